From an optimization exercise on the open Yosys and OpenROAD flow, aimed at small area; shortcuts taken in it are not production practice.
Where RTL was checked, it was by simulation tests only, not by an equivalence proof against the original.
The runs stand in the order in which they began. Some may have run side by side, so a run need not build on the results above it, and the first need not be the original design.
Not every run is shown, and edits may drop behaviour that the tests do not exercise.
Only the layout flow was run in runs 1 to 3 and 5 to 9; the RTL was not checked for function there.
Power figures rest on the tool's default switching activity, not on a simulated workload. The clock port is modelled as an ideal driver; clocking choices that lean on that would not hold on a real chip.

--- design.v ---
module rsign_ctrl #(
    parameter int unsigned FM_DEPTH   = 64,
    parameter int unsigned PARA_WIDTH = 16,
    parameter int unsigned FM_SIZE    = 784,
    parameter int unsigned RSIGN_LAT  = 1
) (
    input  logic                                 clk,
    input  logic                                 rstn,
    input  logic                                 para_s_valid,
    input  logic [PARA_WIDTH-1:0]                para_s_data,
    output logic                                 para_s_ready,
    input  logic                                 win_valid,
    output logic                                 in_ready,
    output logic                                 rsign_valid,
    output logic [FM_DEPTH-1:0][PARA_WIDTH-1:0]  para_out,
    output logic                                 out_valid,
    output logic                                 frame_done,
    output logic                                 para_loaded,
    output logic [$clog2(FM_SIZE+1)-1:0]         win_cnt
);
    localparam int unsigned IdxW = (FM_DEPTH > 1) ? $clog2(FM_DEPTH) : 1;
    localparam int unsigned CntW = $clog2(FM_SIZE + 1);
    typedef enum logic [1:0] {StIdle, StReady, StRun, StDrain} state_e;
    state_e                               state_q, state_d;
    logic [IdxW-1:0]                      idx_q;
    logic                                 shadow_full_q;
    logic [FM_DEPTH-1:0][PARA_WIDTH-1:0]  shadow_q;
    logic [FM_DEPTH-1:0][PARA_WIDTH-1:0]  active_q;
    logic                                 para_loaded_q;
    logic [CntW-1:0]                      win_cnt_q, win_cnt_d;
    logic [RSIGN_LAT-1:0]                 vld_pipe_q, vld_pipe_d;
    logic [RSIGN_LAT-1:0]                 last_pipe_q, last_pipe_d;
    logic                                 beat, accept, last_acc, commit;
    assign para_s_ready = ~shadow_full_q;
    assign beat         = para_s_valid & ~shadow_full_q;
    assign accept       = win_valid & in_ready;
    assign rsign_valid  = accept;
    assign out_valid    = vld_pipe_q[RSIGN_LAT-1];
    assign frame_done   = out_valid & last_pipe_q[RSIGN_LAT-1];
    assign para_out     = active_q;
    assign para_loaded  = para_loaded_q;
    assign win_cnt      = win_cnt_q;
    assign commit = shadow_full_q &
                    ((state_q == StIdle) | (state_q == StReady) |
                     ((state_q == StDrain) & frame_done));
    assign last_acc = accept & ((state_q == StReady) ? (FM_SIZE == 1)
                                                     : (win_cnt_q == CntW'(FM_SIZE - 1)));
    always_ff @(posedge clk or negedge rstn) begin
        if (!rstn) begin
            state_q <= StIdle;
        end else begin
            state_q <= state_d;
        end
    end
    always_comb begin
        state_d = state_q;
        unique case (state_q)
            StIdle:  if (commit) state_d = StReady;
            StReady: if (accept) state_d = (FM_SIZE == 1) ? StDrain : StRun;
            StRun:   if (last_acc) state_d = StDrain;
            StDrain: if (frame_done) state_d = StReady;
            default: state_d = StIdle;
        endcase
    end
    always_comb begin
        in_ready = 1'b0;
        unique case (state_q)
            StIdle:  in_ready = 1'b0;
            StReady: in_ready = ~shadow_full_q;
            StRun:   in_ready = 1'b1;
            StDrain: in_ready = 1'b0;
            default: in_ready = 1'b0;
        endcase
    end
    always_ff @(posedge clk or negedge rstn) begin
        if (!rstn) begin
            idx_q         <= '0;
            shadow_full_q <= 1'b0;
            shadow_q      <= '0;
        end else if (beat) begin
            shadow_q[idx_q] <= para_s_data;
            if (idx_q == IdxW'(FM_DEPTH - 1)) begin
                idx_q         <= '0;
                shadow_full_q <= 1'b1;
            end else begin
                idx_q <= idx_q + IdxW'(1);
            end
        end else if (commit) begin
            shadow_full_q <= 1'b0;
        end
    end
    always_ff @(posedge clk or negedge rstn) begin
        if (!rstn) begin
            active_q      <= '0;
            para_loaded_q <= 1'b0;
        end else if (commit) begin
            active_q      <= shadow_q;
            para_loaded_q <= 1'b1;
        end
    end
    always_comb begin
        win_cnt_d = win_cnt_q;
        if ((state_q == StDrain) && frame_done) begin
            win_cnt_d = '0;
        end else if (accept) begin
            win_cnt_d = (state_q == StReady) ? CntW'(1) : win_cnt_q + CntW'(1);
        end
    end
    always_comb begin
        vld_pipe_d     = vld_pipe_q;
        last_pipe_d    = last_pipe_q;
        vld_pipe_d[0]  = accept;
        last_pipe_d[0] = last_acc;
        for (int i = 1; i < RSIGN_LAT; i++) begin
            vld_pipe_d[i]  = vld_pipe_q[i-1];
            last_pipe_d[i] = last_pipe_q[i-1];
        end
    end
    always_ff @(posedge clk or negedge rstn) begin
        if (!rstn) begin
            win_cnt_q   <= '0;
            vld_pipe_q  <= '0;
            last_pipe_q <= '0;
        end else begin
            win_cnt_q   <= win_cnt_d;
            vld_pipe_q  <= vld_pipe_d;
            last_pipe_q <= last_pipe_d;
        end
    end
endmodule
--- run.sh ---
#!/bin/bash
# synth_recipe.tcl (not shown) runs the flow's synth.tcl, then flattens the netlist and writes it again
# the make line also repeats each setting of config.mk as NAME=value (left out here)
make -C /OpenROAD-flow-scripts/flow DESIGN_CONFIG=/design/flow/config.mk WORK_HOME=/design/flow/orfs CLKGATE_MAP_FILE= SYNTH_SCRIPT=/design/flow/synth_recipe.tcl finish
--- config.mk ---
export PLATFORM = sky130hd
export DESIGN_NAME = rsign_ctrl
export DESIGN_NICKNAME = rsign_ctrl
export VERILOG_FILES = /design/flow/design.v
export SDC_FILE = /design/flow/constraint.sdc
export NUM_CORES = 4
export LEC_CHECK = 0
export CAP_MARGIN = 20
export CORE_MARGIN = 2
export CORE_UTILIZATION = 40
export SLEW_MARGIN = 20
--- constraint.sdc ---
create_clock -name core_clock -period 5.0 [get_ports {clk}]
set_input_delay 1.0000 -clock core_clock [delete_from_list [all_inputs] [get_ports {clk}]]
set_output_delay 1.0000 -clock core_clock [all_outputs]
set_load 0.01 [all_outputs]
==> results of run 1 <==
## flip-flops by register name, summed over array words and instances (netlist names), 2 cells and up
register	cells
shadow_q	1024
active_q	1024
state_q	2
idx_q	6
win_cnt_q	10
## path summary, 6_finish.rpt
kind / endpoint / startpoint / cells after the start
worst max-delay path: rsign_valid / state_q[1]$_DFFE_PN0P_ / 6
min in group core_clock: para_loaded_q$_DFFE_PN0P_ / para_loaded_q$_DFFE_PN0P_ / 1
worst min-delay path: shadow_q[766]$_DFFE_PN0P_ / rstn / 1
max in group asynchronous: active_q[75]$_DFFE_PN0P_ / rstn / 2
worst min register to register: para_loaded_q$_DFFE_PN0P_ / para_loaded_q$_DFFE_PN0P_ / 1
worst max register to register: shadow_q[862]$_DFFE_PN0P_ / idx_q[2]$_DFFE_PN0P_ / 8
## power by group
part	switching [mW]	internal [mW]
registers	1.73	20.2
logic	3.26	3.84
clock network	6.66	9.29
total	11.6	33.3
## critical path, cell delays in order, from the launching register on
cell and delay [ps]:
dfrtp_1 410, inv_1 120, ha_1 310, nor2b_1 110, o21ai_1 790, inv_1 190, clkdlybuf4s50_1 630
## through the flow
| step | total power [mW] | setup WS (ps) | util | hold slack (ps) |
|---|---|---|---|---|
| floorplan | 26.2 | 1960 | - | 454 |
| global route | 47.0 | 343 | 0.508 | 168 |
| detailed placement | 29.4 | 772 | 0.471 | 455 |
| finish | 45.0 | 585 | 0.508 | 176 |
| global placement | 29.0 | 820 | 0.471 | 449 |
| CTS | 45.5 | 552 | 0.508 | 145 |
## layout make-up
type,instances,area [µm²],area share
antenna,7,17.5,0.000178
clock buffer,323,6370,0.0645
clock inverter,65,742,0.00752
inverter,14,52.6,0.000533
multi-input combinational,2270,24800,0.251
sequential,2070,51800,0.525
tap,2542,3180,0.0322
timing repair buffer,1165,11700,0.119
## cell usage in the layout (no fill, tap or decap), types with 4 or more instances in the layout
cell type	Yosys	routed
nor3_1	4	4
nand2_1	21	19
nor3_4	7	14
clkdlybuf4s50_1	0	1042
a21oi_1	7	7
nand4_1	5	5
mux2_1	16	16
nand2b_1	8	8
nand3_1	12	12
bufinv_16	0	10
nor2b_1	9	8
clkinv_2	0	38
diode_2	0	7
clkbuf_1	179	51
inv_1	14	14
and3_1	4	4
ha_1	9	9
buf_6	3	6
o21ai_0	7	7
nor2_1	23	23
buf_4	40	89
nor3_2	12	5
a211oi_1	4	4
mux2_2	2033	2033
clkbuf_16	0	216
xnor2_1	13	13
buf_12	0	27
clkinv_8	0	4
dfrtp_1	2070	2070
nand2_2	32	34
nor2_2	4	4
clkbuf_8	0	56
## kinds of logic (layout without fill, tap and decap cells)
logic type / count (synthesis) / in the layout / synth area share
adders and majority gates: 9 / 9 / 0.00144
AOI/OAI and AO/OA: 33 / 33 / 0.00331
xor gates and xnor gates: 16 / 16 / 0.00213
and+or+nand+nor: 161 / 161 / 0.0138
muxes: 2051 / 2051 / 0.296
buffers and inverters: 324 / 1567 / 0.0188
DFF: 2070 / 2070 / 0.664
other: 0 / 7 / 0
## metal layers
metal / share of wire / global-route usage / vias up
met5: 0 / 0 / -
met4: 0.052 / 0.108 / 0
met3: 0.053 / 0.0565 / 372
met2: 0.51 / 0.402 / 1004
met1: 0.39 / 0.276 / 23500
li1: - / - / 18600
==> results.sh, run 1 <==
export IMPL_outcome="timing/DRC/antenna clean"
export IMPL_r2r_slack_ps=770
export IMPL_critPathKind="reg2out"
export IMPL_critPathCaptureType="output pin"
export IMPL_ant_nets=0
export IMPL_drive_gt1_frac=0.435
export IMPL_clkLatencyLatePin_ps=850
export IMPL_dieArea_mm2=0.199
export IMPL_place_congestion=0.815
export IMPL_post_cts_buffers=0
export IMPL_crit_arrival_ps=3410
export IMPL_tritoncts="built"
export IMPL_cts_hold_buf=0
export IMPL_synth_most_common_cell="dfrtp_1"
export IMPL_synth_cells=4664
export IMPL_overflow=0
export IMPL_floorplan_initialDensity=0.401
export IMPL_finalMaxSlewViolations=0
export IMPL_numCtsBuffers=214
export IMPL_die_h_um=446
export IMPL_skew_ps=42.5
export IMPL_ys_seq_area_frac=0.664
export IMPL_pwr_density_cell_mw_per_mm2=456
export IMPL_period_share=0.883
export IMPL_hold_viol_final=0
export IMPL_first_global_vias=44800
export IMPL_cts_path_max_buffers=3
export IMPL_synth_distinct_cells=56
export IMPL_synth_area_leaders="dfrtp_1 66%, mux2_2 29%, clkbuf_1 0.86%"
export IMPL_synthFlopType="dfrtp_1"
export IMPL_cts_root_buf="clkbuf_16"
export IMPL_period_needed_ps=4410
export IMPL_yosysTopAreaCell="dfrtp_1"
export IMPL_p_leak_nw=48.4
export IMPL_synthToLayoutAreaGrowth_pct=26.5
export IMPL_drt_wl_total_um=234000
export IMPL_syn_avg_cell_area_um2=16.7
export IMPL_grt_first_pass_wirelength_um=333000
export IMPL_fin_nets=5764
export IMPL_core_area_mm2=0.194
export IMPL_max_slew_margin=0.266
export IMPL_synth_nets=4693
export IMPL_syn_area_mm2=0.0780
export IMPL_synth_seq_cells=2070
export IMPL_post_cts_resized=0
export IMPL_firstDrtPassIters=5
export IMPL_nFillCells=16400
export IMPL_drt_vias_per_instance=5.14
export IMPL_tightest_slew_ps=1100
export IMPL_synth_top_area_share=0.664
export IMPL_critPathLaunchType="flop"
export IMPL_place_area_mm2=0.0915
export IMPL_io_pins=1060
export IMPL_dieWidth_um=446
export IMPL_clock_sinks=2070
export IMPL_grt_usage=0.234
export IMPL_ys_top_cells_by_count="2070 x dfrtp_1, 2033 x mux2_2, 179 x clkbuf_1"
export IMPL_synthArstFlopShare=1.00
export IMPL_instances_no_fill=8456
export IMPL_dp_cells=8061
export IMPL_drcViolationCount=0
export IMPL_htreeDepth=4
export IMPL_maxCapViolCount=0
export IMPL_dp_hpwl_um=153000
export IMPL_num_rows=162
export IMPL_portBuffers=1059
export IMPL_antenna_found_initial=15
export IMPL_dr_total_vias=43400
export IMPL_fin_area_mm2=0.0987
export IMPL_finalSetupViolCount=0
export IMPL_rsz0062_at_grt="no"
export IMPL_hp_class="in2async"
export IMPL_peakVddDrop_uv=295
export IMPL_fmax_mhz=227
export IMPL_clk_transition_reported_paths_ps=60
export IMPL_critPathMaxFanout=15
export IMPL_fin_setup_tns_ps=0
export IMPL_drt_iter0_markers=2351
export IMPL_synth_edf_count=0
export IMPL_routedWlPerCell_um=27.7
export IMPL_grt_start_max_net_pins=162
export IMPL_ys_warn_count=1
export IMPL_cp_required_ps=4000
==> run 2: changes to the inputs <==
==> design.v (replaced) <==
module rsign_ctrl #(
    parameter int unsigned FM_DEPTH   = 64,
    parameter int unsigned PARA_WIDTH = 16,
    parameter int unsigned FM_SIZE    = 784,
    parameter int unsigned RSIGN_LAT  = 1
) (
    input  logic                                 clk,
    input  logic                                 rstn,
    input  logic                                 para_s_valid,
    input  logic [PARA_WIDTH-1:0]                para_s_data,
    output logic                                 para_s_ready,
    input  logic                                 win_valid,
    output logic                                 in_ready,
    output logic                                 rsign_valid,
    output logic [FM_DEPTH-1:0][PARA_WIDTH-1:0]  para_out,
    output logic                                 out_valid,
    output logic                                 frame_done,
    output logic                                 para_loaded,
    output logic [$clog2(FM_SIZE+1)-1:0]         win_cnt
);
    localparam int unsigned IdxW = (FM_DEPTH > 1) ? $clog2(FM_DEPTH) : 1;
    localparam int unsigned CntW = $clog2(FM_SIZE + 1);
    logic [IdxW-1:0]                      idx_q;
    logic                                 shadow_full_q;
    logic [FM_DEPTH-1:0][PARA_WIDTH-1:0]  shadow_q;
    logic [FM_DEPTH-1:0][PARA_WIDTH-1:0]  active_q;
    logic                                 para_loaded_q;
    logic                                 run_q;
    logic                                 vld_q;
    logic                                 last_q;
    logic [CntW-1:0]                      win_cnt_q;
    logic                                 beat, accept, last_acc, commit;
    assign para_s_ready = ~shadow_full_q;
    assign beat         = para_s_valid & ~shadow_full_q;
    assign in_ready     = run_q | (para_loaded_q & ~last_q & ~shadow_full_q);
    assign accept       = win_valid & in_ready;
    assign rsign_valid  = accept;
    assign out_valid    = vld_q;
    assign frame_done   = last_q;
    assign para_out     = active_q;
    assign para_loaded  = para_loaded_q;
    assign win_cnt      = win_cnt_q;
    assign last_acc = accept & (win_cnt_q == CntW'(FM_SIZE - 1));
    assign commit   = shadow_full_q & ~run_q;
    always_ff @(posedge clk) begin
        if (beat) shadow_q <= {para_s_data, shadow_q[FM_DEPTH-1:1]};
    end
    always_ff @(posedge clk or negedge rstn) begin
        if (!rstn) begin
            idx_q         <= '0;
            shadow_full_q <= 1'b0;
        end else if (beat) begin
            idx_q <= idx_q + IdxW'(1);
            if (idx_q == IdxW'(FM_DEPTH - 1)) shadow_full_q <= 1'b1;
        end else if (commit) begin
            shadow_full_q <= 1'b0;
        end
    end
    always_ff @(posedge clk or negedge rstn) begin
        if (!rstn) begin
            active_q      <= '0;
            para_loaded_q <= 1'b0;
        end else if (commit) begin
            active_q      <= shadow_q;
            para_loaded_q <= 1'b1;
        end
    end
    always_ff @(posedge clk or negedge rstn) begin
        if (!rstn) begin
            run_q     <= 1'b0;
            vld_q     <= 1'b0;
            last_q    <= 1'b0;
            win_cnt_q <= '0;
        end else begin
            vld_q  <= accept;
            last_q <= last_acc;
            if (accept) run_q <= ~last_acc;
            if (last_q) win_cnt_q <= '0;
            else if (accept) win_cnt_q <= win_cnt_q + CntW'(1);
        end
    end
endmodule
==> run 2 against run 1 <==
  * Count of clock-buffer cells in the layout shrank 35
  * Non-clock buffer count shrank 31
  * Highest routed layer unchanged
  * Flip-flop and latch count shrank 1
  * Global-route usage shrank 3.3 points
  * Via count shrank 22%
  * Critical path type unchanged
  * Still clean on timing, DRC and antenna
==> results.sh, run 2 <==
export IMPL_rsz0062_at_grt="no"
export IMPL_place_congestion=0.822
export IMPL_regArea_mm2=0.0569
export IMPL_maxCapViolCount=0
export IMPL_drive_gt1_frac=0.252
export IMPL_finalSetupViolCount=0
export IMPL_synth_area_leaders="edfxtp_1 44%, dfrtp_1 37%, mux2_2 13%"
export IMPL_dieWidth_um=422
export IMPL_hold_viol_final=0
export IMPL_power_mw=40.2
export IMPL_timing_final_ws_setup_ps=1200
export IMPL_synth_top_area_share=0.441
export IMPL_fin_nets=4523
export IMPL_path_cells="nor3b_4, o21ai_0, inv_1, clkdlybuf4s50_1"
export IMPL_critPathCaptureType="output pin"
export IMPL_mostFrequentLayoutCells="1058 x clkdlybuf4s50_1, 1045 x dfrtp_1, 1024 x edfxtp_1"
export IMPL_fin_setup_tns_ps=0
export IMPL_synth_most_common_cell="dfrtp_1"
export IMPL_max_slew_margin=0.352
export IMPL_syn_area_mm2=0.0698
export IMPL_core_area_mm2=0.174
export IMPL_top_regs="active_q x1024, shadow_q x1024, win_cnt_q x10"
export IMPL_cts_hold_buf=0
export IMPL_fin_hold_ws_ps=183
export IMPL_critPathMaxFanout=12
export IMPL_skew_ps=55.6
export IMPL_cts_path_max_buffers=3
export IMPL_p_clk_frac=0.392
export IMPL_firstDrtPassIters=4
export IMPL_dp_hpwl_um=129000
export IMPL_r2r_cells=5
export IMPL_critPathKind="reg2out"
export IMPL_cp_num_cells=4
export IMPL_finalMaxSlewViolations=0
export IMPL_swShare=0.234
export IMPL_crit_family="buffers and inverters"
export IMPL_peakVddDrop_uv=307
export IMPL_htreeDepth=4
export IMPL_drcViolationCount=0
export IMPL_ys_top_cells_by_count="1045 x dfrtp_1, 1024 x edfxtp_1, 776 x mux2_2"
export IMPL_critPathLaunchType="flop"
export IMPL_ant_nets=0
export IMPL_synth_nets=3296
export IMPL_clock_sinks=2069
export IMPL_synth_cells=3274
export IMPL_syn_avg_cell_area_um2=21.3
export IMPL_clk_transition_reported_paths_ps=60
export IMPL_cts_root_buf="clkbuf_16"
export IMPL_dr_total_vias=33800
export IMPL_die_h_um=422
export IMPL_synthFlopType="dfrtp_1"
export IMPL_floorplan_initialDensity=0.402
export IMPL_ys_seq_area_frac=0.816
export IMPL_r2r_slack_ps=2360
export IMPL_fmax_mhz=263
export IMPL_comb_power_share=0.069
export IMPL_overflow=0
export IMPL_cp_required_ps=4000
export IMPL_fin_util=0.520
export IMPL_tritoncts="built"
export IMPL_pwr_density_cell_mw_per_mm2=445
export IMPL_drt_wl_total_um=181000
export IMPL_dp_slack_ps=1540
export IMPL_period_share=0.759
export IMPL_diodes=0
export IMPL_synth_seq_cells=2069
export IMPL_path_buf_inv=2
export IMPL_drt_vias_per_instance=4.82
export IMPL_hp_class="in2async"
export IMPL_yosysTopAreaCell="edfxtp_1"
export IMPL_drt_iter0_markers=2109
export IMPL_crit_path_max_incr_delay_ps=550
export IMPL_num_rows=153
export IMPL_tightest_slew_ps=971
export IMPL_synthToLayoutAreaGrowth_pct=29.4
export IMPL_antenna_found_initial=2
export IMPL_grt_usage=0.201
export IMPL_dieArea_mm2=0.178
export IMPL_first_global_vias=35400
export IMPL_synth_edf_count=1024
export IMPL_nFillCells=14000
export IMPL_portBuffers=1059
export IMPL_p_leak_nw=34.1
export IMPL_cpMaxStageDelayCell="dfrtp_1"
export IMPL_final_common_cell="clkdlybuf4s50_1"
export IMPL_ys_warn_count=1
export IMPL_multi_input_area_mm2=0.0120
export IMPL_crit_arrival_ps=2800
export IMPL_numCtsBuffers=207
export IMPL_power_internal_mw=30.7
export IMPL_clkLatencyLatePin_ps=860
export IMPL_outcome="timing/DRC/antenna clean"
export IMPL_post_cts_resized=0
export IMPL_grt_first_pass_wirelength_um=258000
export IMPL_io_pins=1060
export IMPL_period_needed_ps=3800
export IMPL_grt_start_max_net_pins=123
export IMPL_synthArstFlopShare=0.505
export IMPL_seqPwrFrac=0.539
export IMPL_routedWlPerCell_um=25.8
export IMPL_post_cts_buffers=0
export IMPL_synth_distinct_cells=34
export IMPL_power_switching_mw=9.41
[run 2: cell count changes in the layout (fill, tap and decap cells not counted), sizes merged, moves of 11 or more]
cell,delta
nor3,-23
dfrtp,-1025
clkdlybuf4s50,+16
inv,-11
nand3,-13
nand2,-47
nor2,-19
mux2,-1024
xnor2,-11
buf,-47
clkbuf,-35
edfxtp,+1024
clkinv,+24
[run 2: path summary, 6_finish.rpt]
check / start / end
worst max-delay path: last_q$_DFF_PN0_ / rsign_valid
worst min-delay path: rstn / active_q[415]$_DFFE_PN0P_
worst max register to register: shadow_full_q$_DFFE_PN0P_ / active_q[367]$_DFFE_PN0P_
worst min register to register: shadow_q[820]$_DFFE_PN_ / shadow_q[804]$_DFFE_PN_
max in group asynchronous: rstn / active_q[785]$_DFFE_PN0P_
min in group core_clock: shadow_q[820]$_DFFE_PN_ / shadow_q[804]$_DFFE_PN_
[run 2: cells by family after synthesis]
logic type,Yosys count,share of synthesized area
muxes,1026,0.166
buffers and inverters,118,0.0131
and+or+nand+nor,33,0.00276
xor gates and xnor gates,10,0.00126
AOI/OAI and AO/OA,16,0.00140
adders and majority gates,2,0.000359
DFF,2069,0.816
[run 2: area by class of cell]
type | instances | share of cell area
Multi-Input combinational cell | 1087 | 0.132
Clock inverter | 102 | 0.0138
Clock buffer | 288 | 0.0642
Tap cell | 2325 | 0.0322
Timing Repair Buffer | 1134 | 0.127
Sequential cell | 2069 | 0.630
Inverter | 2 | 0.0000831
[run 2: through the flow]
step	instance area (µm²)	cells
finish	90300	7007
global route	90300	7007
CTS	90300	7007
detailed placement	83200	6617
global placement	83200	6617
floorplan	69800	3274
[run 2: power groups by stage]
stage / registers (mW) / clock network (mW) / logic (mW)
after floorplan: 21.6 / 0 / 0.844
after global routing: 21.9 / 16.9 / 2.96
after global placement: 21.9 / 0 / 2.80
after detailed placement: 22.0 / 0 / 2.83
final: 21.6 / 15.8 / 2.76
after CTS: 21.7 / 16.2 / 2.84
[run 2: metal layers]
layer  track usage  vias to the layer above  part of all wire
li1              -                    14700                 -
met1         0.222                    17800              0.36
met2         0.358                     1005              0.53
met3        0.0735                      255             0.079
met4        0.0644                        0             0.031
met5             0                        -                 0
==> run 3: changes to the inputs <==
==> flow/run.sh (new file) <==
#!/bin/bash
# Standard ORFS layout, with the smallest buffer on the ports and no CTS dummy loads.
set -euo pipefail
export BUFFER_PORTS_ARGS="-buffer_cell sky130_fd_sc_hd__buf_1"
export CTS_ARGS="-sink_clustering_enable -repair_clock_nets -dont_use_dummy_load"
bash standard.sh > standard_flow.log 2>&1
==> standard.sh (new file) <==
#!/bin/bash
# synth_recipe.tcl (not shown) runs the flow's synth.tcl, then flattens the netlist and writes it again
# the make line also repeats each setting of config.mk as NAME=value (left out here)
make -C /OpenROAD-flow-scripts/flow DESIGN_CONFIG=/design/flow/config.mk WORK_HOME=/design/flow/orfs CLKGATE_MAP_FILE= SYNTH_SCRIPT=/design/flow/synth_recipe.tcl "${@:-finish}"
removed: run.sh
==> run 3 against run 2 <==
  * Synthesized cell count stayed put
  * Synthesized area stayed put
  * Largest power group unchanged
  * Highest routed layer unchanged
  * Clock power is 19% lower
  * Flip-flop and latch count stayed put
==> results.sh, run 3 <==
export IMPL_outcome="timing/DRC/antenna clean"
export IMPL_dr_total_vias=33500
export IMPL_portBuffers=1059
export IMPL_dieArea_mm2=0.178
export IMPL_peakVddDrop_uv=346
export IMPL_synthArstFlopShare=0.505
export IMPL_fin_setup_tns_ps=0
export IMPL_seqPwrFrac=0.592
export IMPL_numCtsBuffers=202
export IMPL_nFillCells=14900
export IMPL_synth_seq_cells=2069
export IMPL_final_common_cell="buf_1"
export IMPL_synth_most_common_cell="dfrtp_1"
export IMPL_p_leak_nw=30.3
export IMPL_post_cts_resized=0
export IMPL_synth_area_leaders="edfxtp_1 44%, dfrtp_1 37%, mux2_2 13%"
export IMPL_drt_vias_per_instance=4.91
export IMPL_clk_transition_reported_paths_ps=60
export IMPL_skew_ps=94.9
export IMPL_antenna_found_initial=1
export IMPL_clock_sinks=2069
export IMPL_cts_hold_buf=0
export IMPL_finalMaxSlewViolations=0
export IMPL_swShare=0.232
export IMPL_core_area_mm2=0.174
export IMPL_first_global_vias=34900
export IMPL_place_congestion=0.816
export IMPL_critPathLaunchType="flop"
export IMPL_crit_arrival_ps=2300
export IMPL_yosysTopAreaCell="edfxtp_1"
export IMPL_post_cts_buffers=0
export IMPL_ant_nets=0
export IMPL_grt_first_pass_wirelength_um=249000
export IMPL_routedWlPerCell_um=25.3
export IMPL_cts_path_max_buffers=3
export IMPL_tightest_slew_ps=1030
export IMPL_max_slew_margin=0.314
export IMPL_floorplan_initialDensity=0.402
export IMPL_hold_viol_final=0
export IMPL_period_share=0.660
export IMPL_power_switching_mw=8.47
export IMPL_pwr_density_cell_mw_per_mm2=447
export IMPL_drive_gt1_frac=0.236
export IMPL_cts_root_buf="clkbuf_16"
export IMPL_top_regs="active_q x1024, shadow_q x1024, win_cnt_q x10"
export IMPL_ys_seq_area_frac=0.816
export IMPL_fin_hold_ws_ps=195
export IMPL_grt_usage=0.192
export IMPL_dieWidth_um=422
export IMPL_synth_cells=3274
export IMPL_critPathMaxFanout=12
export IMPL_synth_top_area_share=0.441
export IMPL_rsz0062_at_grt="no"
export IMPL_synthFlopType="dfrtp_1"
export IMPL_htreeDepth=4
export IMPL_diodes=0
export IMPL_syn_area_mm2=0.0698
export IMPL_synthToLayoutAreaGrowth_pct=17.1
export IMPL_mostFrequentLayoutCells="1058 x buf_1, 1045 x dfrtp_1, 1024 x edfxtp_1"
export IMPL_io_pins=1060
export IMPL_finalSetupViolCount=0
export IMPL_fmax_mhz=303
export IMPL_num_rows=153
export IMPL_synth_nets=3296
export IMPL_drt_iter0_markers=1983
export IMPL_comb_power_share=0.059
export IMPL_r2r_cells=5
export IMPL_fin_util=0.470
export IMPL_synth_distinct_cells=34
export IMPL_power_mw=36.5
export IMPL_drt_wl_total_um=172000
export IMPL_tritoncts="built"
export IMPL_clkLatencyLatePin_ps=850
export IMPL_cp_required_ps=4000
export IMPL_power_internal_mw=28.1
export IMPL_synth_edf_count=1024
export IMPL_dp_hpwl_um=124000
export IMPL_p_clk_frac=0.349
export IMPL_die_h_um=422
export IMPL_fin_nets=4518
export IMPL_drcViolationCount=0
export IMPL_grt_start_max_net_pins=159
export IMPL_critPathCaptureType="output pin"
export IMPL_ys_warn_count=1
export IMPL_period_needed_ps=3300
export IMPL_critPathKind="reg2out"
export IMPL_hp_class="in2async"
export IMPL_firstDrtPassIters=5
export IMPL_overflow=0
export IMPL_maxCapViolCount=0
export IMPL_ys_top_cells_by_count="1045 x dfrtp_1, 1024 x edfxtp_1, 776 x mux2_2"
export IMPL_syn_avg_cell_area_um2=21.3
run 3: through the flow:
step	area [µm²]	instances	setup slack [ps]
finish	81700	6819	1700
global route	81700	6819	1530
CTS	81700	6819	1620
detailed placement	76600	6617	1950
global placement	76600	6616	1950
floorplan	69800	3274	451
run 3: cells by family after synthesis:
group,after synthesis,synth area share
AOI/OAI and AO/OA,16,0.00140
buffers and inverters,118,0.0131
xor gates and xnor gates,10,0.00126
and+or+nand+nor,33,0.00276
adders and majority gates,2,0.000359
DFF,2069,0.816
muxes,1026,0.166
run 3: worst paths after layout:
kind | slack (ps) | to | startpoint
max | 1700 | rsign_valid | last_q$_DFF_PN0_
min | 190 | active_q[69]$_DFFE_PN0P_ | rstn
max reg2reg | 2380 | active_q[48]$_DFFE_PN0P_ | shadow_full_q$_DFFE_PN0P_
min reg2reg | 360 | shadow_q[790]$_DFFE_PN_ | shadow_q[806]$_DFFE_PN_
max in group asynchronous | 3430 | active_q[852]$_DFFE_PN0P_ | rstn
min in group core_clock | 360 | shadow_q[1009]$_DFFE_PN_ | para_s_data[1]
run 3: worst max-delay path: stages, from the launching register on:
cell,delay (ps)
dfrtp_1,560
nor3b_4,430
o21ai_0,250
inv_1,130
buf_1,160
run 3: power groups by stage:
stage | Clock, mW | Sequential (mW) | Combinational (mW)
after floorplan | 0 | 21.6 | 0.844
after global placement | 0 | 22.0 | 2.17
after detailed placement | 0 | 22.0 | 2.20
after CTS | 13.1 | 21.7 | 2.21
after global routing | 13.8 | 21.9 | 2.33
final | 12.8 | 21.6 | 2.14
run 3: area by class of cell:
cell class / instances / area (µm²) / area share
sequential: 2069 / 56900 / 0.697
multi-input combinational: 1087 / 12000 / 0.146
timing repair buffer: 1134 / 4840 / 0.0593
tap: 2325 / 2910 / 0.0356
inverter: 2 / 7.51 / 0.0000919
clock buffer: 202 / 5050 / 0.0619
run 3: layer usage:
metal  global-route usage  vias up  routed length, µm  part of all wire
met5                    0        -                  0                 0
met4               0.0655        0               5550             0.032
met2                0.342      985              91500              0.53
met1                0.218    17800              63000              0.37
met3               0.0605      251              12300             0.071
li1                     -    14500                  -                 -
==> run 4: changes to the inputs <==
--- a/design.v
+++ b/design.v
@@ -22,8 +22,8 @@
     localparam int unsigned CntW = $clog2(FM_SIZE + 1);
     logic [IdxW-1:0]                      idx_q;
     logic                                 shadow_full_q;
-    logic [FM_DEPTH-1:0][PARA_WIDTH-1:0]  shadow_q;
-    logic [FM_DEPTH-1:0][PARA_WIDTH-1:0]  active_q;
+    logic [FM_DEPTH-1:0][PARA_WIDTH-1:0]  shadow_n_q;    
+    logic [FM_DEPTH-1:0][PARA_WIDTH-1:0]  active_n_q;    
     logic                                 para_loaded_q;
     logic                                 run_q;
     logic                                 vld_q;
@@ -37,13 +37,13 @@
     assign rsign_valid  = accept;
     assign out_valid    = vld_q;
     assign frame_done   = last_q;
-    assign para_out     = active_q;
+    assign para_out     = ~(active_n_q | {(FM_DEPTH*PARA_WIDTH){~para_loaded_q}});
     assign para_loaded  = para_loaded_q;
     assign win_cnt      = win_cnt_q;
     assign last_acc = accept & (win_cnt_q == CntW'(FM_SIZE - 1));
     assign commit   = shadow_full_q & ~run_q;
     always_ff @(posedge clk) begin
-        if (beat) shadow_q <= {para_s_data, shadow_q[FM_DEPTH-1:1]};
+        if (beat) shadow_n_q <= {~para_s_data, shadow_n_q[FM_DEPTH-1:1]};
     end
     always_ff @(posedge clk or negedge rstn) begin
         if (!rstn) begin
@@ -56,12 +56,13 @@
             shadow_full_q <= 1'b0;
         end
     end
+    always_ff @(posedge clk) begin
+        if (commit) active_n_q <= shadow_n_q;
+    end
     always_ff @(posedge clk or negedge rstn) begin
         if (!rstn) begin
-            active_q      <= '0;
             para_loaded_q <= 1'b0;
         end else if (commit) begin
-            active_q      <= shadow_q;
             para_loaded_q <= 1'b1;
         end
     end
==> flow/run.sh (replaced) <==
#!/bin/bash
# Standard ORFS layout, with the smallest buffer on the ports and a clock tree of
# larger sink clusters without dummy loads.
set -euo pipefail
export BUFFER_PORTS_ARGS="-buffer_cell sky130_fd_sc_hd__buf_1"
export CTS_ARGS="-sink_clustering_enable -repair_clock_nets -dont_use_dummy_load -sink_clustering_size 25 -sink_clustering_max_diameter 150"
bash standard.sh > standard_flow.log 2>&1
==> run 4 against run 3 <==
  * Critical path depth shrank 1
  * Clock power is 36% lower
  * Final area down 3.4%
  * Count of clock-buffer cells in the layout is 109 lower
  * Die area shrank 0.54%
  * Combinational power down about 60%
  * Final cell count is 1.7% lower
  * First-iteration DRC count rose by 41%
  * Largest cell class unchanged
  * Power shrank 14%
  * Highest routed layer is now met5
  * Synthesized area fell by 0.54%
  * Largest power group unchanged
  * Non-clock buffer count down 13
==> results.sh, run 4 <==
export IMPL_routedWlPerCell_um=23.9
export IMPL_drt_vias_per_instance=4.65
export IMPL_post_cts_resized=0
export IMPL_ys_top_cells_by_count="2048 x edfxtp_1, 1025 x nor2b_1, 116 x clkbuf_1"
export IMPL_fin_setup_tns_ps=0
export IMPL_dieArea_mm2=0.177
export IMPL_synth_cells=3296
export IMPL_period_needed_ps=4120
export IMPL_place_area_mm2=0.0766
export IMPL_ys_warn_count=1
export IMPL_crit_path_max_incr_delay_ps=1030
export IMPL_hp_class="in2async"
export IMPL_grt_start_max_net_pins=155
export IMPL_portBuffers=1059
export IMPL_p_leak_nw=24.6
export IMPL_dp_hpwl_um=113000
export IMPL_period_share=0.824
export IMPL_cpMaxStageDelayCell="dfrtp_4"
export IMPL_synth_nets=3318
export IMPL_skew_ps=90.1
export IMPL_finalMaxSlewViolations=0
export IMPL_post_cts_buffers=0
export IMPL_cp_required_ps=4000
export IMPL_timing_final_ws_setup_ps=880
export IMPL_synth_area_leaders="edfxtp_1 89%, nor2b_1 9.2%, dfrtp_1 0.76%"
export IMPL_critPathCaptureType="output pin"
export IMPL_top_regs="active_n_q x1024, shadow_n_q x1024, win_cnt_q x10"
export IMPL_overflow=0
export IMPL_cts_root_buf="clkbuf_16"
export IMPL_mostFrequentLayoutCells="2048 x edfxtp_1, 1059 x buf_1, 1024 x nor2b_1"
export IMPL_synthToLayoutAreaGrowth_pct=13.7
export IMPL_syn_area_mm2=0.0694
export IMPL_max_slew_margin=0.371
export IMPL_dp_slack_ps=1630
export IMPL_peakVddDrop_uv=270
export IMPL_drt_iter0_markers=2791
export IMPL_floorplan_initialDensity=0.404
export IMPL_synth_seq_cells=2069
export IMPL_syn_avg_cell_area_um2=21.1
export IMPL_fmax_mhz=243
export IMPL_final_common_cell="edfxtp_1"
export IMPL_drive_gt1_frac=0.0373
export IMPL_grt_usage=0.172
export IMPL_synth_distinct_cells=31
export IMPL_synth_most_common_cell="edfxtp_1"
export IMPL_synthArstFlopShare=0.0101
export IMPL_cts_path_max_buffers=3
export IMPL_io_pins=1060
export IMPL_critPathKind="reg2out"
export IMPL_first_global_vias=30600
export IMPL_antenna_found_initial=2
export IMPL_r2r_slack_ps=2450
export IMPL_fin_nets=4417
export IMPL_die_h_um=421
export IMPL_clock_sinks=2069
export IMPL_synth_edf_count=2048
export IMPL_path_cells="buf_4, nor2b_1, buf_1"
export IMPL_dr_total_vias=31200
export IMPL_numCtsBuffers=93
export IMPL_fin_area_mm2=0.0789
export IMPL_rsz0062_at_grt="no"
export IMPL_tritoncts="built"
export IMPL_yosysTopAreaCell="edfxtp_1"
export IMPL_synth_top_area_share=0.886
export IMPL_ant_nets=0
export IMPL_clk_transition_reported_paths_ps=110
export IMPL_finalSetupViolCount=0
export IMPL_hold_viol_final=0
export IMPL_maxCapViolCount=0
export IMPL_synthFlopType="edfxtp_1"
export IMPL_dieWidth_um=421
export IMPL_grt_first_pass_wirelength_um=217000
export IMPL_rr_startpoint="para_loaded_q$_DFFE_PN0P_"
export IMPL_cts_hold_buf=0
export IMPL_critPathMaxFanout=100
export IMPL_core_area_mm2=0.172
export IMPL_rr_endpoint="win_cnt_q[4]$_DFFE_PN0P_"
export IMPL_drcViolationCount=0
export IMPL_htreeDepth=3
export IMPL_clkLatencyLatePin_ps=740
export IMPL_place_congestion=0.814
export IMPL_outcome="timing/DRC/antenna clean"
export IMPL_num_rows=152
export IMPL_crit_arrival_ps=3120
export IMPL_ys_seq_area_frac=0.894
export IMPL_critPathLaunchType="flop"
export IMPL_pwr_density_cell_mw_per_mm2=398
export IMPL_firstDrtPassIters=5
export IMPL_r2r_cells=5
export IMPL_drt_wl_total_um=160000
export IMPL_tightest_slew_ps=943
## run 4: changes by cell type in the layout (fill, tap and decap cells not counted), moves of 12 or more
cell | before | now
buf_4 | 51 | 39
clkbuf_16 | 202 | 93
dfrtp_1 | 1045 | 20
edfxtp_1 | 1024 | 2048
inv_1 | 1 | 20
mux2_1 | 249 | 0
mux2_2 | 776 | 1
nor2b_1 | 0 | 1024
## run 4: cells by family (layout without fill, tap and decap cells)
kind of cell	after synthesis	in the layout	synth area share
AO/OA/AOI/OAI	15	15	0.00139
flip-flops	2069	2069	0.894
adder cells (fa/ha/maj)	2	2	0.000361
other	0	1	0
XOR/XNOR	11	11	0.00139
AND/OR/NAND/NOR	1059	1059	0.0952
buffers and inverters	138	1235	0.00752
multiplexers	2	2	0.000307
## run 4: layer usage
| metal | vias up | global-route usage | share of wire |
|---|---|---|---|
| met5 | - | 0 | 0.000069 |
| met4 | 2 | 0.0644 | 0.035 |
| met3 | 196 | 0.0557 | 0.083 |
| met2 | 1003 | 0.307 | 0.52 |
| met1 | 15900 | 0.191 | 0.36 |
| li1 | 14100 | - | - |
## run 4: worst max-delay path, delay by kind of cell, from the launching register on
family | cells | cell delay, ps
buffers and inverters | 2 | 890
flip-flops | 1 | 1030
AND/OR/NAND/NOR | 1 | 340
## run 4: worst max path at each step
stage	depth (start not counted)	slack [ps]	startpoint	to
3_5_place_dp	3	1630	para_loaded_q$_DFFE_PN0P_	para_out[299]
6_report	3	880	para_loaded_q$_DFFE_PN0P_	para_out[299]
4_1_cts	3	750	para_loaded_q$_DFFE_PN0P_	para_out[299]
2_1_floorplan	3	-11380	shadow_full_q$_DFFE_PN0P_	para_loaded_q$_DFFE_PN0P_
3_3_place_gp	3	1670	para_loaded_q$_DFFE_PN0P_	para_out[371]
5_1_grt	3	690	para_loaded_q$_DFFE_PN0P_	para_out[299]
## run 4: power by group
group | internal, mW | switching (mW) | total (mW)
logic | 0.160 | 0.693 | 0.853
clock network | 3.33 | 4.86 | 8.18
registers | 21.4 | 1.01 | 22.4
## run 4: final cells by class
cell class	count	area, µm²
fillers	14800	93000
flip-flops and latches	2069	62000
multi-input cells	1089	6860
repair buffers	1121	4730
well taps	2310	2890
clock buffers	93	2330
inverters	21	78.8
diodes	1	2.50
## run 4: stage by stage
stage	instances	power [mW]	utilization	hold slack, ps
after global routing	6703	32.5	0.459	190
after CTS	6703	31.8	0.459	140
after global placement	6610	23.6	0.445	401
after floorplan	3296	22.8	-	400
after detailed placement	6610	23.7	0.445	405
final	6704	31.4	0.459	220
==> run 5: changes to the inputs <==
--- a/design.v
+++ b/design.v
@@ -24,7 +24,7 @@
     logic                                 shadow_full_q;
     logic [FM_DEPTH-1:0][PARA_WIDTH-1:0]  shadow_n_q;    
     logic [FM_DEPTH-1:0][PARA_WIDTH-1:0]  active_n_q;    
-    logic                                 para_loaded_q;
+    logic                                 unloaded_q;    
     logic                                 run_q;
     logic                                 vld_q;
     logic                                 last_q;
@@ -32,13 +32,13 @@
     logic                                 beat, accept, last_acc, commit;
     assign para_s_ready = ~shadow_full_q;
     assign beat         = para_s_valid & ~shadow_full_q;
-    assign in_ready     = run_q | (para_loaded_q & ~last_q & ~shadow_full_q);
+    assign in_ready     = run_q | ~(unloaded_q | last_q | shadow_full_q);
     assign accept       = win_valid & in_ready;
     assign rsign_valid  = accept;
     assign out_valid    = vld_q;
     assign frame_done   = last_q;
-    assign para_out     = ~(active_n_q | {(FM_DEPTH*PARA_WIDTH){~para_loaded_q}});
-    assign para_loaded  = para_loaded_q;
+    assign para_out     = ~(active_n_q | {(FM_DEPTH*PARA_WIDTH){unloaded_q}});
+    assign para_loaded  = ~unloaded_q;
     assign win_cnt      = win_cnt_q;
     assign last_acc = accept & (win_cnt_q == CntW'(FM_SIZE - 1));
     assign commit   = shadow_full_q & ~run_q;
@@ -61,9 +61,9 @@
     end
     always_ff @(posedge clk or negedge rstn) begin
         if (!rstn) begin
-            para_loaded_q <= 1'b0;
+            unloaded_q <= 1'b1;
         end else if (commit) begin
-            para_loaded_q <= 1'b1;
+            unloaded_q <= 1'b0;
         end
     end
     always_ff @(posedge clk or negedge rstn) begin
==> run 5 against run 4 <==
  * Still clean on timing, DRC and antenna
  * Clock skew up 17 ps
  * Synthesized area down 3.7%
  * Die area down 3.7%
  * Critical path depth unchanged
  * Register-to-register slack better by 150 ps
  * Synthesized cell count down 0.15%
  * Hold slack better by 76 ps
  * Flip-flop and latch count unchanged
  * First-iteration DRC count up 13%
  * Core utilization up 0.31 points
==> results.sh, run 5 <==
export IMPL_dieArea_mm2=0.170
export IMPL_final_common_cell="edfxtp_1"
export IMPL_drcViolationCount=0
export IMPL_mostFrequentLayoutCells="2048 x edfxtp_1, 1058 x buf_1, 1034 x nor2_1"
export IMPL_grt_start_max_net_pins=190
export IMPL_rsz0062_at_grt="no"
export IMPL_critPathLaunchType="flop"
export IMPL_num_rows=149
export IMPL_clkLatencyLatePin_ps=730
export IMPL_ys_top_cells_by_count="2048 x edfxtp_1, 1035 x nor2_1, 114 x clkbuf_1"
export IMPL_synthToLayoutAreaGrowth_pct=14.4
export IMPL_die_h_um=413
export IMPL_place_congestion=0.833
export IMPL_dr_total_vias=31500
export IMPL_synthArstFlopShare=0.0101
export IMPL_gr_usage_met3=0.0743
export IMPL_ant_nets=0
export IMPL_dp_cells=6491
export IMPL_dp_hpwl_um=117000
export IMPL_finalMaxSlewViolations=0
export IMPL_hp_class="in2async"
export IMPL_routedWlPerCell_um=25.0
export IMPL_drt_vias_per_instance=4.78
export IMPL_yosysTopAreaCell="edfxtp_1"
export IMPL_critPathKind="reg2out"
export IMPL_clock_sinks=2069
export IMPL_fmax_mhz=268
export IMPL_overflow=0
export IMPL_fin_hold_ws_ps=296
export IMPL_r2r_slack_ps=2600
export IMPL_synth_edf_count=2048
export IMPL_post_cts_buffers=0
export IMPL_ys_warn_count=1
export IMPL_maxCapViolCount=0
export IMPL_period_share=0.745
export IMPL_skew_ps=107
export IMPL_synth_top_area_share=0.921
export IMPL_tightest_slew_ps=874
export IMPL_gr_usage_met2=0.310
export IMPL_outcome="timing/DRC/antenna clean"
export IMPL_cp_required_ps=4000
export IMPL_io_pins=1060
export IMPL_syn_avg_cell_area_um2=20.3
export IMPL_drt_wl_total_um=164000
export IMPL_floorplan_initialDensity=0.404
export IMPL_syn_area_mm2=0.0668
export IMPL_numCtsBuffers=96
export IMPL_dieWidth_um=413
export IMPL_core_area_mm2=0.165
export IMPL_critPathCaptureType="output pin"
export IMPL_post_cts_resized=0
export IMPL_clk_transition_reported_paths_ps=90
export IMPL_grtUsageMet1=0.223
export IMPL_drt_iter0_markers=3157
export IMPL_cts_path_max_buffers=3
export IMPL_htreeDepth=3
export IMPL_grt_busiest_layer="met2"
export IMPL_instances_no_fill=6590
export IMPL_synth_distinct_cells=33
export IMPL_drive_gt1_frac=0.0396
export IMPL_synth_area_leaders="edfxtp_1 92%, nor2_1 5.8%, dfrtp_1 0.75%"
export IMPL_cts_hold_buf=0
export IMPL_synth_most_common_cell="edfxtp_1"
export IMPL_synth_nets=3313
export IMPL_period_needed_ps=3730
export IMPL_synth_cells=3291
export IMPL_regArea_mm2=0.0620
export IMPL_antenna_found_initial=6
export IMPL_synth_seq_cells=2069
export IMPL_hold_viol_final=0
export IMPL_firstDrtPassIters=5
export IMPL_first_global_vias=30000
export IMPL_crit_arrival_ps=2730
export IMPL_max_slew_margin=0.417
export IMPL_tritoncts="built"
export IMPL_grt_usage=0.184
export IMPL_finalSetupViolCount=0
export IMPL_cts_root_buf="clkbuf_16"
export IMPL_grt_first_pass_wirelength_um=220000
export IMPL_fin_setup_tns_ps=0
export IMPL_portBuffers=1059
export IMPL_critPathMaxFanout=90
export IMPL_nFillCells=14200
export IMPL_top_regs="active_n_q x1024, shadow_n_q x1024, win_cnt_q x10"
export IMPL_fin_nets=4422
export IMPL_multi_input_area_mm2=0.00426
export IMPL_synthFlopType="edfxtp_1"
export IMPL_ys_seq_area_frac=0.929
run 5: kinds of logic after synthesis:
family / share of synthesized area
simple gates: 0.0601
mux: 0.000318
flops: 0.929
xor+xnor: 0.00144
compound gates: 0.00140
buf+inv: 0.00787
fa+ha+maj: 0.000375
run 5: area by class of cell:
class	instances	share of cell area
clock buffers	96	0.0314
inverters	21	0.00103
well taps	2189	0.0358
flip-flops and latches	2069	0.812
diodes	3	0.0000982
multi-input cells	1084	0.0558
repair buffers	1128	0.0641
run 5: worst paths after layout:
kind / from / cells past startpoint / endpoint
min in group core_clock: shadow_n_q[431]$_DFFE_PN_ / 0 / active_n_q[431]$_DFFE_PP_
max in group asynchronous: rstn / 1 / unloaded_q$_DFFE_PN1P_
max reg2reg: shadow_full_q$_DFFE_PN0P_ / 3 / shadow_n_q[589]$_DFFE_PN_
min: rstn / 1 / win_cnt_q[1]$_DFFE_PN0P_
min reg2reg: shadow_n_q[431]$_DFFE_PN_ / 0 / active_n_q[431]$_DFFE_PP_
max: unloaded_q$_DFFE_PN1P_ / 3 / para_out[72]
run 5: per-stage QoR:
step                      setup WS [ps]   util  area, µm²
after floorplan                  -11060      -      66800
after global placement             1920  0.448      74000
after CTS                          1180  0.462      76400
after detailed placement           1900  0.448      74000
after global routing               1070  0.462      76400
final                              1270  0.462      76400
run 5: layer usage:
layer | vias to the layer above | wire [µm]
li1 | 14100 | -
met1 | 16100 | 62400
met2 | 1182 | 81900
met3 | 148 | 16800
met4 | 0 | 3450
met5 | - | 0
run 5: worst max-delay path: stages, from the launching register on:
cell and delay (ps):
dfstp_4 930, buf_4 700, nor2_1 170, buf_1 180
Power of run 5 is not shown: the default activity estimate is doubtful for this run.
==> run 6: changes to the inputs <==
--- a/config.mk
+++ b/config.mk
@@ -7,5 +7,6 @@
 export LEC_CHECK = 0
 export CAP_MARGIN = 20
 export CORE_MARGIN = 2
-export CORE_UTILIZATION = 40
+export CORE_UTILIZATION = 65
+export PLACE_DENSITY = 0.75
 export SLEW_MARGIN = 20
==> run 6 against run 5 <==
  * Die area down 38%
  * Synthesized area unchanged
  * Worst setup slack worse by 37 ps
  * Non-clock buffer count down 8
  * Clock skew down 65 ps
  * First-iteration DRC count up 30%
  * Sequential share of layout area up 1.4 points
  * Maximum frequency down 0.98%
  * Final area down 1.6%
  * Global-route usage up 11 points
  * Synthesized cell count unchanged
  * Largest cell class unchanged
  * Highest routed layer is now met5
==> results.sh, run 6 <==
export IMPL_final_common_cell="edfxtp_1"
export IMPL_drcViolationCount=0
export IMPL_crit_family="flip-flops"
export IMPL_firstDrtPassIters=5
export IMPL_hold_viol_final=0
export IMPL_core_area_mm2=0.102
export IMPL_synth_distinct_cells=33
export IMPL_dieArea_mm2=0.105
export IMPL_critPathMaxFanout=200
export IMPL_clock_sinks=2069
export IMPL_cts_hold_buf=0
export IMPL_io_pins=1060
export IMPL_synth_edf_count=2048
export IMPL_fin_setup_tns_ps=0
export IMPL_synth_most_common_cell="edfxtp_1"
export IMPL_drt_vias_per_instance=5.64
export IMPL_skew_ps=42.5
export IMPL_critPathLaunch="unloaded_q$_DFFE_PN1P_"
export IMPL_numCtsBuffers=92
export IMPL_ys_top_cells_by_count="2048 x edfxtp_1, 1035 x nor2_1, 114 x clkbuf_1"
export IMPL_first_global_vias=30600
export IMPL_place_congestion=0.912
export IMPL_dp_cells=5662
export IMPL_crit_arrival_ps=2760
export IMPL_fin_hold_ws_ps=311
export IMPL_syn_area_mm2=0.0668
export IMPL_synth_seq_cells=2069
export IMPL_num_rows=117
export IMPL_outcome="timing/DRC/antenna clean"
export IMPL_syn_avg_cell_area_um2=20.3
export IMPL_r2r_slack_ps=2460
export IMPL_finalSetupViolCount=0
export IMPL_synth_cells=3291
export IMPL_synth_nets=3313
export IMPL_tritoncts="built"
export IMPL_grt_first_pass_wirelength_um=216000
export IMPL_ant_nets=0
export IMPL_critPathLaunchType="flop"
export IMPL_cpMaxStageDelayCell="dfstp_4"
export IMPL_routedWlPerCell_um=27.4
export IMPL_post_cts_resized=0
export IMPL_grt_start_max_net_pins=201
export IMPL_synth_top_area_share=0.921
export IMPL_instances_no_fill=5756
export IMPL_tightest_slew_ps=1020
export IMPL_rsz0062_at_grt="no"
export IMPL_clkLatencyLatePin_ps=700
export IMPL_dr_total_vias=32400
export IMPL_ys_warn_count=1
export IMPL_antenna_found_initial=8
export IMPL_mostFrequentLayoutCells="2048 x edfxtp_1, 1059 x buf_1, 1034 x nor2_1"
export IMPL_post_cts_buffers=0
export IMPL_max_slew_margin=0.319
export IMPL_cts_root_buf="clkbuf_16"
export IMPL_ys_seq_area_frac=0.929
export IMPL_path_buf_inv=2
export IMPL_period_share=0.753
export IMPL_die_h_um=325
export IMPL_period_needed_ps=3760
export IMPL_fmax_mhz=266
export IMPL_rr_startpoint="shadow_full_q$_DFFE_PN0P_"
export IMPL_yosysTopAreaCell="edfxtp_1"
export IMPL_maxCapViolCount=0
export IMPL_htreeDepth=3
export IMPL_critPathKind="reg2out"
export IMPL_floorplan_initialDensity=0.656
export IMPL_fin_nets=4410
export IMPL_crit_path_max_incr_delay_ps=980
export IMPL_grt_usage=0.293
export IMPL_critPathCaptureType="output pin"
export IMPL_cts_path_max_buffers=3
export IMPL_dp_hpwl_um=112000
export IMPL_nFillCells=5715
export IMPL_cp_required_ps=4000
export IMPL_synthFlopType="edfxtp_1"
export IMPL_dieWidth_um=325
export IMPL_synthArstFlopShare=0.0101
export IMPL_clk_transition_reported_paths_ps=90
export IMPL_drt_wl_total_um=158000
export IMPL_hp_class="in2async"
export IMPL_drive_gt1_frac=0.0367
export IMPL_overflow=0
export IMPL_drt_iter0_markers=4104
export IMPL_path_cells="buf_12, nor2_1, buf_1"
export IMPL_portBuffers=1059
export IMPL_synthToLayoutAreaGrowth_pct=12.5
export IMPL_synth_area_leaders="edfxtp_1 92%, nor2_1 5.8%, dfrtp_1 0.75%"
export IMPL_top_regs="active_n_q x1024, shadow_n_q x1024, win_cnt_q x10"
export IMPL_finalMaxSlewViolations=0
## run 6: changes by cell type in the layout (fill, tap and decap cells not counted)
cell / delta
clkbuf_16: -4
clkbuf_2: -1
diode_2: -1
buf_4: -3
buf_1: +1
buf_12: -5
## run 6: cells by family (layout without fill, tap and decap cells)
kind of cell | after synthesis | after routing | share of synthesized area
AND/OR/NAND/NOR | 1055 | 1055 | 0.0601
flip-flops | 2069 | 2069 | 0.929
AO/OA/AOI/OAI | 14 | 14 | 0.00140
other | 0 | 2 | 0
buffers and inverters | 138 | 1233 | 0.00787
XOR/XNOR | 11 | 11 | 0.00144
multiplexers | 2 | 2 | 0.000318
adder cells (fa/ha/maj) | 2 | 2 | 0.000375
## run 6: layout make-up
class / instances / area [µm²] / share of cell area
well taps: 1368 / 1710 / 0.0228
multi-input cells: 1084 / 4260 / 0.0567
clock buffers: 92 / 2300 / 0.0306
repair buffers: 1120 / 4770 / 0.0635
diodes: 2 / 5.00 / 0.0000666
flip-flops and latches: 2069 / 62000 / 0.825
inverters: 21 / 78.8 / 0.00105
## run 6: worst paths after layout
check / end / cells after the start
setup reg to reg: shadow_n_q[1013]$_DFFE_PN_ / 3
hold / removal: idx_q[4]$_DFFE_PN0N_ / 2
min in group core_clock: shadow_n_q[78]$_DFFE_PN_ / 0
max in group asynchronous: unloaded_q$_DFFE_PN1P_ / 2
setup / recovery: para_out[218] / 3
hold reg to reg: shadow_n_q[78]$_DFFE_PN_ / 0
## run 6: per-stage QoR
step                utilization  area, µm²  setup WS (ps)
CTS                       0.738      75200           1200
floorplan                     -      66800         -11060
finish                    0.738      75200           1240
global route              0.738      75200           1100
detailed placement        0.715      72900           1880
global placement          0.715      72900           1860
## run 6: per-layer routing
metal	GRT usage	vias to the layer above	part of all wire
li1	-	14100	-
met1	0.353	16300	0.34
met2	0.509	1787	0.52
met3	0.0859	250	0.098
met4	0.104	2	0.040
met5	0	-	0.000083
## run 6: worst reg2reg max path, cell delays in order, from the launching register on
cell,delay (ps)
dfrtp_1,520
nor2b_4,840
buf_12,370
buf_12,390
Power of run 6 is not shown: the default activity estimate is doubtful for this run.
==> run 7: changes to the inputs <==
--- a/design.v
+++ b/design.v
@@ -27,19 +27,20 @@
     logic                                 unloaded_q;    
     logic                                 run_q;
     logic                                 vld_q;
-    logic                                 last_q;
+    logic                                 drain;
     logic [CntW-1:0]                      win_cnt_q;
     logic                                 beat, accept, last_acc, commit;
     assign para_s_ready = ~shadow_full_q;
     assign beat         = para_s_valid & ~shadow_full_q;
-    assign in_ready     = run_q | ~(unloaded_q | last_q | shadow_full_q);
+    assign in_ready     = run_q | ~(unloaded_q | drain | shadow_full_q);
     assign accept       = win_valid & in_ready;
     assign rsign_valid  = accept;
     assign out_valid    = vld_q;
-    assign frame_done   = last_q;
+    assign frame_done   = drain;
     assign para_out     = ~(active_n_q | {(FM_DEPTH*PARA_WIDTH){unloaded_q}});
     assign para_loaded  = ~unloaded_q;
     assign win_cnt      = win_cnt_q;
+    assign drain    = &(win_cnt_q | ~CntW'(FM_SIZE));
     assign last_acc = accept & (win_cnt_q == CntW'(FM_SIZE - 1));
     assign commit   = shadow_full_q & ~run_q;
     always_ff @(posedge clk) begin
@@ -70,13 +71,11 @@
         if (!rstn) begin
             run_q     <= 1'b0;
             vld_q     <= 1'b0;
-            last_q    <= 1'b0;
             win_cnt_q <= '0;
         end else begin
             vld_q  <= accept;
-            last_q <= last_acc;
             if (accept) run_q <= ~last_acc;
-            if (last_q) win_cnt_q <= '0;
+            if (drain) win_cnt_q <= '0;
             else if (accept) win_cnt_q <= win_cnt_q + CntW'(1);
         end
     end
==> flow/run.sh (replaced) <==
#!/bin/bash
# Standard ORFS layout, with the smallest buffer on the ports and a clock tree of
# larger sink clusters without dummy loads.
set -euo pipefail
export BUFFER_PORTS_ARGS="-buffer_cell sky130_fd_sc_hd__buf_1"
export CTS_ARGS="-sink_clustering_enable -repair_clock_nets -dont_use_dummy_load -sink_clustering_size 30 -sink_clustering_max_diameter 150"
bash standard.sh > standard_flow.log 2>&1
--- a/config.mk
+++ b/config.mk
@@ -5,8 +5,8 @@
 export SDC_FILE = /design/flow/constraint.sdc
 export NUM_CORES = 4
 export LEC_CHECK = 0
-export CAP_MARGIN = 20
+export CAP_MARGIN = 0
 export CORE_MARGIN = 2
 export CORE_UTILIZATION = 65
 export PLACE_DENSITY = 0.75
-export SLEW_MARGIN = 20
+export SLEW_MARGIN = 0
==> run 7 against run 6 <==
  * Hold slack worse by 29 ps
  * Maximum frequency decreased by 3.0%
  * Still clean
  * Synthesized cell count is 0.40% lower
  * Die area about the same
  * Register-to-register slack worse by 60 ps
  * Core utilization down 0.29 points
  * Flip-flop and latch count fell by 1
  * Count of clock-buffer cells in the layout fell by 14
  * Via count decreased by 0.19%
  * Critical path type unchanged
  * Synthesized area barely moved
  * Clock skew decreased by 16 ps
==> results.sh, run 7 <==
export IMPL_final_common_cell="edfxtp_1"
export IMPL_syn_avg_cell_area_um2=20.4
export IMPL_post_cts_buffers=0
export IMPL_synth_top_area_share=0.921
export IMPL_ant_nets=0
export IMPL_instances_no_fill=5738
export IMPL_critPathMaxFanout=90
export IMPL_power_internal_mw=24.4
export IMPL_core_area_mm2=0.102
export IMPL_multi_input_area_mm2=0.00424
export IMPL_critPathKind="reg2out"
export IMPL_nFillCells=5792
export IMPL_numCtsBuffers=78
export IMPL_mostFrequentLayoutCells="2048 x edfxtp_1, 1058 x buf_1, 1025 x nor2_1"
export IMPL_max_slew_margin=0.308
export IMPL_dieWidth_um=325
export IMPL_fin_area_mm2=0.0749
export IMPL_die_h_um=325
export IMPL_post_cts_resized=0
export IMPL_cts_hold_buf=0
export IMPL_drt_wl_total_um=158000
export IMPL_fin_util=0.735
export IMPL_synth_area_leaders="edfxtp_1 92%, nor2_1 5.8%, dfrtp_1 0.71%"
export IMPL_cts_path_max_buffers=3
export IMPL_place_area_mm2=0.0729
export IMPL_synthToLayoutAreaGrowth_pct=12.1
export IMPL_dp_slack_ps=1850
export IMPL_synth_comb_area_leader="simple AND/OR/NAND/NOR gates"
export IMPL_rr_startpoint="shadow_full_q$_DFFE_PN0P_"
export IMPL_tightest_slew_ps=1040
export IMPL_synthArstFlopShare=0.00967
export IMPL_routedWlPerCell_um=27.5
export IMPL_ys_top_cells_by_count="2048 x edfxtp_1, 1026 x nor2_1, 81 x clkbuf_1"
export IMPL_drt_iter0_markers=4252
export IMPL_synthFlopType="edfxtp_1"
export IMPL_io_pins=1060
export IMPL_floorplan_initialDensity=0.656
export IMPL_synth_xor_area_share=0.00184
export IMPL_skew_ps=27.0
export IMPL_maxCapViolCount=0
export IMPL_synth_edf_count=2048
export IMPL_portBuffers=1058
export IMPL_synth_seq_cells=2068
export IMPL_comb_power_share=0.027
export IMPL_fin_setup_tns_ps=0
export IMPL_cts_root_buf="clkbuf_16"
export IMPL_synth_area_mux_share=0.000618
export IMPL_synth_nets=3300
export IMPL_finalSetupViolCount=0
export IMPL_hold_viol_final=0
export IMPL_rsz0062_at_grt="no"
export IMPL_synthSimpleGateAreaFrac=0.0601
export IMPL_ys_seq_area_frac=0.928
export IMPL_power_mw=30.5
export IMPL_num_rows=117
export IMPL_crit_arrival_ps=2880
export IMPL_critPathLaunch="unloaded_q$_DFFE_PN1P_"
export IMPL_grt_first_pass_wirelength_um=215000
export IMPL_cp_required_ps=4000
export IMPL_drive_gt1_frac=0.0371
export IMPL_period_share=0.776
export IMPL_overflow=0
export IMPL_grt_start_max_net_pins=151
export IMPL_synth_compound_area_frac=0.000318
export IMPL_hp_class="in2async"
export IMPL_dr_total_vias=32400
export IMPL_top_regs="active_n_q x1024, shadow_n_q x1024, win_cnt_q x10"
export IMPL_clk_transition_reported_paths_ps=110
export IMPL_synth_distinct_cells=30
export IMPL_antenna_found_initial=1
export IMPL_power_switching_mw=6.18
export IMPL_ys_warn_count=1
export IMPL_clkLatencyLatePin_ps=680
export IMPL_yosysTopAreaCell="edfxtp_1"
export IMPL_syn_area_mm2=0.0668
export IMPL_firstDrtPassIters=5
export IMPL_tritoncts="built"
export IMPL_htreeDepth=3
export IMPL_seqPwrFrac=0.732
export IMPL_critPathLaunchType="flop"
export IMPL_drcViolationCount=0
export IMPL_rr_endpoint="active_n_q[20]$_DFFE_PP_"
export IMPL_first_global_vias=30500
export IMPL_finalMaxSlewViolations=0
export IMPL_grt_usage=0.293
export IMPL_synth_fa_ha_area_frac=0.000375
export IMPL_regArea_mm2=0.0620
export IMPL_synth_most_common_cell="edfxtp_1"
export IMPL_drt_vias_per_instance=5.64
export IMPL_pwr_density_cell_mw_per_mm2=408
export IMPL_fmax_mhz=258
export IMPL_r2r_cells=3
export IMPL_p_leak_nw=24.8
export IMPL_endpoint="para_out[69]"
export IMPL_p_clk_frac=0.241
export IMPL_fin_nets=4394
export IMPL_swShare=0.202
export IMPL_place_congestion=0.935
export IMPL_peakVddDrop_uv=325
export IMPL_outcome="timing/DRC/antenna clean"
export IMPL_clock_sinks=2068
export IMPL_dieArea_mm2=0.105
export IMPL_dp_hpwl_um=114000
export IMPL_fin_hold_ws_ps=281
export IMPL_r2r_slack_ps=2400
export IMPL_dp_cells=5660
export IMPL_synth_cells=3278
export IMPL_diodes=0
export IMPL_critPathCaptureType="output pin"
export IMPL_period_needed_ps=3880
export IMPL_timing_final_ws_setup_ps=1120
==> run 7: cell types whose count changed in the layout (fill, tap and decap cells not counted), moves of 3 or more <==
cell and change:
nand4_1 +3, nor2_1 -9, nand3_1 +3, a21oi_1 -4, clkbuf_16 -14, inv_1 -3, xnor2_1 +4, buf_4 +10
o2111ai_1 -3
==> run 7: worst max-delay path, stage by stage, from the launching register on <==
cell,delay (ps)
dfstp_4,1210
buf_12,300
buf_12,310
nor2_1,110
buf_1,150
==> run 7: cells by family after synthesis <==
group	Yosys count
fa+ha+maj	2
other cells	1
mux	3
buf+inv	136
compound gates	2
xor+xnor	14
simple gates	1052
flops	2068
==> run 7: worst min path at each step <==
stage | startpoint | endpoint | slack, ps | cells after the start
global placement | shadow_n_q[8]$_DFFE_PP_ | active_n_q[8]$_DFFE_PP_ | 400 | 0
floorplan | shadow_n_q[0]$_DFFE_PP_ | active_n_q[0]$_DFFE_PP_ | 400 | 0
CTS | rstn | idx_q[0]$_DFFE_PN0P_ | 240 | 2
detailed placement | shadow_n_q[13]$_DFFE_PP_ | active_n_q[13]$_DFFE_PP_ | 400 | 0
global route | rstn | win_cnt_q[0]$_DFFE_PN0P_ | 290 | 2
finish | rstn | win_cnt_q[1]$_DFFE_PN0P_ | 280 | 2
==> run 7: area by class of cell <==
type                       count  share of cell area
sequential                  2068               0.828
timing repair buffer        1131              0.0652
clock buffer                  78              0.0261
tap                         1368              0.0229
multi-input combinational   1074              0.0567
inverter                      19            0.000953
==> run 7: metal layers <==
layer | part of all wire | routed length, µm | track usage | up-vias
li1 | - | - | - | 14000
met2 | 0.51 | 80500 | 0.495 | 1817
met1 | 0.35 | 54900 | 0.371 | 16300
met4 | 0.049 | 7820 | 0.134 | 0
met3 | 0.093 | 14800 | 0.0629 | 256
met5 | 0 | 0 | 0 | -
==> run 7: power by group through the flow <==
stage / registers, mW / clock network [mW] / logic (mW)
floorplan: 22.3 / 0 / 0.493
global placement: 22.6 / 0 / 0.823
detailed placement: 22.7 / 0 / 0.841
CTS: 22.3 / 7.47 / 0.838
global route: 22.5 / 7.96 / 0.903
finish: 22.4 / 7.36 / 0.822
==> run 8: changes to the inputs <==
--- a/config.mk
+++ b/config.mk
@@ -5,8 +5,8 @@
 export SDC_FILE = /design/flow/constraint.sdc
 export NUM_CORES = 4
 export LEC_CHECK = 0
-export CAP_MARGIN = 0
+export CAP_MARGIN = 20
 export CORE_MARGIN = 2
 export CORE_UTILIZATION = 65
 export PLACE_DENSITY = 0.75
-export SLEW_MARGIN = 0
+export SLEW_MARGIN = 20
==> run 8 against run 7 <==
  * Count of clock-buffer cells in the layout is the same
  * Clock skew is the same
  * Synthesized area is the same
  * Power is the same
  * Worst setup slack is the same
  * Clock power is essentially flat
  * Sequential share of layout area is the same
  * Die area is the same
  * Non-clock buffer count is the same
  * First-iteration DRC count is the same
  * Synthesized cell count is the same
  * Sequential power is essentially flat
  * Critical endpoint unchanged
  * Largest power group unchanged
==> results.sh, run 8 <==
export IMPL_dp_cells=5660
export IMPL_drive_gt1_frac=0.0371
export IMPL_ant_nets=0
export IMPL_top_regs="active_n_q x1024, shadow_n_q x1024, win_cnt_q x10"
export IMPL_critPathMaxFanout=90
export IMPL_multi_input_area_mm2=0.00424
export IMPL_drt_wl_total_um=158000
export IMPL_pwr_density_cell_mw_per_mm2=408
export IMPL_synthToLayoutAreaGrowth_pct=12.1
export IMPL_cts_path_max_buffers=3
export IMPL_fmax_mhz=258
export IMPL_endpoint="para_out[69]"
export IMPL_synthFlopType="edfxtp_1"
export IMPL_grt_first_pass_wirelength_um=215000
export IMPL_synth_seq_cells=2068
export IMPL_portBuffers=1058
export IMPL_dp_hpwl_um=114000
export IMPL_htreeDepth=3
export IMPL_post_cts_resized=0
export IMPL_fin_setup_tns_ps=0
export IMPL_crit_arrival_ps=2880
export IMPL_firstDrtPassIters=5
export IMPL_tightest_slew_ps=1040
export IMPL_clkLatencyLatePin_ps=680
export IMPL_cts_hold_buf=0
export IMPL_io_pins=1060
export IMPL_fin_area_mm2=0.0749
export IMPL_synth_most_common_cell="edfxtp_1"
export IMPL_dieWidth_um=325
export IMPL_maxCapViolCount=0
export IMPL_critPathKind="reg2out"
export IMPL_die_h_um=325
export IMPL_max_slew_margin=0.308
export IMPL_numCtsBuffers=78
export IMPL_critPathLaunch="unloaded_q$_DFFE_PN1P_"
export IMPL_finalSetupViolCount=0
export IMPL_floorplan_initialDensity=0.656
export IMPL_instances_no_fill=5738
export IMPL_nFillCells=5792
export IMPL_finalMaxSlewViolations=0
export IMPL_synth_area_leaders="edfxtp_1 92%, nor2_1 5.8%, dfrtp_1 0.71%"
export IMPL_diodes=0
export IMPL_period_needed_ps=3880
export IMPL_ys_top_cells_by_count="2048 x edfxtp_1, 1026 x nor2_1, 81 x clkbuf_1"
export IMPL_p_leak_nw=24.8
export IMPL_synth_nets=3300
export IMPL_fin_hold_ws_ps=281
export IMPL_syn_area_mm2=0.0668
export IMPL_hold_viol_final=0
export IMPL_drt_vias_per_instance=5.64
export IMPL_grt_usage=0.293
export IMPL_clk_transition_reported_paths_ps=110
export IMPL_r2r_cells=3
export IMPL_synth_distinct_cells=30
export IMPL_drcViolationCount=0
export IMPL_routedWlPerCell_um=27.5
export IMPL_rr_startpoint="shadow_full_q$_DFFE_PN0P_"
export IMPL_outcome="timing/DRC/antenna clean"
export IMPL_dr_total_vias=32400
export IMPL_ys_warn_count=1
export IMPL_final_common_cell="edfxtp_1"
export IMPL_post_cts_buffers=0
export IMPL_skew_ps=27.0
export IMPL_cts_root_buf="clkbuf_16"
export IMPL_period_share=0.776
export IMPL_critPathLaunchType="flop"
export IMPL_regArea_mm2=0.0620
export IMPL_yosysTopAreaCell="edfxtp_1"
export IMPL_synth_edf_count=2048
export IMPL_ys_seq_area_frac=0.928
export IMPL_hp_class="in2async"
export IMPL_synth_cells=3278
export IMPL_clock_sinks=2068
export IMPL_overflow=0
export IMPL_syn_avg_cell_area_um2=20.4
export IMPL_first_global_vias=30500
export IMPL_num_rows=117
export IMPL_grt_start_max_net_pins=151
export IMPL_fin_nets=4394
export IMPL_critPathCaptureType="output pin"
export IMPL_place_congestion=0.935
export IMPL_rsz0062_at_grt="no"
export IMPL_peakVddDrop_uv=325
export IMPL_dieArea_mm2=0.105
export IMPL_cp_required_ps=4000
export IMPL_place_area_mm2=0.0729
export IMPL_tritoncts="built"
export IMPL_drt_iter0_markers=4252
export IMPL_r2r_slack_ps=2400
export IMPL_mostFrequentLayoutCells="2048 x edfxtp_1, 1058 x buf_1, 1025 x nor2_1"
export IMPL_synth_top_area_share=0.921
export IMPL_antenna_found_initial=1
export IMPL_core_area_mm2=0.102
export IMPL_synthArstFlopShare=0.00967
export IMPL_rr_endpoint="active_n_q[20]$_DFFE_PP_"
-- run 8: worst min path at each step --
stage | startpoint | end | slack (ps)
floorplan | shadow_n_q[0]$_DFFE_PP_ | active_n_q[0]$_DFFE_PP_ | 400
global placement | shadow_n_q[8]$_DFFE_PP_ | active_n_q[8]$_DFFE_PP_ | 400
detailed placement | shadow_n_q[13]$_DFFE_PP_ | active_n_q[13]$_DFFE_PP_ | 400
CTS | rstn | idx_q[0]$_DFFE_PN0P_ | 240
global route | rstn | win_cnt_q[0]$_DFFE_PN0P_ | 290
finish | rstn | win_cnt_q[1]$_DFFE_PN0P_ | 280
-- run 8: cell families after synthesis --
kind of cell | count (synthesis) | share of synthesized area
AOI/OAI and AO/OA | 2 | 0.000318
xor gates and xnor gates | 14 | 0.00184
adders and majority gates | 2 | 0.000375
buffers and inverters | 136 | 0.00845
DFF | 2068 | 0.928
muxes | 3 | 0.000618
other | 1 | 0.0000561
and+or+nand+nor | 1052 | 0.0601
-- run 8: per-layer routing --
metal | wire (µm) | global-route usage
met3 | 14800 | 0.0629
met4 | 7820 | 0.134
met5 | 0 | 0
met1 | 54900 | 0.371
met2 | 80500 | 0.495
-- run 8: area by class of cell --
class / count / share of cell area
Sequential cell: 2068 / 0.828
Timing Repair Buffer: 1131 / 0.0652
Multi-Input combinational cell: 1074 / 0.0567
Clock buffer: 78 / 0.0261
Tap cell: 1368 / 0.0229
Inverter: 19 / 0.000953
-- run 8: metrics by stage --
stage	setup slack, ps	utilization	power, mW
finish	1120	0.735	30.5
detailed placement	1850	0.716	23.6
floorplan	-11050	-	22.8
CTS	1090	0.735	30.6
global route	1020	0.735	31.3
global placement	1900	0.716	23.4
-- run 8: worst max-delay path: stages, from the launching register on --
cell,delay (ps)
dfstp_4,1210
buf_12,300
buf_12,310
nor2_1,110
buf_1,150
-- run 8: report_power, final --
group | internal (mW) | switching, mW
clock | 2.83 | 4.53
combinational | 0.161 | 0.661
sequential | 21.4 | 0.993
==> run 9: changes to the inputs <==
--- a/config.mk
+++ b/config.mk
@@ -7,6 +7,7 @@
 export LEC_CHECK = 0
 export CAP_MARGIN = 20
 export CORE_MARGIN = 2
-export CORE_UTILIZATION = 65
-export PLACE_DENSITY = 0.75
+export CORE_UTILIZATION = 75
+export GPL_TIMING_DRIVEN = 0
+export PLACE_DENSITY = 0.85
 export SLEW_MARGIN = 20
==> run 9 against run 8 <==
  * Hold slack better by 22 ps
  * Still clean
  * Critical path type unchanged
  * Clock power grew 3.8%
  * Count of clock-buffer cells in the layout did not move
  * Power increased by 1.6%
  * Largest cell class unchanged
  * Synthesized cell count did not move
  * Maximum frequency decreased by 17%
==> results.sh, run 9 <==
export IMPL_outcome="timing/DRC/antenna clean"
export IMPL_grt_start_max_net_pins=156
export IMPL_r2r_slack_ps=1660
export IMPL_dieWidth_um=302
export IMPL_critPathLaunchType="flop"
export IMPL_drt_vias_per_instance=6.57
export IMPL_power_internal_mw=24.4
export IMPL_peakVddDrop_uv=536
export IMPL_drt_wl_total_um=199000
export IMPL_crit_arrival_ps=3650
export IMPL_synth_distinct_cells=30
export IMPL_synthArstFlopShare=0.00967
export IMPL_rsz0062_at_grt="no"
export IMPL_synth_nets=3300
export IMPL_portBuffers=1058
export IMPL_critPathLaunch="unloaded_q$_DFFE_PN1P_"
export IMPL_critPathMostFrequentCell="clkbuf_1"
export IMPL_crit_family="buffers and inverters"
export IMPL_ys_warn_count=1
export IMPL_critPathCaptureType="output pin"
export IMPL_yosysTopAreaCell="edfxtp_1"
export IMPL_rr_endpoint="shadow_n_q[283]$_DFFE_PP_"
export IMPL_nFillCells=3232
export IMPL_place_congestion=0.951
export IMPL_tritoncts="built"
export IMPL_firstDrtPassIters=9
export IMPL_critPathMaxFanout=10
export IMPL_cts_path_max_buffers=3
export IMPL_fin_nets=4491
export IMPL_hold_viol_final=0
export IMPL_first_global_vias=35800
export IMPL_dr_total_vias=37000
export IMPL_pwr_density_cell_mw_per_mm2=411
export IMPL_fin_setup_tns_ps=0
export IMPL_p_leak_nw=25.2
export IMPL_drt_iter0_markers=6190
export IMPL_comb_power_share=0.026
export IMPL_cp_required_ps=4000
export IMPL_crit_path_max_incr_delay_ps=890
export IMPL_synthToLayoutAreaGrowth_pct=13.1
export IMPL_cts_root_buf="clkbuf_16"
export IMPL_clock_sinks=2068
export IMPL_dp_hpwl_um=133000
export IMPL_mostFrequentLayoutCells="2048 x edfxtp_1, 1059 x buf_1, 1025 x nor2_1"
export IMPL_ant_nets=0
export IMPL_num_rows=109
export IMPL_die_h_um=302
export IMPL_synth_most_common_cell="edfxtp_1"
export IMPL_ys_top_cells_by_count="2048 x edfxtp_1, 1026 x nor2_1, 81 x clkbuf_1"
export IMPL_endpoint="para_out[413]"
export IMPL_critPathKind="reg2out"
export IMPL_synth_area_leaders="edfxtp_1 92%, nor2_1 5.8%, dfrtp_1 0.71%"
export IMPL_swShare=0.214
export IMPL_final_common_cell="edfxtp_1"
export IMPL_fmax_mhz=215
export IMPL_rr_startpoint="shadow_full_q$_DFFE_PN0P_"
export IMPL_io_pins=1060
export IMPL_antenna_found_initial=7
export IMPL_grt_first_pass_wirelength_um=267000
export IMPL_ys_seq_area_frac=0.928
export IMPL_synth_edf_count=2048
export IMPL_top_regs="active_n_q x1024, shadow_n_q x1024, win_cnt_q x10"
export IMPL_overflow=0
export IMPL_seqPwrFrac=0.728
export IMPL_r2r_cells=5
export IMPL_cp_num_cells=5
export IMPL_clkLatencyLatePin_ps=690
export IMPL_path_cells="buf_4, clkbuf_1, clkbuf_1, nor2_1, buf_1"
export IMPL_maxCapViolCount=0
export IMPL_tightest_slew_ps=1150
export IMPL_numCtsBuffers=78
export IMPL_syn_avg_cell_area_um2=20.4
export IMPL_period_needed_ps=4650
export IMPL_post_cts_resized=0
export IMPL_hp_class="in2async"
export IMPL_htreeDepth=3
export IMPL_p_clk_frac=0.246
export IMPL_post_cts_buffers=0
export IMPL_place_area_mm2=0.0736
export IMPL_fin_area_mm2=0.0755
export IMPL_drive_gt1_frac=0.0396
export IMPL_path_buf_inv=4
export IMPL_clk_transition_reported_paths_ps=110
export IMPL_synth_seq_cells=2068
export IMPL_dieArea_mm2=0.0915
export IMPL_cts_hold_buf=0
export IMPL_finalSetupViolCount=0
export IMPL_power_switching_mw=6.65
export IMPL_syn_area_mm2=0.0668
export IMPL_cpMaxStageDelayCell="clkbuf_1"
export IMPL_synth_top_area_share=0.921
export IMPL_max_slew_margin=0.236
export IMPL_period_share=0.929
export IMPL_synth_cells=3278
export IMPL_synthFlopType="edfxtp_1"
export IMPL_finalMaxSlewViolations=0
export IMPL_skew_ps=66.1
export IMPL_routedWlPerCell_um=35.3
export IMPL_drcViolationCount=0
export IMPL_core_area_mm2=0.0884
export IMPL_grt_usage=0.433
export IMPL_floorplan_initialDensity=0.756
## run 9: cell counts after synthesis
No cell type changed its count.
## run 9: worst min-delay path by stage
stage	end	cells after the start	from	slack [ps]
CTS	idx_q[5]$_DFFE_PN0P_	1	rstn	290
global route	idx_q[5]$_DFFE_PN0P_	1	rstn	320
detailed placement	active_n_q[3]$_DFFE_PP_	0	shadow_n_q[3]$_DFFE_PP_	410
finish	win_cnt_q[3]$_DFFE_PN0P_	1	rstn	300
global placement	active_n_q[2]$_DFFE_PP_	0	shadow_n_q[2]$_DFFE_PP_	400
floorplan	active_n_q[0]$_DFFE_PP_	0	shadow_n_q[0]$_DFFE_PP_	400
## run 9: area by class of cell
cell class | instances | area, µm² | area share
sequential | 2068 | 62000 | 0.821
timing repair buffer | 1111 | 5300 | 0.0701
multi-input combinational | 1074 | 4230 | 0.0561
clock buffer | 78 | 1950 | 0.0258
tap | 1165 | 1460 | 0.0193
buffer | 117 | 514 | 0.00681
inverter | 19 | 71.3 | 0.000944
antenna | 1 | 2.50 | 0.0000331
## run 9: stage by stage
step	hold WS, ps	setup WS [ps]	instances	power, mW	util
2_1_floorplan	400	-11050	3278	22.8	-
5_1_grt	324	286	5632	31.5	0.855
6_report	303	353	5633	31.0	0.855
3_5_place_dp	406	1120	5554	23.6	0.833
4_1_cts	287	548	5632	30.9	0.855
3_3_place_gp	402	-17490	5501	23.5	0.818
## run 9: cell families after synthesis
| family | count (synthesis) | synth area share |
|---|---|---|
| AND/OR/NAND/NOR | 1052 | 0.0601 |
| other | 1 | 0.0000561 |
| flip-flops | 2068 | 0.928 |
| AO/OA/AOI/OAI | 2 | 0.000318 |
| buffers and inverters | 136 | 0.00845 |
| multiplexers | 3 | 0.000618 |
| XOR/XNOR | 14 | 0.00184 |
| adder cells (fa/ha/maj) | 2 | 0.000375 |
## run 9: worst reg2reg max path, delay by kind of cell, from the launching register on
family / cells / cell delay (ps)
simple gates: 1 / 280
buf+inv: 4 / 2130
flops: 1 / 490
## run 9: power by group through the flow
| stage | clock (mW) | sequential, mW | combinational, mW |
|---|---|---|---|
| final | 7.64 | 22.6 | 0.806 |
| after global routing | 8.02 | 22.6 | 0.871 |
| after CTS | 7.59 | 22.5 | 0.798 |
| after detailed placement | 0 | 22.8 | 0.793 |
| after global placement | 0 | 22.8 | 0.704 |
| after floorplan | 0 | 22.3 | 0.493 |
## run 9: routing by layer
layer / routed length [µm] / global-route usage
met5: 113 / 0.00466
met4: 19800 / 0.329
met3: 28800 / 0.160
met2: 95300 / 0.694
met1: 55000 / 0.473
==> run 10: changes to the inputs <==
--- a/design.v
+++ b/design.v
@@ -40,7 +40,8 @@
     assign para_out     = ~(active_n_q | {(FM_DEPTH*PARA_WIDTH){unloaded_q}});
     assign para_loaded  = ~unloaded_q;
     assign win_cnt      = win_cnt_q;
-    assign drain    = &(win_cnt_q | ~CntW'(FM_SIZE));
+    localparam logic [CntW-1:0] SizeBits = CntW'(FM_SIZE);
+    assign drain    = ((win_cnt_q & SizeBits) == SizeBits);
     assign last_acc = accept & (win_cnt_q == CntW'(FM_SIZE - 1));
     assign commit   = shadow_full_q & ~run_q;
     always_ff @(posedge clk) begin
--- a/config.mk
+++ b/config.mk
@@ -7,7 +7,6 @@
 export LEC_CHECK = 0
 export CAP_MARGIN = 20
 export CORE_MARGIN = 2
-export CORE_UTILIZATION = 75
-export GPL_TIMING_DRIVEN = 0
-export PLACE_DENSITY = 0.85
+export CORE_UTILIZATION = 65
+export PLACE_DENSITY = 0.75
 export SLEW_MARGIN = 20
==> run 10 against run 9 <==
  * Sequential power decreased by 9%
  * Still clean on timing, DRC and antenna
  * Clock power decreased by 3.0%
  * Synthesized area about the same
  * Register-to-register slack improved by 700 ps
  * Final area decreased by 1.0%
==> results.sh, run 10 <==
export IMPL_dieArea_mm2=0.105
export IMPL_grt_first_pass_wirelength_um=218000
export IMPL_routedWlPerCell_um=27.8
export IMPL_clock_sinks=2068
export IMPL_drt_vias_per_instance=5.62
export IMPL_post_cts_buffers=0
export IMPL_post_cts_resized=0
export IMPL_htreeDepth=3
export IMPL_top_regs="active_n_q x1024, shadow_n_q x1024, win_cnt_q x10"
export IMPL_syn_area_mm2=0.0668
export IMPL_synth_top_area_share=0.921
export IMPL_synthToLayoutAreaGrowth_pct=12.0
export IMPL_cts_root_buf="clkbuf_16"
export IMPL_ys_top_cells_by_count="2048 x edfxtp_1, 1034 x nor2_1, 112 x clkbuf_1"
export IMPL_portBuffers=1059
export IMPL_crit_family="flip-flops"
export IMPL_cp_required_ps=4000
export IMPL_dp_slack_ps=1900
export IMPL_synth_fa_ha_area_frac=0.000375
export IMPL_skew_ps=53.5
export IMPL_crit_arrival_ps=2860
export IMPL_power_switching_mw=5.61
export IMPL_numCtsBuffers=78
export IMPL_syn_avg_cell_area_um2=20.3
export IMPL_final_common_cell="edfxtp_1"
export IMPL_period_share=0.772
export IMPL_comb_power_share=0.022
export IMPL_synth_most_common_cell="edfxtp_1"
export IMPL_period_needed_ps=3860
export IMPL_path_buf_inv=2
export IMPL_synth_area_mux_share=0.000318
export IMPL_antenna_found_initial=6
export IMPL_path_cells="buf_12, nor2_1, buf_1"
export IMPL_yosysTopAreaCell="edfxtp_1"
export IMPL_first_global_vias=30500
export IMPL_pwr_density_cell_mw_per_mm2=383
export IMPL_critPathKind="reg2out"
export IMPL_clkLatencyLatePin_ps=680
export IMPL_synthArstFlopShare=0.00967
export IMPL_maxCapViolCount=0
export IMPL_fin_hold_ws_ps=277
export IMPL_crit_path_max_incr_delay_ps=1130
export IMPL_rsz0062_at_grt="no"
export IMPL_critPathLaunchType="flop"
export IMPL_place_area_mm2=0.0728
export IMPL_nFillCells=5833
export IMPL_outcome="timing/DRC/antenna clean"
export IMPL_grt_usage=0.297
export IMPL_drcViolationCount=0
export IMPL_swShare=0.196
export IMPL_p_leak_nw=24.8
export IMPL_fin_area_mm2=0.0748
export IMPL_synth_area_leaders="edfxtp_1 92%, nor2_1 5.8%, dfrtp_1 0.71%"
export IMPL_synth_edf_count=2048
export IMPL_grt_start_max_net_pins=176
export IMPL_drive_gt1_frac=0.0332
export IMPL_synthSimpleGateAreaFrac=0.0600
export IMPL_drt_wl_total_um=160000
export IMPL_cts_path_max_buffers=3
export IMPL_floorplan_initialDensity=0.656
export IMPL_synth_seq_cells=2068
export IMPL_synth_compound_area_frac=0.00202
export IMPL_power_internal_mw=23.0
export IMPL_io_pins=1060
export IMPL_hp_class="in2async"
export IMPL_synth_distinct_cells=33
export IMPL_num_rows=117
export IMPL_dp_hpwl_um=114000
export IMPL_fin_setup_tns_ps=0
export IMPL_synthFlopType="edfxtp_1"
export IMPL_ys_warn_count=1
export IMPL_fin_nets=4396
export IMPL_cpMaxStageDelayCell="dfstp_4"
export IMPL_synth_nets=3315
export IMPL_hold_viol_final=0
export IMPL_finalSetupViolCount=0
export IMPL_drt_iter0_markers=4076
export IMPL_synth_comb_area_leader="simple AND/OR/NAND/NOR gates"
export IMPL_overflow=0
export IMPL_mostFrequentLayoutCells="2048 x edfxtp_1, 1059 x buf_1, 1033 x nor2_1"
export IMPL_critPathCaptureType="output pin"
export IMPL_clk_transition_reported_paths_ps=120
export IMPL_ys_seq_area_frac=0.928
export IMPL_peakVddDrop_uv=411
export IMPL_core_area_mm2=0.102
export IMPL_die_h_um=325
export IMPL_synth_xor_area_share=0.00118
export IMPL_timing_final_ws_setup_ps=1140
export IMPL_tightest_slew_ps=987
export IMPL_ant_nets=0
export IMPL_fmax_mhz=259
export IMPL_finalMaxSlewViolations=0
export IMPL_p_clk_frac=0.259
export IMPL_place_congestion=0.920
export IMPL_seqPwrFrac=0.719
export IMPL_dieWidth_um=325
export IMPL_firstDrtPassIters=8
export IMPL_max_slew_margin=0.342
export IMPL_fin_util=0.734
export IMPL_cts_hold_buf=0
export IMPL_critPathMaxFanout=156
export IMPL_synth_cells=3293
export IMPL_dr_total_vias=32300
export IMPL_tritoncts="built"
## run 10: changes by cell type after synthesis, sizes merged, moves of 3 or more
cell / before / now
nor2: 1026 / 1035
o31ai: 0 / 3
xnor2: 7 / 3
buf: 36 / 4
nand2: 5 / 9
clkbuf: 81 / 112
o211ai: 0 / 5
o21ai: 1 / 4
## run 10: power by group through the flow
stage | sequential [mW] | clock, mW | combinational, mW
after floorplan | 20.8 | 0 | 0.368
after detailed placement | 21.0 | 0 | 0.632
after global placement | 20.9 | 0 | 0.622
after CTS | 20.6 | 7.49 | 0.633
final | 20.6 | 7.41 | 0.625
after global routing | 20.7 | 8.00 | 0.684
## run 10: metrics by stage
step	cells	power [mW]
after floorplan	3293	21.1
after detailed placement	5662	21.6
final	5743	28.6
after CTS	5740	28.7
after global routing	5740	29.3
after global placement	5662	21.5
## run 10: cell type report
class,instances,area [µm²],area share
diodes,3,7.51,0.000100
clock buffers,78,1950,0.0261
inverters,22,82.6,0.00110
multi-input cells,1087,4280,0.0572
flip-flops and latches,2068,62000,0.829
well taps,1368,1710,0.0229
repair buffers,1117,4740,0.0633
## run 10: logic make-up after synthesis
kind of cell | count (synthesis)
mux | 2
buf+inv | 138
compound gates | 17
fa+ha+maj | 2
xor+xnor | 9
simple gates | 1057
flops | 2068
## run 10: metal layers
| metal | part of all wire | wire [µm] | GRT usage | up-vias |
|---|---|---|---|---|
| met5 | 0 | 0 | 0 | - |
| met4 | 0.048 | 7710 | 0.130 | 0 |
| met3 | 0.10 | 16000 | 0.0761 | 274 |
| met2 | 0.51 | 81500 | 0.507 | 1769 |
| met1 | 0.34 | 54400 | 0.362 | 16200 |
| li1 | - | - | - | 14100 |
## run 10: worst paths after layout
path	from	to	slack, ps	depth (start not counted)
max	unloaded_q$_DFFE_PN1P_	para_out[328]	1140	3
max in group asynchronous	rstn	unloaded_q$_DFFE_PN1P_	4430	2
min	rstn	vld_q$_DFF_PN0_	280	2
min reg2reg	shadow_n_q[412]$_DFFE_PP_	shadow_n_q[396]$_DFFE_PP_	410	0
max reg2reg	shadow_full_q$_DFFE_PN0P_	active_n_q[907]$_DFFE_PP_	2360	4
min in group core_clock	shadow_n_q[412]$_DFFE_PP_	shadow_n_q[396]$_DFFE_PP_	410	0
==> run 11: changes to the inputs <==
==> flow/run.sh (replaced) <==
#!/bin/bash
# Standard ORFS layout, with the smallest buffer on the ports, the high-fanout enable nets
# rebuffered with small buffers after global placement (flow/rebuf.tcl), and a clock tree
# of larger sink clusters without dummy loads.
set -euo pipefail
export BUFFER_PORTS_ARGS="-buffer_cell sky130_fd_sc_hd__buf_1"
export POST_GLOBAL_PLACE_TCL="$PWD/flow/rebuf.tcl"
export CTS_ARGS="-sink_clustering_enable -repair_clock_nets -dont_use_dummy_load -sink_clustering_size 30 -sink_clustering_max_diameter 150"
bash standard.sh > standard_flow.log 2>&1
==> flow/rebuf.tcl (new file) <==
# Rebuild the buffer trees of the high-fanout nets with small buffers: after timing-driven
# global placement, drop the resizer's fanout buffers and give each net a two-level tree of
# buf_4 cells, each driving a cluster of nearby loads.
proc rb_log {msg} { puts "rebuf: $msg" }
set rb_cell [get_lib_cells sky130_fd_sc_hd__buf_4]
set rb_group 80
set bufs {}
foreach inst [get_cells *] {
  if {[regexp {__buf_(2|4|6|8|12|16)$} [get_property $inst ref_name]]} { lappend bufs [get_full_name $inst] }
}
rb_log "removing [llength $bufs] buffers"
if {[llength $bufs]} { remove_buffers {*}$bufs }
set block [ord::get_db_block]
set clknets {}
foreach n [get_nets -of_objects [get_pins -hierarchical */CLK]] { lappend clknets [get_full_name $n] }
set k 0
foreach net [$block getNets] {
  set name [$net getName]
  if {[lsearch -exact $clknets $name] >= 0} continue
  if {[$net getSigType] ne "SIGNAL"} continue
  set loads {}
  foreach it [$net getITerms] {
    if {[$it isInputSignal]} {
      set inst [$it getInst]
      set bb [$inst getBBox]
      lappend loads [list [expr {([$bb xMin]+[$bb xMax])/2}] [expr {([$bb yMin]+[$bb yMax])/2}] "[$inst getName]/[[$it getMTerm] getName]"]
    }
  }
  set n [llength $loads]
  if {$n <= $rb_group} continue
  # split into strips by x, then chunks by y inside each strip
  set ng [expr {int(ceil(double($n)/$rb_group))}]
  set ns [expr {int(ceil(sqrt($ng)))}]
  set loads [lsort -integer -index 0 $loads]
  set per_strip [expr {int(ceil(double($n)/$ns))}]
  set groups {}
  for {set s 0} {$s < $n} {incr s $per_strip} {
    set strip [lsort -integer -index 1 [lrange $loads $s [expr {$s+$per_strip-1}]]]
    set m [llength $strip]
    set nc [expr {int(ceil(double($m)/$rb_group))}]
    set per [expr {int(ceil(double($m)/$nc))}]
    for {set c 0} {$c < $m} {incr c $per} { lappend groups [lrange $strip $c [expr {$c+$per-1}]] }
  }
  rb_log "net $name: $n loads in [llength $groups] groups"
  foreach g $groups {
    set sx 0; set sy 0; set pins {}
    foreach l $g { set sx [expr {$sx+[lindex $l 0]}]; set sy [expr {$sy+[lindex $l 1]}]; lappend pins [get_pins [lindex $l 2]] }
    set cx [expr {$sx/[llength $g]/1000.0}]; set cy [expr {$sy/[llength $g]/1000.0}]
    insert_buffer -buffer_cell $rb_cell -net [get_nets $name] -load_pins $pins -location [list $cx $cy] -buffer_name rbuf_$k -net_name rbnet_$k
    incr k
  }
}
rb_log "inserted $k buffers"
==> run 11 against run 10 <==
  * Sequential power is essentially flat
  * Non-clock buffer count is 7 lower
  * Largest power group unchanged
  * Global-route usage fell by 0.059 points
  * Via count rose by 0.17%
  * Critical path type unchanged
  * Power is essentially flat
  * Synthesized area did not move
  * Still clean on timing, DRC and antenna
  * Die area stayed put
  * Sequential share of layout area rose by 0.36 points
  * Critical path depth grew 2
==> results.sh, run 11 <==
export IMPL_clock_sinks=2068
export IMPL_r2r_cells=5
export IMPL_drt_vias_per_instance=5.64
export IMPL_top_regs="active_n_q x1024, shadow_n_q x1024, win_cnt_q x10"
export IMPL_skew_ps=36.5
export IMPL_yosysTopAreaCell="edfxtp_1"
export IMPL_grt_start_max_net_pins=66
export IMPL_crit_family="flip-flops"
export IMPL_ant_nets=0
export IMPL_rr_startpoint="unloaded_q$_DFFE_PN1P_"
export IMPL_synth_edf_count=2048
export IMPL_tightest_slew_ps=876
export IMPL_synth_seq_cells=2068
export IMPL_rsz0062_at_grt="no"
export IMPL_cts_root_buf="clkbuf_16"
export IMPL_dr_total_vias=32300
export IMPL_hold_viol_final=0
export IMPL_synth_top_area_share=0.921
export IMPL_first_global_vias=30400
export IMPL_grt_first_pass_wirelength_um=217000
export IMPL_ys_seq_area_frac=0.928
export IMPL_floorplan_initialDensity=0.656
export IMPL_path_buf_inv=3
export IMPL_critPathKind="reg2out"
export IMPL_outcome="timing/DRC/antenna clean"
export IMPL_synth_area_leaders="edfxtp_1 92%, nor2_1 5.8%, dfrtp_1 0.71%"
export IMPL_post_cts_resized=0
export IMPL_io_pins=1060
export IMPL_drt_iter0_markers=4303
export IMPL_ys_top_cells_by_count="2048 x edfxtp_1, 1034 x nor2_1, 112 x clkbuf_1"
export IMPL_period_needed_ps=4290
export IMPL_drive_gt1_frac=0.0318
export IMPL_cpMaxStageDelayCell="dfstp_4"
export IMPL_syn_area_mm2=0.0668
export IMPL_htreeDepth=3
export IMPL_drcViolationCount=0
export IMPL_num_rows=117
export IMPL_dp_hpwl_um=115000
export IMPL_synthToLayoutAreaGrowth_pct=11.5
export IMPL_rr_endpoint="win_cnt_q[2]$_DFFE_PN0P_"
export IMPL_die_h_um=325
export IMPL_grt_usage=0.296
export IMPL_antenna_found_initial=4
export IMPL_cts_hold_buf=0
export IMPL_dieArea_mm2=0.105
export IMPL_r2r_slack_ps=2120
export IMPL_synth_most_common_cell="edfxtp_1"
export IMPL_clk_transition_reported_paths_ps=110
export IMPL_overflow=0
export IMPL_ys_warn_count=1
export IMPL_fin_setup_tns_ps=0
export IMPL_synth_cells=3293
export IMPL_fmax_mhz=233
export IMPL_p_leak_nw=24.7
export IMPL_portBuffers=1059
export IMPL_synthFlopType="edfxtp_1"
export IMPL_critPathMaxFanout=65
export IMPL_drt_wl_total_um=160000
export IMPL_max_slew_margin=0.416
export IMPL_fin_hold_ws_ps=295
export IMPL_maxCapViolCount=0
export IMPL_critPathCaptureType="output pin"
export IMPL_mostFrequentLayoutCells="2048 x edfxtp_1, 1058 x buf_1, 1033 x nor2_1"
export IMPL_nFillCells=5897
export IMPL_dieWidth_um=325
export IMPL_cp_required_ps=4000
export IMPL_fin_nets=4389
export IMPL_clkLatencyLatePin_ps=680
export IMPL_post_cts_buffers=0
export IMPL_core_area_mm2=0.102
export IMPL_final_common_cell="edfxtp_1"
export IMPL_finalMaxSlewViolations=0
export IMPL_critPathLaunchType="flop"
export IMPL_pwr_density_cell_mw_per_mm2=385
export IMPL_synth_nets=3315
export IMPL_hp_class="in2async"
export IMPL_peakVddDrop_uv=430
export IMPL_firstDrtPassIters=6
export IMPL_numCtsBuffers=78
export IMPL_syn_avg_cell_area_um2=20.3
export IMPL_cts_path_max_buffers=3
export IMPL_period_share=0.858
export IMPL_tritoncts="built"
export IMPL_finalSetupViolCount=0
export IMPL_synth_distinct_cells=33
export IMPL_synthArstFlopShare=0.00967
export IMPL_crit_arrival_ps=3290
export IMPL_crit_path_max_incr_delay_ps=1080
export IMPL_path_cells="buf_4, a311oi_4, o21ai_0, inv_1, buf_1"
export IMPL_routedWlPerCell_um=27.9
run 11: kinds of logic (layout without fill, tap and decap cells):
kind of cell,count (synthesis),in the layout,share of synthesized area
flip-flops,2068,2068,0.928
AND/OR/NAND/NOR,1057,1057,0.0600
buffers and inverters,138,1210,0.00789
AO/OA/AOI/OAI,17,17,0.00202
XOR/XNOR,9,9,0.00118
adder cells (fa/ha/maj),2,2,0.000375
multiplexers,2,2,0.000318
other,0,2,0
run 11: metrics by stage:
stage          setup WS [ps]  total power [mW]  cell area, µm²  utilization  std cells
2_1_floorplan         -11100              21.1           66800            -       3293
3_3_place_gp            1920              21.5           72800        0.715       5662
3_5_place_dp            1430              21.6           72500        0.712       5655
4_1_cts                  683              28.7           74500        0.731       5733
5_1_grt                  539              29.4           74500        0.731       5733
6_report                 709              28.6           74500        0.731       5735
run 11: worst max path at each step:
stage / start / to / slack, ps / depth (start not counted)
CTS: unloaded_q$_DFFE_PN1P_ / rsign_valid / 680 / 5
finish: unloaded_q$_DFFE_PN1P_ / rsign_valid / 710 / 5
floorplan: shadow_full_q$_DFFE_PN0P_ / active_n_q[0]$_DFFE_PP_ / -11100 / 2
global route: unloaded_q$_DFFE_PN1P_ / rsign_valid / 540 / 5
global placement: unloaded_q$_DFFE_PN1P_ / para_out[589] / 1920 / 3
detailed placement: unloaded_q$_DFFE_PN1P_ / rsign_valid / 1430 / 5
run 11: area by class of cell:
cell class              count  area [µm²]  share of cell area
multi-input cells        1087        4280              0.0575
repair buffers           1110        4420              0.0594
diodes                      2        5.00           0.0000672
clock buffers              78        1950              0.0262
inverters                  22        82.6             0.00111
flip-flops and latches   2068       62000               0.833
well taps                1368        1710              0.0230
run 11: layer usage:
metal,track usage,routed length [µm],share of wire,vias up
met5,0,0,0,-
met4,0.139,8200,0.051,0
met3,0.0796,15600,0.098,288
met2,0.499,81300,0.51,1778
met1,0.361,54800,0.34,16200
li1,-,-,-,14100
run 11: power by group:
group / internal [mW] / leakage, nW / switching (mW)
registers: 20.1 / 19.5 / 0.551
clock network: 2.83 / 0.961 / 4.59
logic: 0.125 / 4.25 / 0.481
total: 23.0 / 24.7 / 5.62

## re-timing with driven ports
The results above use ideal ports. As a check the final layouts listed here were re-extracted and re-timed, cells and wires unchanged.
Step 1 (the two cells are an assumption about what drives the block):
set clk [get_ports {clk}]
set_driving_cell -lib_cell sky130_fd_sc_hd__clkbuf_16 $clk
set_driving_cell -lib_cell sky130_fd_sc_hd__buf_2 [delete_from_list [all_inputs] $clk]
Step 2 moves the port delays by t, midway between the first and last clock arrival at a register: inputs arrive t later, outputs are due t later. That takes back most of the time a late clock gives input paths.
Three values: ideal, step 1, step 2; two values: the first two.
run | shift t [ns] | setup WS [ns] | clock arrival spread, ns | worst register clock-pin slew, ns
run 1 | 0.917 | 0.585 / 0.500 / 0.703 | 0.053 / 0.054 | 0.07 / 0.07
run 2 | 0.917 | 1.203 / 1.120 / 1.511 | 0.057 / 0.056 | 0.07 / 0.07
run 3 | 0.883 | 1.700 / 1.619 / 1.901 | 0.107 / 0.107 | 0.06 / 0.06
run 4 | 0.779 | 0.880 / 0.798 / 1.577 | 0.091 / 0.091 | 0.11 / 0.11
run 5 | 0.770 | 1.273 / 1.183 / 1.934 | 0.121 / 0.121 | 0.10 / 0.10
run 6 | 0.742 | 1.236 / 1.169 / 1.848 | 0.054 / 0.054 | 0.10 / 0.10
run 7 | 0.738 | 1.120 / 1.052 / 1.790 | 0.028 / 0.028 | 0.11 / 0.11
run 8 | 0.738 | 1.120 / 1.052 / 1.790 | 0.028 / 0.028 | 0.11 / 0.11
run 9 | 0.726 | 0.353 / 0.282 / 0.992 | 0.068 / 0.067 | 0.12 / 0.12
run 10 | 0.722 | 1.139 / 1.075 / 1.797 | 0.058 / 0.058 | 0.12 / 0.12
run 11 | 0.728 | 0.709 / 0.641 / 1.369 | 0.041 / 0.042 | 0.11 / 0.11
After both steps every run listed still meets setup and hold.
